From an optimization exercise on the open Yosys and OpenROAD flow, aimed at small area; shortcuts taken in it are not production practice.
In this exercise RTL edits were held to simulation tests only and were not proved equivalent to the original.
The runs stand in the order in which they began. Some may have run side by side, so a run need not build on the results above it, and the first need not be the original design.
Some runs may be left out. An edit can pass the tests and still lose a function that they never use.
The clock cells of runs 5 and 6 come from the design's own scripts or RTL, not from TritonCTS.
The clock port is modelled as an ideal driver, which makes a skipped or thinned clock tree look cheaper than it is; a real chip needs a root buffer or a tree.
Power is estimated from default activity; no workload was simulated.

==> flow/design.v <==
package axi_pkg;
    typedef enum logic [1:0] {
        OKAY   = 2'b00,
        SLVERR = 2'b10
    } axi_resp_e;
    typedef struct packed {
        logic [31:0] addr;
        logic [2:0]  size;
    } axi_addr_t;
    typedef struct packed {
        logic [31:0] data;
        logic [3:0]  strb;
    } axi_w_t;
    typedef struct packed {
        logic [31:0] data;
        axi_resp_e   resp;
    } axi_r_t;
    typedef struct packed {
        axi_resp_e resp;
    } axi_b_t;
endpackage
package lsu_pkg;
    typedef enum logic [2:0] {
        LB,
        LBU,
        LH,
        LHU,
        LW,
        SB,
        SH,
        SW
    } lsu_op_e;
    typedef struct packed {
        lsu_op_e     op;
        logic [31:0] addr;
        logic [31:0] wdata;
    } lsu_req_t;
    typedef enum logic [2:0] {
        IDLE,
        AR_WAIT,
        AR,
        R,
        W,
        B
    } lsu_state_e;
    localparam int ISSUE_GAP  = 3;
    localparam int RREADY_GAP = 2;
    localparam int MEM_WORDS = 256;
endpackage
`timescale 1ns/100ps
module lsu_top
(
    input  logic              clk,
    input  logic              rst,
    input  logic              req,
    input  logic [2:0]        req_op,
    input  logic [31:0]       req_addr,
    input  logic [31:0]       req_wdata,
    output logic              done,
    output logic              busy,
    output logic              err,
    output logic [31:0]       rdata
);
    localparam int RINGS = 4;
    localparam int SLOTS = 64;
    logic [RINGS-1:0][31:0] tail;
    logic [5:0]  pos;
    logic        sweep;
    logic [2:0]  op_q;
    logic [1:0]  off_q;
    logic [1:0]  ring_q;
    logic [5:0]  slot_q;
    logic [31:0] data_q;
    logic        take;
    logic        oor;
    logic [2:0]  op_c;
    logic [1:0]  off_c;
    logic [1:0]  ring_c;
    logic [5:0]  slot_c;
    logic [31:0] wsrc;
    logic        store_c;
    logic        hit;
    logic        serve;
    logic        wr;
    logic [3:0]  lane_en;
    logic [31:0] wlane;
    logic [31:0] rword;
    assign take    = req && !busy;
    assign oor     = |req_addr[31:10];
    assign op_c    = busy ? op_q   : req_op;
    assign off_c   = busy ? off_q  : req_addr[1:0];
    assign ring_c  = busy ? ring_q : req_addr[9:8];
    assign slot_c  = busy ? slot_q : req_addr[7:2];
    assign wsrc    = busy ? data_q : req_wdata;
    assign store_c = op_c[2] && (op_c[1] || op_c[0]);
    assign hit     = (slot_c == pos);
    assign serve   = busy ? hit : (take && !oor && hit);
    assign wr      = serve && store_c;
    always_comb begin
        case (op_c[1:0])
            2'd1:    lane_en = 4'b0001 << off_c;
            2'd2:    lane_en = off_c[1] ? 4'b1100 : 4'b0011;
            default: lane_en = 4'b1111;
        endcase
    end
    assign wlane[7:0]   = wsrc[7:0];
    assign wlane[15:8]  = (op_c[1:0] == 2'd1) ? wsrc[7:0] : wsrc[15:8];
    assign wlane[23:16] = (op_c[1:0] == 2'd3) ? wsrc[23:16] : wsrc[7:0];
    assign wlane[31:24] = (op_c[1:0] == 2'd3) ? wsrc[31:24] :
                          (op_c[1:0] == 2'd2) ? wsrc[15:8] : wsrc[7:0];
    for (genvar r = 0; r < RINGS; r++) begin : g_ring
        logic [SLOTS*32-1:0] words;
        logic [31:0] head;
        assign tail[r] = words[SLOTS*32-1 -: 32];
        for (genvar l = 0; l < 4; l++) begin : g_lane
            assign head[8*l +: 8] =
                (wr && ring_c == r && lane_en[l]) ? wlane[8*l +: 8] :
                (sweep ? 8'h0 : tail[r][8*l +: 8]);
        end
        always_ff @(posedge clk) begin
            words <= {words[SLOTS*32-33:0], head};
        end
    end
    assign rword = (sweep || (!busy && oor)) ? 32'h0 : tail[ring_c];
    always_ff @(posedge clk) begin
        if (rst) begin
            pos   <= 6'd0;
            sweep <= 1'b1;
            busy  <= 1'b0;
            done  <= 1'b0;
        end else begin
            pos <= pos + 6'd1;
            if (pos == 6'd63) begin
                sweep <= 1'b0;
            end
            done <= serve || (take && oor);
            busy <= busy ? !hit : (take && !oor && !hit);
        end
    end
    always_ff @(posedge clk) begin
        if (!busy) begin
            op_q   <= req_op;
            off_q  <= req_addr[1:0];
            ring_q <= req_addr[9:8];
            slot_q <= req_addr[7:2];
            err    <= oor;
        end
        if (!busy && req_op[2] && (req_op[1] || req_op[0])) begin
            data_q <= req_wdata;
        end else if (!(busy && store_c)) begin
            data_q <= rword;
        end
    end
    logic [31:0] shifted;
    assign shifted = data_q >> {off_q, 3'b000};
    always_comb begin
        case (op_q)
            3'd0:    rdata = {{24{shifted[7]}}, shifted[7:0]};
            3'd1:    rdata = {24'h0, shifted[7:0]};
            3'd2:    rdata = {{16{shifted[15]}}, shifted[15:0]};
            3'd3:    rdata = {16'h0, shifted[15:0]};
            default: rdata = shifted;
        endcase
    end
endmodule
==> flow/run.sh <==
#!/bin/bash
# synth_recipe.tcl (not shown) runs the flow's synth.tcl, then flattens the netlist and writes it again
# the make line also repeats each setting of config.mk as NAME=value (left out here)
make -C /OpenROAD-flow-scripts/flow DESIGN_CONFIG=/design/flow/config.mk WORK_HOME=/design/flow/orfs CLKGATE_MAP_FILE= SYNTH_SCRIPT=/design/flow/synth_recipe.tcl finish
==> flow/config.mk <==
export PLATFORM = sky130hd
export DESIGN_NAME = lsu_top
export DESIGN_NICKNAME = lsu_top
export VERILOG_FILES = /design/flow/design.v
export SDC_FILE = /design/flow/constraint.sdc
export NUM_CORES = 8
export LEC_CHECK = 0
export CAP_MARGIN = 20
export CORE_MARGIN = 2
export CORE_UTILIZATION = 60
export PLACE_DENSITY = 0.7
export SLEW_MARGIN = 20
==> flow/constraint.sdc <==
create_clock -name core_clock -period 6.0 [get_ports {clk}]
set_input_delay 1.2000 -clock core_clock [delete_from_list [all_inputs] [get_ports {clk}]]
set_output_delay 1.2000 -clock core_clock [all_outputs]
set_load 0.01 [all_outputs]
==> out/results.ini, run 1 <==
[logic_synthesis]
synth_nets = 8964
synth_seq_area_share = 0.9670
yosys_warnings = 1
synthArstFlopShare = 0
ys_types = 51
synth_flop_cell = dfxtp_1
netlist_instances = 8889
synthSimpleGateAreaFrac = 0.009025
synth_comb_area_leader = multiplexers
synth_compound_area_frac = 0.004220
synth-edff-count = 33
synth.mux.area_fraction = 0.01704
synth_area_per_cell_sq_um = 19.25
synth_seq_cells = 8247
synth_fa_ha_area_frac = 0.0003657
synth-xor-area-share = 0.0006656
syn_area_sq_um = 171100

[global_routing]
grt_max_degree = 130
antenna_found_initial = 38
grt_pass1_wl_mm = 358.1
grtUsageTotal = 0.1611
grt_pass1_vias = 63030
grt_overflow = 0

[power]
p_per_area_nw_per_um2 = 497.9
p_leak_nw = 81.41
ir_worst_vdd_v = 0.0003202
power.total_mw = 99.64

[worst_setup_path]
cp_slowest_cell = a2111o_1
critical_path.cell_chain = buf_4, nor2b_1, buf_4, a21oi_1, a2111o_1, o21ai_0, clkdlybuf4s50_1
reg2reg_depth = 6
worstPathArrival_ps = 4220
start_kind = register
rr_startpoint = busy
criticalPathCategory = register to output pin
rrSetupSlack_ps = 2460
end_kind = output pin
critPathRequiredTime_ps = 4800
r2r_end = g_ring[2].words[1]
cpMostUsedCell = buf_4
path_max_fanout = 23
slowest_delay_ps = 810
crit_buf_inv = 3
cpLargestDelayFamily = compound AO/OA/AOI/OAI gates

[drt]
num_vias = 58950
ant_nets = 0
drt_wl_total_mm = 231.1
drt_iter0_markers = 2418
wl_per_cell_um = 16.51
firstDrtPassIters = 4
drt-vias-per-instance = 4.212
drc = 0

[place]
numPortBuffers = 104
place_congestion = 0.8237
placed_area_sq_um = 176700
dpl.cell_count = 12730
hpwlAfterDp_mm = 116.6
place_ws_ps = 1301

[floorplanning]
die_w_um = 538.0
start_util = 0.6014
rows = 196
die_h_um = 538.0
core_sq_um = 284500
io_pins = 105
design.die.area_sq_um = 289400

[sta]
slew_viol_final = 0
tns_ps = 0
setup_violations = 0
finalHoldWorstSlack_ps = 282.9
finalHoldViolCount = 0
fin_skew_ps = 61.87
fmax_mhz = 184.6
setup_ws_ps = 583.6
tightest_slew_ps = 1133
period_minus_slack_ps = 5416
rsz0062_at_grt = no
min_period_over_period = 0.9027
relSlewSlack = 0.2444

[finish]
final_common_cell = dfxtp_1
layout_common_cells = dfxtp_1, clkbuf_16, mux2i_1
instances_no_fill = 14000
final_util = 0.7035
area_growth_pct = 16.98
fin_area_sq_um = 200100
fin_nets = 9733
fill_cells = 16850
layout-drive-gt1-share = 0.1173

[clocking]
clk_pin_slew_ps = 70
ctsHoldBuffers = 0
cts-buffers-inserted = 690
cts.repair.resized = 0
postCtsSetupBuffers = 0
h-tree-depth = 6
cts_tree = done
cts.sinks = 8247
clock_path_buffers = 4
root_buffer = clkbuf_16
insertion_delay_ps = 1000

[hold_path]
worstHoldEndpoint = g_ring[0].words[1260]
min_from = g_ring[0].words[1228]
whs_path_depth = 0
hold_class = register to register

[outcome]
status = no timing/DRC/antenna violations

[run]
drv_cap = 0

-- layer usage --
| layer | global-route usage | up-vias | wire, um |
|---|---|---|---|
| li1 | - | 29480 | - |
| met1 | 0.2166 | 28050 | 108200 |
| met2 | 0.2546 | 879 | 105500 |
| met3 | 0.02821 | 538 | 7478 |
| met4 | 0.07950 | 0 | 9940 |
| met5 | 0 | - | 0 |
-- how the worst max path moves through the flow --
stage	slack (ps)	startpoint	end	depth (start not counted)
3_5_place_dp	1300	req_op[1]	g_ring[2].words[1]	7
6_report	580	off_q[1]	rdata[20]	7
5_1_grt	430	off_q[1]	rdata[23]	7
4_1_cts	400	off_q[1]	rdata[23]	7
3_3_place_gp	1330	req_op[0]	g_ring[2].words[1]	8
2_1_floorplan	2060	busy	g_ring[3].words[24]	12
-- cell type report --
class / count / area [sq um] / area share
flip-flops and latches: 8247 / 165400 / 0.8267
clock buffers: 1014 / 20160 / 0.1007
multi-input cells: 585 / 5366 / 0.02682
well taps: 3762 / 4707 / 0.02352
clock inverters: 233 / 3166 / 0.01582
repair buffers: 125 / 1202 / 0.006008
diodes: 20 / 50.05 / 0.0002501
inverters: 9 / 33.78 / 0.0001688
-- cell families after synthesis --
logic type      Yosys count
buf+inv                  57
simple gates            229
flops                  8247
mux                     245
compound gates           96
xor+xnor                 10
fa+ha+maj                 5
-- report_power, final --
group / internal, mW / switching [mW]
logic: 0.137 / 0.179
clock network: 25.3 / 19.2
registers: 54.8 / 0.0243
-- state kept, by name (all words and copies together) (netlist names) --
signal	flops
g_ring.words	8192
data_q	32
pos	6
slot_q	6
op_q	3
off_q	2
ring_q	2
busy	1
done	1
err	1
sweep	1
-- Yosys cell counts, drive strengths merged, types with 5 or more instances --
| cell | instances | area (sq um) |
|---|---|---|
| dfxtp | 8214 | 164400 |
| mux2i | 189 | 1917 |
| nand2b | 130 | 813.3 |
| edfxtp | 33 | 991.0 |
| a22o | 32 | 280.3 |
| mux4 | 32 | 720.7 |
| clkbuf | 29 | 108.9 |
| nand2 | 28 | 105.1 |
| nor2 | 27 | 121.4 |
| o21ai | 26 | 130.1 |
| mux2 | 24 | 277.8 |
| buf | 19 | 145.1 |
| nand4 | 17 | 329.1 |
| a21oi | 15 | 75.07 |
| a211oi | 10 | 112.6 |
| nor2b | 10 | 62.56 |
| inv | 9 | 33.78 |
| xor2 | 8 | 96.35 |
| a21boi | 6 | 48.79 |
| nor4 | 6 | 43.79 |
| ha | 5 | 62.56 |
| nand3 | 5 | 25.02 |
==> run 2: changes to the inputs <==
--- a/flow/design.v
+++ b/flow/design.v
@@ -66,3 +66,3 @@
     logic [RINGS-1:0][31:0] tail;
-    logic [5:0]  pos;
+    logic [5:0]  cnt;
     logic        sweep;
@@ -75,10 +75,5 @@
     logic        oor;
-    logic [2:0]  op_c;
-    logic [1:0]  off_c;
-    logic [1:0]  ring_c;
     logic [5:0]  slot_c;
-    logic [31:0] wsrc;
-    logic        store_c;
     logic        hit;
-    logic        serve;
+    logic        store_q;
     logic        wr;
@@ -86,18 +81,12 @@
     logic [31:0] wlane;
-    logic [31:0] rword;
-    assign take    = req && !busy;
-    assign oor     = |req_addr[31:10];
-    assign op_c    = busy ? op_q   : req_op;
-    assign off_c   = busy ? off_q  : req_addr[1:0];
-    assign ring_c  = busy ? ring_q : req_addr[9:8];
-    assign slot_c  = busy ? slot_q : req_addr[7:2];
-    assign wsrc    = busy ? data_q : req_wdata;
-    assign store_c = op_c[2] && (op_c[1] || op_c[0]);
-    assign hit     = (slot_c == pos);
-    assign serve   = busy ? hit : (take && !oor && hit);
-    assign wr      = serve && store_c;
+    assign take   = req && !busy;
+    assign oor    = |req_addr[31:10];
+    assign slot_c = busy ? slot_q : req_addr[7:2];
+    assign hit    = (slot_c == cnt);
+    assign store_q = op_q[2] && (op_q[1] || op_q[0]);
+    assign wr      = done && store_q && !err;
     always_comb begin
-        case (op_c[1:0])
-            2'd1:    lane_en = 4'b0001 << off_c;
-            2'd2:    lane_en = off_c[1] ? 4'b1100 : 4'b0011;
+        case (op_q[1:0])
+            2'd1:    lane_en = 4'b0001 << off_q;
+            2'd2:    lane_en = off_q[1] ? 4'b1100 : 4'b0011;
             default: lane_en = 4'b1111;
@@ -105,7 +94,7 @@
     end
-    assign wlane[7:0]   = wsrc[7:0];
-    assign wlane[15:8]  = (op_c[1:0] == 2'd1) ? wsrc[7:0] : wsrc[15:8];
-    assign wlane[23:16] = (op_c[1:0] == 2'd3) ? wsrc[23:16] : wsrc[7:0];
-    assign wlane[31:24] = (op_c[1:0] == 2'd3) ? wsrc[31:24] :
-                          (op_c[1:0] == 2'd2) ? wsrc[15:8] : wsrc[7:0];
+    assign wlane[7:0]   = data_q[7:0];
+    assign wlane[15:8]  = (op_q[1:0] == 2'd1) ? data_q[7:0] : data_q[15:8];
+    assign wlane[23:16] = (op_q[1:0] == 2'd3) ? data_q[23:16] : data_q[7:0];
+    assign wlane[31:24] = (op_q[1:0] == 2'd3) ? data_q[31:24] :
+                          (op_q[1:0] == 2'd2) ? data_q[15:8] : data_q[7:0];
     for (genvar r = 0; r < RINGS; r++) begin : g_ring
@@ -116,3 +105,3 @@
             assign head[8*l +: 8] =
-                (wr && ring_c == r && lane_en[l]) ? wlane[8*l +: 8] :
+                (wr && ring_q == r && lane_en[l]) ? wlane[8*l +: 8] :
                 (sweep ? 8'h0 : tail[r][8*l +: 8]);
@@ -123,6 +112,5 @@
     end
-    assign rword = (sweep || (!busy && oor)) ? 32'h0 : tail[ring_c];
     always_ff @(posedge clk) begin
         if (rst) begin
-            pos   <= 6'd0;
+            cnt   <= 6'd1;
             sweep <= 1'b1;
@@ -131,7 +119,7 @@
         end else begin
-            pos <= pos + 6'd1;
-            if (pos == 6'd63) begin
+            cnt <= cnt + 6'd1;
+            if (cnt == 6'd0) begin
                 sweep <= 1'b0;
             end
-            done <= serve || (take && oor);
+            done <= (take && oor) || ((take || busy) && hit);
             busy <= busy ? !hit : (take && !oor && !hit);
@@ -145,12 +133,10 @@
             slot_q <= req_addr[7:2];
+            data_q <= req_wdata;
             err    <= oor;
         end
-        if (!busy && req_op[2] && (req_op[1] || req_op[0])) begin
-            data_q <= req_wdata;
-        end else if (!(busy && store_c)) begin
-            data_q <= rword;
-        end
     end
+    logic [31:0] word;
     logic [31:0] shifted;
-    assign shifted = data_q >> {off_q, 3'b000};
+    assign word    = (sweep || err) ? 32'h0 : tail[ring_q];
+    assign shifted = word >> {off_q, 3'b000};
     always_comb begin
==> run 2 against run 1 <==
Effect of this change:
- synthesized cell count is 0.60% lower
- sequential share of layout area is 0.46 points higher
- flip-flop and latch count did not move
- total power up 0.66%
- critical path depth fell by 1
- largest power group unchanged
- critical endpoint is now rdata[11]
- first-iteration DRC count rose by 9.6%
- global-route usage increased by 2.9 points
- maximum frequency rose by 2.3%
- wire length is 17% higher
- still clean
- die area is 0.58% lower
- via count rose by 0.75%
==> out/results.ini, run 2 <==
[outcome]
status = no timing/DRC/antenna violations

[drt]
drc = 0  ; unchanged
wl_per_cell_um = 19.40  ; +17%
firstDrtPassIters = 5  ; +1
drt_wl_total_mm = 269.6  ; +17%
drt_iter0_markers = 2651  ; +9.6%
ant_nets = 0  ; unchanged
drt-vias-per-instance = 4.275  ; +1.5%
num_vias = 59390  ; +0.75%

[clocking]
ctsHoldBuffers = 0  ; unchanged
cts-buffers-inserted = 691  ; +0.14%
cts.sinks = 8247  ; unchanged
cts_tree = done
root_buffer = clkbuf_16
cts.repair.resized = 0  ; unchanged
h-tree-depth = 6  ; unchanged
postCtsSetupBuffers = 0  ; unchanged
insertion_delay_ps = 1020  ; +20 ps
clock_path_buffers = 4  ; unchanged
clk_pin_slew_ps = 90  ; +20 ps

[global_routing]
antenna_found_initial = 24  ; -37%
grt_overflow = 0  ; unchanged
grtUsageTotal = 0.1897  ; +0.02866
grt_pass1_vias = 66470  ; +5.5%
grt_pass1_wl_mm = 407.9  ; +14%
grt_max_degree = 74  ; -43%

[finish]
fin_nets = 9669  ; -0.66%
area_growth_pct = 17.07  ; about the same
layout-drive-gt1-share = 0.1161  ; -0.001215
fin_area_sq_um = 199100  ; -0.51%
largest_reg_flops = 8192  ; unchanged
top_register = g_ring.words
layout_common_cells = dfxtp_1, clkbuf_16, clkbuf_8
final_common_cell = dfxtp_1
largestRegisters = g_ring.words: 8192 flops, data_q: 32 flops

[logic_synthesis]
netlist.area_leader.share = 0.9660  ; +0.004840
synth_seq_area_share = 0.9731  ; +0.006110
netlist_instances = 8836  ; -0.60%
synthTopCellsByCount = dfxtp_1, mux2i_1, o21ai_0
ys_types = 55  ; +7.8%
synthArstFlopShare = 0  ; unchanged
synth_seq_cells = 8247  ; unchanged
syn_area_sq_um = 170100  ; -0.59%
synth_nets = 8912  ; -0.58%
yosys_warnings = 1  ; unchanged
synth_flop_cell = dfxtp_1
ys_top_cells_by_area = dfxtp_1, edfxtp_1, mux2i_1, mux4_2, nand3b_1
yosysTopAreaCell = dfxtp_1
yosysMostFrequentCell = dfxtp_1
synth_area_per_cell_sq_um = 19.25  ; about the same
synth-edff-count = 40  ; +21%

[sta]
min_period_over_period = 0.8826  ; -0.02011
setup_ws_ps = 704.2  ; +120.6 ps
rsz0062_at_grt = no
slew_viol_final = 0  ; unchanged
tns_ps = 0  ; unchanged
fin_skew_ps = 58.72  ; -3.148 ps
finalHoldViolCount = 0  ; unchanged
setup_violations = 0  ; unchanged
tightest_slew_ps = 973.8  ; -159.5 ps
period_minus_slack_ps = 5296  ; -120.6 ps
relSlewSlack = 0.3478  ; +0.1034
fmax_mhz = 188.8  ; +2.3%

[floorplanning]
io_pins = 105  ; unchanged
die_h_um = 536.4  ; -0.29%
die_w_um = 536.4  ; -0.29%
start_util = 0.6030  ; +0.001622
core_sq_um = 282000  ; -0.85%
rows = 195  ; -0.51%
design.die.area_sq_um = 287700  ; -0.58%

[power]
p_per_area_nw_per_um2 = 503.8  ; +1.2%
p_int_mw = 80.46  ; +0.31%
power.switching_mw = 19.84  ; +2.1%
p_leak_nw = 79.75  ; -2.0%
p_comb_frac = 0.002  ; about the same
seqPwrFrac = 0.547  ; -0.003
power_frac_clock = 0.451  ; +0.004
p_sw_frac = 0.1978  ; +0.002796
ir_worst_vdd_v = 0.0004550  ; +42%

[worst_setup_path]
worstPathArrival_ps = 4100  ; -120 ps
path_max_fanout = 17  ; -26%
start_kind = register
criticalPathCategory = register to output pin
critPathRequiredTime_ps = 4800  ; about the same
end_kind = output pin

[hold_path]
hold_class = register to register

[place]
placed_area_sq_um = 175700  ; -0.61%
place_ws_ps = 1800  ; +498.7 ps
numPortBuffers = 104  ; unchanged
place_congestion = 0.8334  ; +1.2%
hpwlAfterDp_mm = 130.3  ; +12%

[run]
drv_cap = 0  ; unchanged

run 2: final cells by class:
| type | count | area [sq um] |
|---|---|---|
| clock inverter | 196 | 2903 |
| timing repair buffer | 118 | 1159 |
| fill | 15920 | 82950 |
| sequential | 8247 | 165500 |
| inverter | 12 | 46.29 |
| tap | 3743 | 4683 |
| clock buffer | 1043 | 20500 |
| antenna | 11 | 27.53 |
| multi-input combinational | 523 | 4278 |
run 2: power groups by stage:
stage	Clock (mW)	Combinational, mW	Sequential (mW)
2_1_floorplan	0	0.127	56.0
5_1_grt	48.3	0.259	54.8
4_1_cts	46.3	0.250	54.8
6_report	45.2	0.242	54.8
3_5_place_dp	0	0.248	56.1
3_3_place_gp	0	0.249	56.1
run 2: layer usage:
layer	up-vias	share of wire	GRT usage
met4	0	0.028	0.06362
li1	29230	-	-
met5	-	0	0
met3	497	0.029	0.03065
met2	870	0.50	0.3261
met1	28790	0.45	0.2455
run 2: critical path, stage by stage, from the launching register on:
cell	delay (ps)
edfxtp_1	860
inv_2	400
nor2_1	500
a22o_1	230
a21oi_1	50
o21ai_0	420
clkdlybuf4s50_1	630
run 2: worst paths after layout:
| kind | to | slack [ps] | cells past startpoint | start |
|---|---|---|---|---|
| min reg2reg | g_ring[0].words[1296] | 280 | 0 | g_ring[0].words[1264] |
| min | g_ring[0].words[1296] | 280 | 0 | g_ring[0].words[1264] |
| max reg2reg | g_ring[2].words[20] | 2840 | 5 | off_q[0] |
| max | rdata[11] | 700 | 6 | off_q[0] |
run 2: logic make-up after synthesis:
family,after synthesis,share of synthesized area
AO/OA/AOI/OAI,136,0.004937
adder cells (fa/ha/maj),6,0.0004414
flip-flops,8247,0.9731
multiplexers,138,0.01048
AND/OR/NAND/NOR,233,0.008644
buffers and inverters,66,0.001876
XOR/XNOR,10,0.0005150
run 2: through the flow:
| stage | cells | util | power (mW) | hold slack, ps |
|---|---|---|---|---|
| 6_report | 13890 | 0.7059 | 100.3 | 275.3 |
| 5_1_grt | 13880 | 0.7058 | 103.3 | 284.6 |
| 4_1_cts | 13880 | 0.7058 | 101.4 | 276.2 |
| 3_5_place_dp | 12640 | 0.6228 | 56.32 | 312.1 |
| 3_3_place_gp | 12640 | 0.6228 | 56.32 | 309.5 |
| 2_1_floorplan | 8836 | - | 56.17 | 309.6 |
==> run 3: changes to the inputs <==
--- a/flow/config.mk
+++ b/flow/config.mk
@@ -10,2 +10,5 @@
 export CORE_UTILIZATION = 60
+export CTS_BUF_LIST = sky130_fd_sc_hd__clkbuf_16
+export CTS_CLUSTER_DIAMETER = 70
+export CTS_CLUSTER_SIZE = 28
 export PLACE_DENSITY = 0.7
==> run 3 against run 2 <==
Effect of this change:
- global-route usage decreased by 3.6 points
- count of clock-buffer cells in the layout decreased by 696
- first-iteration DRC count fell by 6.0%
- cell count is 5.9% lower
- non-clock buffer count did not move
- clock skew decreased by 9.8 ps
- flip-flop and latch count is the same
- wire length is 18% lower
- register-to-register slack hardly changed
- maximum frequency rose by 2.0%
- die area did not move
- critical endpoint is now rdata[9]
==> out/results.ini, run 3 <==
[outcome]
status = no timing/DRC/antenna violations

[clocking]
ctsHoldBuffers = 0  ; unchanged
cts_tree = done
clk_pin_slew_ps = 100  ; about the same
cts.repair.resized = 0  ; unchanged
cts-buffers-inserted = 344  ; -50%
root_buffer = clkbuf_16
postCtsSetupBuffers = 0  ; unchanged
insertion_delay_ps = 920  ; -100 ps
h-tree-depth = 5  ; -1
cts.sinks = 8247  ; unchanged
clock_path_buffers = 4  ; unchanged

[worst_setup_path]
slowest_delay_ps = 860  ; about the same
critical_path.cell_chain = inv_2, nor2_1, a22o_1, a21oi_1, o21ai_0, clkdlybuf4s50_1
critPathLaunch = off_q[0]
worstPathArrival_ps = 3990  ; -110 ps
criticalPathCategory = register to output pin
rr_startpoint = off_q[0]
end_kind = output pin
path_max_fanout = 17  ; unchanged
start_kind = register
cp_slowest_cell = edfxtp_1
critPathRequiredTime_ps = 4800  ; about the same

[hold_path]
hold_class = register to register
min_from = g_ring[1].words[1335]

[logic_synthesis]
synth_seq_cells = 8247  ; unchanged
synth_area_per_cell_sq_um = 19.25  ; unchanged
synth-edff-count = 40  ; unchanged
yosysMostFrequentCell = dfxtp_1
yosys_warnings = 1  ; unchanged
synth_seq_area_share = 0.9731  ; unchanged
synthArstFlopShare = 0  ; unchanged
synth_nets = 8912  ; unchanged
ys_top_cells_by_area = dfxtp_1, edfxtp_1, mux2i_1, mux4_2, nand3b_1
netlist_instances = 8836  ; unchanged
ys_types = 55  ; unchanged
syn_area_sq_um = 170100  ; unchanged
yosysTopAreaCell = dfxtp_1
synth_flop_cell = dfxtp_1
netlist.area_leader.share = 0.9660  ; unchanged
synthTopCellsByCount = dfxtp_1, mux2i_1, o21ai_0

[global_routing]
grt_pass1_wl_mm = 333.6  ; -18%
grtUsageTotal = 0.1538  ; -0.03593
grt_overflow = 0  ; unchanged
grt_util_met1 = 0.2209  ; -0.02460
grtUsageMet2 = 0.2429  ; -0.08323
grt_max_degree = 74  ; unchanged
grt_pass1_vias = 56650  ; -15%
use_met3 = 0.02317  ; -0.007484
busiest_layer = met2
antenna_found_initial = 19  ; -21%

[finish]
layout_common_cells = dfxtp_1, clkbuf_16, clkdlybuf4s50_1
largest_reg_flops = 8192  ; unchanged
final_util = 0.6565  ; -0.04937
area_growth_pct = 8.880
layout-drive-gt1-share = 0.05428  ; -0.06181
multi_input_area_sq_um = 4278  ; unchanged
fin_nets = 9322  ; -3.6%
fill_cells = 18340  ; +15%
seq_area_sq_um = 165500  ; unchanged
top_register = g_ring.words
fin_area_sq_um = 185200  ; -7.0%
largestRegisters = g_ring.words: 8192 flops, data_q: 32 flops
final_common_cell = dfxtp_1

[place]
placed_area_sq_um = 175700  ; unchanged
numPortBuffers = 104  ; unchanged
place_congestion = 0.8334  ; unchanged
hpwlAfterDp_mm = 130.3  ; unchanged
place_ws_ps = 1800  ; unchanged

[sta]
setup_ws_ps = 808.9  ; +104.6 ps
setup_violations = 0  ; unchanged
fmax_mhz = 192.6  ; +2.0%
rsz0062_at_grt = no
slew_viol_final = 0  ; unchanged
min_period_over_period = 0.8652  ; -0.01743
period_minus_slack_ps = 5191  ; -104.6 ps
finalHoldViolCount = 0  ; unchanged
fin_skew_ps = 48.95  ; -9.766 ps
relSlewSlack = 0.3256  ; -0.02228
tightest_slew_ps = 1007  ; +33.27 ps
tns_ps = 0  ; unchanged

[drt]
drt-vias-per-instance = 4.221  ; -1.3%
firstDrtPassIters = 4  ; -1
drt_iter0_markers = 2492  ; -6.0%
wl_per_cell_um = 16.98  ; -12%
drt_wl_total_mm = 221.9  ; -18%
ant_nets = 0  ; unchanged
drc = 0  ; unchanged
num_vias = 55160  ; -7.1%

[floorplanning]
io_pins = 105  ; unchanged
die_h_um = 536.4  ; unchanged
core_sq_um = 282000  ; unchanged
die_w_um = 536.4  ; unchanged
design.die.area_sq_um = 287700  ; unchanged
start_util = 0.6030  ; unchanged
rows = 195  ; unchanged

[power]
p_per_area_nw_per_um2 = 437.7  ; -13%
p_leak_nw = 72.95  ; -8.5%
power.total_mw = 81.05  ; -19%
ir_worst_vdd_v = 0.0003558  ; -22%

[run]
drv_cap = 0  ; unchanged

## run 3: cell counts after synthesis
No cell type changed its count.
## run 3: kinds of logic after synthesis
family          synth area share
flops                     0.9731
compound gates          0.004937
simple gates            0.008644
xor+xnor               0.0005150
mux                      0.01048
fa+ha+maj              0.0004414
buf+inv                 0.001876
## run 3: path summary, 6_finish.rpt
kind	to	depth (start not counted)	slack [ps]
worst min register to register	g_ring[1].words[1367]	0	290
worst max-delay path	rdata[9]	6	810
worst max register to register	g_ring[2].words[16]	5	2840
worst min-delay path	g_ring[1].words[1367]	0	290
## run 3: layout make-up
cell class / instances / share of cell area
multi-input combinational: 523 / 0.02310
tap: 3743 / 0.02529
antenna: 20 / 0.0002703
inverter: 12 / 0.0002500
clock buffer: 347 / 0.04689
sequential: 8247 / 0.8938
clock inverter: 57 / 0.004183
timing repair buffer: 118 / 0.006257
## run 3: routing by layer
metal	routed length [um]	vias to the layer above
li1	-	28050
met3	6901	354
met1	109900	26220
met5	0	-
met4	6118	0
met2	99010	536
## run 3: where the power goes
group          internal [mW]  switching (mW)  total (mW)  leakage [nW]
Sequential              54.8          0.0386        54.8          66.5
Combinational          0.104           0.138       0.243          1.81
Clock                   10.7            15.3        26.0          4.65
Total                   65.6            15.5        81.1          73.0
## run 3: worst max-delay path: cells and delay by family (launching register included)
kind	cells	cell delay [ps]
flip-flops	1	860
buffers and inverters	2	1030
AND/OR/NAND/NOR	1	490
AO/OA/AOI/OAI	3	690
## run 3: metrics by stage
stage | cells | hold slack, ps
detailed placement | 12640 | 312.1
global placement | 12640 | 309.5
global route | 13050 | 292.2
CTS | 13050 | 294.2
floorplan | 8836 | 309.6
finish | 13070 | 287.5
==> run 4: changes to the inputs <==
==> flow/flow/run.sh (new file) <==
#!/bin/bash
# Standard ORFS layout with two changes:
#  - the clock tree is built from clkbuf_8 leaf buffers driving clusters of
#    at most 20 flip-flops within 50 um, without dummy loads, which meets the
#    flip-flop clock-pin slew limit with far fewer buffers than the default;
#  - input and output ports are buffered with buf_1 cells.
set -e
{
  echo "== standard.sh"; cat standard.sh
  echo "== config.mk"; cat config.mk
} > flow_inputs.log
export BUFFER_PORTS_ARGS="-buffer_cell sky130_fd_sc_hd__buf_1"
export CTS_ARGS="-sink_clustering_enable -repair_clock_nets -buf_list sky130_fd_sc_hd__clkbuf_8 -sink_clustering_size 20 -sink_clustering_max_diameter 50 -dont_use_dummy_load"
bash standard.sh > standard.log 2>&1
==> flow/standard.sh (new file) <==
#!/bin/bash
# synth_recipe.tcl (not shown) runs the flow's synth.tcl, then flattens the netlist and writes it again
# the make line also repeats each setting of config.mk as NAME=value (left out here)
make -C /OpenROAD-flow-scripts/flow DESIGN_CONFIG=/design/flow/config.mk WORK_HOME=/design/flow/orfs CLKGATE_MAP_FILE= SYNTH_SCRIPT=/design/flow/synth_recipe.tcl "${@:-finish}"
--- a/flow/config.mk
+++ b/flow/config.mk
@@ -10,5 +10,2 @@
 export CORE_UTILIZATION = 60
-export CTS_BUF_LIST = sky130_fd_sc_hd__clkbuf_16
-export CTS_CLUSTER_DIAMETER = 70
-export CTS_CLUSTER_SIZE = 28
 export PLACE_DENSITY = 0.7
removed: flow/run.sh
==> run 4 against run 3 <==
Effect of this change:
- still clean on timing, DRC and antenna
- via count rose by 0.52%
- die area did not move
- synthesized cell count did not move
- hold slack got worse by 46 ps
- critical path type unchanged
==> out/results.ini, run 4 <==
[sta]
slew_viol_final = 0  ; unchanged
tightest_slew_ps = 939.9  ; -67.16 ps
setup_violations = 0  ; unchanged
tns_ps = 0  ; unchanged
fin_skew_ps = 123.7  ; +74.78 ps
fmax_mhz = 190.6  ; -1.0%
finalHoldViolCount = 0  ; unchanged
setup_ws_ps = 754.6  ; -54.24 ps
rsz0062_at_grt = no
relSlewSlack = 0.3716  ; +0.04606
period_minus_slack_ps = 5245  ; +54.24 ps
min_period_over_period = 0.8742  ; +0.009040

[drt]
ant_nets = 0  ; unchanged
drt-vias-per-instance = 4.204  ; -0.40%
drt_wl_total_mm = 214.8  ; -3.2%
drt_iter0_markers = 2340  ; -6.1%
firstDrtPassIters = 5  ; +1
drc = 0  ; unchanged
num_vias = 55450  ; +0.52%
wl_per_cell_um = 16.28  ; -4.1%

[place]
hpwlAfterDp_mm = 131.6  ; +1.0%
numPortBuffers = 104  ; unchanged
place_congestion = 0.8194  ; -1.7%
place_ws_ps = 1804  ; +3.430 ps

[power]
ir_worst_vdd_v = 0.0003406  ; -4.3%
p_leak_nw = 71.78  ; -1.6%
p_per_area_nw_per_um2 = 424.0  ; -3.1%
power.total_mw = 77.27  ; -4.7%

[run]
drv_cap = 0  ; unchanged

[hold_path]
whs_path_depth = 1  ; +1
min_from = req_wdata[4]
hold_class = input port to register

[logic_synthesis]
synthTopCellsByCount = dfxtp_1, mux2i_1, o21ai_0
synth-edff-count = 40  ; unchanged
syn_area_sq_um = 170100  ; unchanged
synth_nets = 8912  ; unchanged
synth_flop_cell = dfxtp_1
netlist.area_leader.share = 0.9660  ; unchanged
yosysMostFrequentCell = dfxtp_1
synth_seq_area_share = 0.9731  ; unchanged
ys_top_cells_by_area = dfxtp_1, edfxtp_1, mux2i_1, mux4_2, nand3b_1
ys_types = 55  ; unchanged
synth_area_per_cell_sq_um = 19.25  ; unchanged
yosys_warnings = 1  ; unchanged
synth_seq_cells = 8247  ; unchanged
netlist_instances = 8836  ; unchanged
yosysTopAreaCell = dfxtp_1
synthArstFlopShare = 0  ; unchanged

[floorplanning]
die_w_um = 536.4  ; unchanged
design.die.area_sq_um = 287700  ; unchanged
rows = 195  ; unchanged
core_sq_um = 282000  ; unchanged
io_pins = 105  ; unchanged
start_util = 0.6030  ; unchanged
die_h_um = 536.4  ; unchanged

[global_routing]
grt_util_met1 = 0.2151  ; -0.005826
grtUsageTotal = 0.1493  ; -0.004466
grt_pass1_wl_mm = 323.3  ; -3.1%
grt_max_degree = 65  ; -12%
use_met3 = 0.02620  ; +0.003038
grt_pass1_vias = 56540  ; -0.19%
grt_overflow = 0  ; unchanged
busiest_layer = met2
antenna_found_initial = 27  ; +8
grtUsageMet2 = 0.2266  ; -0.01629

[clocking]
cts-buffers-inserted = 520  ; +51%
cts_tree = done
clk_pin_slew_ps = 110  ; about the same
root_buffer = clkbuf_8
cts.repair.resized = 0  ; unchanged
clock_path_buffers = 4  ; unchanged
postCtsSetupBuffers = 0  ; unchanged
cts.sinks = 8247  ; unchanged
h-tree-depth = 6  ; +1
ctsHoldBuffers = 0  ; unchanged
insertion_delay_ps = 1110  ; +190 ps

[finish]
largest_reg_flops = 8192  ; unchanged
top_register = g_ring.words
layout_common_cells = dfxtp_1, clkbuf_8, buf_1
largestRegisters = g_ring.words: 8192 flops, data_q: 32 flops
fin_nets = 9500  ; +1.9%
area_growth_pct = 7.153
layout-drive-gt1-share = 0.06697  ; +0.01269
final_common_cell = dfxtp_1

[worst_setup_path]
reg2reg_depth = 7  ; +2
criticalPathCategory = register to output pin
worstPathArrival_ps = 4050  ; +60 ps
start_kind = register
critPathRequiredTime_ps = 4800  ; about the same
critPathLaunch = ring_q[0]
end_kind = output pin
rr_startpoint = op_q[1]
path_max_fanout = 37  ; +20

[outcome]
status = no timing/DRC/antenna violations

## run 4: final timing paths
check / endpoint / slack, ps
setup / recovery: rdata[15] / 750
hold / removal: data_q[4] / 240
setup reg to reg: g_ring[1].words[15] / 2860
hold reg to reg: g_ring[3].words[2043] / 250
## run 4: stage by stage
step / hold WS (ps) / utilization / cell area [sq um] / cells
finish: 241.4 / 0.6461 / 182200 / 13190
global route: 124.5 / 0.6459 / 182200 / 13170
CTS: 39.44 / 0.6459 / 182200 / 13170
detailed placement: 312.1 / 0.6205 / 175000 / 12650
global placement: 309.5 / 0.6205 / 175000 / 12650
floorplan: 309.6 / - / 170100 / 8836
## run 4: cell families after synthesis
| family | Yosys count | share of synthesized area |
|---|---|---|
| buf+inv | 66 | 0.001876 |
| compound gates | 136 | 0.004937 |
| mux | 138 | 0.01048 |
| flops | 8247 | 0.9731 |
| simple gates | 233 | 0.008644 |
| xor+xnor | 10 | 0.0005150 |
| fa+ha+maj | 6 | 0.0004414 |
## run 4: metal layers
| layer | vias up | part of all wire |
|---|---|---|
| met5 | - | 0.000051 |
| met1 | 26000 | 0.49 |
| li1 | 28260 | - |
| met3 | 508 | 0.042 |
| met4 | 2 | 0.036 |
| met2 | 679 | 0.43 |
## run 4: final cells by class
class,instances,area [sq um]
diodes,23,57.56
clock buffers,520,7157
fillers,18860,99810
inverters,12,45.04
multi-input cells,523,4272
flip-flops and latches,8247,165500
well taps,3743,4683
repair buffers,120,523.0
## run 4: critical path, stage by stage (launching register included)
cell      delay [ps]
edfxtp_1         870
buf_12           350
nor2b_1          450
nand2_1          130
nand4_1          150
nor2b_1          410
o21ai_0          340
buf_1            210
## run 4: power by group
group,internal [mW],switching [mW]
registers,54.8,0.0452
logic,0.0746,0.131
clock network,7.83,14.4
==> run 5: changes to the inputs <==
--- a/flow/design.v
+++ b/flow/design.v
@@ -104,5 +104,12 @@
         for (genvar l = 0; l < 4; l++) begin : g_lane
-            assign head[8*l +: 8] =
-                (wr && ring_q == r && lane_en[l]) ? wlane[8*l +: 8] :
-                (sweep ? 8'h0 : tail[r][8*l +: 8]);
+            logic wr_lane;
+            logic keep;
+            assign wr_lane = wr && (ring_q == r) && lane_en[l];
+            assign keep    = !wr_lane && !sweep;
+            for (genvar b = 0; b < 8; b++) begin : g_bit
+                lsu_head_bit i_head_bit (
+                    .wr(wr_lane), .wdata(wlane[8*l+b]),
+                    .keep, .tail(tail[r][8*l+b]), .head(head[8*l+b])
+                );
+            end
         end
@@ -151 +158,11 @@
 endmodule
+module lsu_head_bit
+(
+    input  logic wr,
+    input  logic wdata,
+    input  logic keep,
+    input  logic tail,
+    output logic head
+);
+    assign head = (wr && wdata) || (keep && tail);
+endmodule
==> flow/flow/run.sh (replaced) <==
#!/bin/bash
# Standard ORFS layout with three changes:
#  - the clock tree is built by flow/mycts.tcl in place of TritonCTS: leaf
#    clkbuf_8 buffers each drive about 21 nearby flip-flops (split in two
#    where the clock edge at a flip-flop would be too slow), and upper levels
#    of clkbuf_8 group 12 buffers each up to one clkbuf_16 root buffer;
#  - input and output ports are buffered with buf_1 cells;
#  - nothing else: synthesis, placement, timing repair and routing are the
#    standard ones (standard.sh).
set -e
export PRE_CTS_TCL="$PWD/flow/mycts.tcl"
export MYCTS_LEAF_SIZE=21
export MYCTS_FANOUT=12
export MYCTS_SLEW_MAX=0.118
export BUFFER_PORTS_ARGS="-buffer_cell sky130_fd_sc_hd__buf_1"
bash standard.sh > standard.log 2>&1
==> flow/flow/mycts.tcl (new file) <==
# Clock tree built by recursive bisection, in place of TritonCTS.
# Leaf buffers each drive a compact group of flip-flop clock pins; a leaf
# whose pins see too slow a clock edge is split in two. Upper levels group
# the buffers of the level below until one root buffer remains, which the
# clock port drives alone.

proc mycts_env {name default} {
  if {[info exists ::env($name)] && $::env($name) != ""} { return $::env($name) }
  return $default
}

# split items ({x y payload}) into groups of at most $target, cutting the
# longer side of the bounding box at the count-proportional position
proc mycts_bisect {items target} {
  set n [llength $items]
  if {$n <= $target} { return [list $items] }
  set k [expr {int(ceil(double($n) / $target))}]
  set k1 [expr {$k / 2}]
  set n1 [expr {int(round(double($n) * $k1 / $k))}]
  set xs [lmap it $items {lindex $it 0}]
  set ys [lmap it $items {lindex $it 1}]
  set dx [expr {[tcl::mathfunc::max {*}$xs] - [tcl::mathfunc::min {*}$xs]}]
  set dy [expr {[tcl::mathfunc::max {*}$ys] - [tcl::mathfunc::min {*}$ys]}]
  set idx [expr {$dx >= $dy ? 0 : 1}]
  set sorted [lsort -real -index $idx $items]
  set a [lrange $sorted 0 [expr {$n1 - 1}]]
  set b [lrange $sorted $n1 end]
  return [concat [mycts_bisect $a $target] [mycts_bisect $b $target]]
}

proc mycts_xy {it} {
  set bb [[$it getInst] getBBox]
  return [list [expr {([$bb xMin] + [$bb xMax]) / 2}] [expr {([$bb yMin] + [$bb yMax]) / 2}]]
}

# a buffer driving the given items ({x y iterm}) from $parent, at their centroid
proc mycts_buffer {master name items parent} {
  set block [ord::get_db_block]
  set sx 0; set sy 0
  foreach it $items { set sx [expr {$sx + [lindex $it 0]}]; set sy [expr {$sy + [lindex $it 1]}] }
  set cx [expr {int($sx / [llength $items])}]
  set cy [expr {int($sy / [llength $items])}]
  set inst [odb::dbInst_create $block $master "clkbuf_${name}_clk"]
  $inst setLocation [expr {$cx - [$master getWidth] / 2}] $cy
  $inst setPlacementStatus PLACED
  set net [odb::dbNet_create $block "clknet_${name}_clk"]
  $net setSigType CLOCK
  [$inst findITerm X] connect $net
  foreach it $items {
    set term [lindex $it 2]
    $term disconnect
    $term connect $net
  }
  [$inst findITerm A] connect $parent
  return $inst
}

proc mycts_loads {inst} {
  set items {}
  foreach it [[[$inst findITerm X] getNet] getITerms] {
    if {[$it getInst] == $inst} continue
    lassign [mycts_xy $it] x y
    lappend items [list $x $y $it]
  }
  return $items
}

proc mycts_worst_slew {inst} {
  set worst 0
  foreach it [mycts_loads $inst] {
    set term [lindex $it 2]
    set pin [get_pins [[$term getInst] getName]/[[$term getMTerm] getName]]
    set s [get_property $pin slew_max]
    if {$s > $worst} { set worst $s }
  }
  return $worst
}

proc mycts_legalize {} {
  detailed_placement
  estimate_parasitics -placement
}

proc mycts_build {} {
  set db [ord::get_db]
  set block [ord::get_db_block]
  set leaf_size [mycts_env MYCTS_LEAF_SIZE 21]
  set fan [mycts_env MYCTS_FANOUT 8]
  set limit [mycts_env MYCTS_SLEW_MAX 0.118]
  set leaf_master [$db findMaster [mycts_env MYCTS_LEAF_BUF sky130_fd_sc_hd__clkbuf_8]]
  set split_master [$db findMaster [mycts_env MYCTS_SPLIT_BUF sky130_fd_sc_hd__clkbuf_4]]
  set big_master [$db findMaster sky130_fd_sc_hd__clkbuf_16]
  set tree_master [$db findMaster [mycts_env MYCTS_TREE_BUF sky130_fd_sc_hd__clkbuf_8]]
  set root_master [$db findMaster [mycts_env MYCTS_ROOT_BUF sky130_fd_sc_hd__clkbuf_16]]

  set clk_net [[$block findBTerm clk] getNet]
  set sinks {}
  foreach it [$clk_net getITerms] {
    if {[$it getIoType] == "INPUT"} {
      lassign [mycts_xy $it] x y
      lappend sinks [list $x $y $it]
    }
  }
  puts "MYCTS: [llength $sinks] sinks, leaf size $leaf_size, fanout $fan, slew limit $limit"

  # leaves
  set leaves {}
  set gi 0
  foreach g [mycts_bisect $sinks $leaf_size] {
    lappend leaves [mycts_buffer $leaf_master "leaf_$gi" $g $clk_net]
    incr gi
  }
  puts "MYCTS: [llength $leaves] leaf buffers"
  set_propagated_clock [all_clocks]
  mycts_legalize

  # split leaves whose flip-flops see too slow a clock edge
  set split {}
  foreach inst $leaves {
    if {[mycts_worst_slew $inst] <= $limit} continue
    set halves [mycts_bisect [mycts_loads $inst] [expr {int(ceil([llength [mycts_loads $inst]] / 2.0))}]]
    set name [$inst getName]
    set net [[$inst findITerm X] getNet]
    [$inst findITerm X] disconnect
    [$inst findITerm A] disconnect
    odb::dbInst_destroy $inst
    odb::dbNet_destroy $net
    foreach h $halves {
      lappend split [mycts_buffer $split_master "leaf_$gi" $h $clk_net]
      incr gi
    }
  }
  puts "MYCTS: split [expr {[llength $split] / 2}] leaves"
  set leaves [concat [lmap i $leaves {expr {[catch {$i getName}] ? "" : $i}}] $split]
  set leaves [lsearch -all -inline -not -exact $leaves ""]
  mycts_legalize

  # upsize any leaf still too slow
  for {set pass 0} {$pass < 3} {incr pass} {
    set fixed 0
    foreach inst [$block getInsts] {
      if {![string match "clkbuf_leaf_*" [$inst getName]]} continue
      if {[mycts_worst_slew $inst] <= $limit} continue
      set m [[$inst getMaster] getName]
      if {$m == [$split_master getName]} {
        $inst swapMaster $leaf_master
      } elseif {$m == [$leaf_master getName]} {
        $inst swapMaster $big_master
      } else continue
      incr fixed
    }
    puts "MYCTS: pass $pass upsized $fixed leaf buffers"
    if {$fixed == 0} break
    estimate_parasitics -placement
  }

  # upper levels
  set items {}
  foreach inst [$block getInsts] {
    if {![string match "clkbuf_leaf_*" [$inst getName]]} continue
    set it [$inst findITerm A]
    lassign [mycts_xy $it] x y
    lappend items [list $x $y $it]
  }
  set level 1
  while {[llength $items] > 1} {
    if {[llength $items] <= $fan} {
      set groups [list $items]
      set master $root_master
      set tag root
    } else {
      set groups [mycts_bisect $items $fan]
      set master $tree_master
      set tag L$level
    }
    set next {}
    set gi 0
    foreach g $groups {
      set inst [mycts_buffer $master "${tag}_$gi" $g $clk_net]
      set it [$inst findITerm A]
      lassign [mycts_xy $it] x y
      lappend next [list $x $y $it]
      incr gi
    }
    puts "MYCTS: level $level ($tag): [llength $groups] buffers of [$master getName]"
    set items $next
    incr level
  }
  mycts_legalize
}

rename clock_tree_synthesis mycts_orig_clock_tree_synthesis
proc clock_tree_synthesis {args} {
  mycts_build
  set_propagated_clock [all_clocks]
}
--- a/flow/config.mk
+++ b/flow/config.mk
@@ -12 +12,3 @@
 export SLEW_MARGIN = 20
+export SYNTH_HIERARCHICAL = 1
+export SYNTH_MINIMUM_KEEP_SIZE = 0
==> run 5 against run 4 <==
Effect of this change:
- highest routed layer unchanged
- synthesized cell count down 1.5%
- largest cell class unchanged
- cell count decreased by 1.4%
- synthesized area shrank 0.49%
- critical path type unchanged
==> out/results.ini, run 5 <==
[finish]
multi_input_area_sq_um = 3556  ; -17%
largestRegisters = g_ring.words: 8192 flops, data_q: 32 flops
area_growth_pct = 6.616
seq_area_sq_um = 165500  ; about the same
largest_reg_flops = 8192  ; unchanged
top_register = g_ring.words
fin_nets = 9327  ; -1.8%
layout_common_cells = dfxtp_1, clkbuf_8, a22o_1
final_common_cell = dfxtp_1
layout-drive-gt1-share = 0.05655  ; -0.01042
fill_cells = 18690  ; -0.94%

[worst_setup_path]
cp_slowest_cell = edfxtp_1
critPathRequiredTime_ps = 4800  ; about the same
start_kind = register
end_kind = output pin
criticalPathCategory = register to output pin
worstPathArrival_ps = 3890  ; -160 ps
path_max_fanout = 28  ; -24%
slowest_delay_ps = 860  ; about the same
critical_path.cell_chain = buf_12, mux4_2, mux2i_1, o21bai_1, buf_1

[logic_synthesis]
synth-edff-count = 40  ; unchanged
synth_flop_cell = dfxtp_1
synth_nets = 8780  ; -1.5%
ys_top_cells_by_area = dfxtp_1, edfxtp_1, a22o_1, mux4_2, mux2i_1
syn_area_sq_um = 169200  ; -0.49%
synthTopCellsByCount = dfxtp_1, a22o_1, edfxtp_1, nor2_1, mux2i_1
ys_types = 47  ; -15%
synth_seq_cells = 8247  ; unchanged
synth_seq_area_share = 0.9779  ; +0.004813
synthArstFlopShare = 0  ; unchanged
yosys_warnings = 7  ; +6
netlist_instances = 8704  ; -1.5%
yosysMostFrequentCell = dfxtp_1
netlist.area_leader.share = 0.9708  ; +0.004778
synth_area_per_cell_sq_um = 19.44  ; +1.0%
yosysTopAreaCell = dfxtp_1

[drt]
wl_met2_mm = 88.55  ; -3.8%
wl_met1_mm = 103.3  ; -2.5%
top_layer_used = met5
ant_nets = 0  ; unchanged
drt_iter0_markers = 2376  ; +1.5%
wl_per_cell_um = 16.10  ; -1.1%
num_vias = 54650  ; -1.4%
met3WireLength_mm = 8.447  ; -5.3%
drt_wl_total_mm = 209.3  ; -2.5%
drc = 0  ; unchanged
firstDrtPassIters = 4  ; -1
drt-vias-per-instance = 4.205  ; about the same

[floorplanning]
rows = 194  ; -0.51%
start_util = 0.6047  ; +0.001694
io_pins = 105  ; unchanged
design.die.area_sq_um = 286300  ; -0.49%
core_sq_um = 279900  ; -0.77%
die_w_um = 535.1  ; -0.25%
die_h_um = 535.1  ; -0.25%

[global_routing]
grtUsageTotal = 0.1441  ; -0.005193
antenna_found_initial = 31  ; +15%
grt_max_degree = 41  ; -37%
grt_pass1_wl_mm = 315.4  ; -2.5%
grt_overflow = 0  ; unchanged
grt_pass1_vias = 54890  ; -2.9%

[clocking]
insertion_delay_ps = 1090  ; -20 ps
ctsHoldBuffers = 0  ; unchanged
postCtsSetupBuffers = 0  ; unchanged
clk_pin_slew_ps = 110  ; about the same
cts.repair.resized = 0  ; unchanged

[run]
drv_cap = 0  ; unchanged

[sta]
period_minus_slack_ps = 5094  ; -151.0 ps
finalHoldViolCount = 0  ; unchanged
fin_skew_ps = 83.45  ; -40.28 ps
rsz0062_at_grt = no
min_period_over_period = 0.8491  ; -0.02517
setup_ws_ps = 905.6  ; +151.0 ps
setup_violations = 0  ; unchanged
finalHoldWorstSlack_ps = 276.8  ; +35.45 ps
slew_viol_final = 0  ; unchanged
tns_ps = 0  ; unchanged
fmax_mhz = 196.3  ; +3.0%
relSlewSlack = 0.2291  ; -0.1426
tightest_slew_ps = 1152  ; +212.2 ps

[outcome]
status = no timing/DRC/antenna violations

[power]
power.total_mw = 75.70  ; -2.0%
ir_worst_vdd_v = 0.0003270  ; -4.0%
p_leak_nw = 71.34  ; -0.61%
p_per_area_nw_per_um2 = 419.6  ; -1.0%

[hold_path]
hold_class = input port to register

[place]
place_congestion = 0.7938  ; -3.1%
hpwlAfterDp_mm = 129.7  ; -1.5%
numPortBuffers = 104  ; unchanged
place_ws_ps = 1887  ; +83.52 ps

[run 5: cell count changes after synthesis, moves of 8 or more]
cell      before  now
a22o_1         7  129
a21oi_1       20    3
nand2b_1      33    1
o21bai_1       0    8
clkbuf_1      27    8
mux2i_1       72   34
nor3_1         2   12
nand3b_1      64    1
nor2b_1       40   11
o21ai_0       70    9
a21o_1         1   17
o21ai_1       10    1
mux2_2        37   18
nor2_1        21   40
[run 5: final cells by class]
class / count / share of cell area
Antenna cell: 25 / 0.0003467
Buffer: 451 / 0.03367
Inverter: 13 / 0.0002774
Multi-Input combinational cell: 417 / 0.01971
Sequential cell: 8247 / 0.9172
Tap cell: 3724 / 0.02582
Timing Repair Buffer: 121 / 0.002940
[run 5: report_power, final]
| part | internal, mW | switching [mW] |
|---|---|---|
| combinational | 0.0624 | 0.156 |
| clock | 6.64 | 14.0 |
| sequential | 54.8 | 0.0389 |
| total | 61.5 | 14.2 |
[run 5: cell families (layout without fill, tap and decap cells)]
logic type               after synthesis  in the layout  share of synthesized area
other                                  0             25                          0
flip-flops                          8247           8247                     0.9779
AO/OA/AOI/OAI                        188            188                   0.009175
multiplexers                          81             81                   0.007068
AND/OR/NAND/NOR                      132            132                   0.003808
adder cells (fa/ha/maj)                6              6                  0.0004436
buffers and inverters                 40            585                   0.001065
XOR/XNOR                              10             10                  0.0005176
[run 5: final timing paths]
check	start	end	slack [ps]	cells past startpoint
max	ring_q[0]	rdata[2]	910	5
min	req_wdata[6]	data_q[6]	280	1
max reg2reg	op_q[0]	g_ring[1].words[4]	1930	7
min reg2reg	g_ring[2].words[1851]	g_ring[2].words[1883]	290	0
[run 5: stage by stage]
stage,util,instances,instance area (sq um)
final,0.6447,13000,180400
after detailed placement,0.6228,12520,174300
after global placement,0.6228,12520,174300
after global routing,0.6445,12980,180400
after CTS,0.6445,12970,180400
after floorplan,-,8704,169200
[run 5: critical path, delay by kind of cell, from the launching register on]
kind / cells / cell delay [ps]
AO/OA/AOI/OAI: 1 / 180
multiplexers: 2 / 1220
flip-flops: 1 / 860
buffers and inverters: 2 / 520
[run 5: routing by layer]
metal | up-vias | track usage
li1 | 27890 | -
met1 | 25680 | 0.2083
met2 | 675 | 0.2208
met3 | 407 | 0.02222
met4 | 4 | 0.05664
met5 | - | 0
[run 5: modules after synthesis, one instance, submodules excluded]
module	copies in the design	cells inside	flip-flops and latches
lsu_top	1	8576	8247
lsu_head_bit	128	1	0
==> run 6: changes to the inputs <==
--- a/flow/design.v
+++ b/flow/design.v
@@ -94,7 +94,16 @@
     end
-    assign wlane[7:0]   = data_q[7:0];
-    assign wlane[15:8]  = (op_q[1:0] == 2'd1) ? data_q[7:0] : data_q[15:8];
-    assign wlane[23:16] = (op_q[1:0] == 2'd3) ? data_q[23:16] : data_q[7:0];
-    assign wlane[31:24] = (op_q[1:0] == 2'd3) ? data_q[31:24] :
-                          (op_q[1:0] == 2'd2) ? data_q[15:8] : data_q[7:0];
+    logic is_sb, is_sh, is_sw, not_sb, not_sw, sb_or_sh;
+    assign is_sb    = (op_q[1:0] == 2'd1);
+    assign is_sh    = (op_q[1:0] == 2'd2);
+    assign is_sw    = (op_q[1:0] == 2'd3);
+    assign not_sb   = !is_sb;
+    assign not_sw   = !is_sw;
+    assign sb_or_sh = is_sb || is_sh;
+    for (genvar b = 0; b < 8; b++) begin : g_wlane
+        assign wlane[b] = data_q[b];
+        lsu_ao2 i_l1 (.a0(is_sb), .b0(data_q[b]), .a1(not_sb), .b1(data_q[8+b]), .y(wlane[8+b]));
+        lsu_ao2 i_l2 (.a0(not_sw), .b0(data_q[b]), .a1(is_sw), .b1(data_q[16+b]), .y(wlane[16+b]));
+        lsu_ao3 i_l3 (.a0(is_sb), .b0(data_q[b]), .a1(is_sh), .b1(data_q[8+b]),
+                      .a2(is_sw), .b2(data_q[24+b]), .y(wlane[24+b]));
+    end
     for (genvar r = 0; r < RINGS; r++) begin : g_ring
@@ -109,5 +118,5 @@
             for (genvar b = 0; b < 8; b++) begin : g_bit
-                lsu_head_bit i_head_bit (
-                    .wr(wr_lane), .wdata(wlane[8*l+b]),
-                    .keep, .tail(tail[r][8*l+b]), .head(head[8*l+b])
+                lsu_ao2 i_head_bit (
+                    .a0(wr_lane), .b0(wlane[8*l+b]),
+                    .a1(keep), .b1(tail[r][8*l+b]), .y(head[8*l+b])
                 );
@@ -144,25 +153,58 @@
     end
+    logic [3:0]  rsel;
+    logic [3:0]  osel;
     logic [31:0] word;
-    logic [31:0] shifted;
-    assign word    = (sweep || err) ? 32'h0 : tail[ring_q];
-    assign shifted = word >> {off_q, 3'b000};
-    always_comb begin
-        case (op_q)
-            3'd0:    rdata = {{24{shifted[7]}}, shifted[7:0]};
-            3'd1:    rdata = {24'h0, shifted[7:0]};
-            3'd2:    rdata = {{16{shifted[15]}}, shifted[15:0]};
-            3'd3:    rdata = {16'h0, shifted[15:0]};
-            default: rdata = shifted;
-        endcase
-    end
-endmodule
-module lsu_head_bit
-(
-    input  logic wr,
-    input  logic wdata,
-    input  logic keep,
-    input  logic tail,
-    output logic head
-);
-    assign head = (wr && wdata) || (keep && tail);
-endmodule
+    for (genvar r = 0; r < 4; r++) begin : g_sel
+        assign rsel[r] = (ring_q == r) && !sweep && !err;
+        assign osel[r] = (off_q == r);
+    end
+    for (genvar b = 0; b < 32; b++) begin : g_word
+        lsu_ao4 i_word (
+            .a0(rsel[0]), .b0(tail[0][b]), .a1(rsel[1]), .b1(tail[1][b]),
+            .a2(rsel[2]), .b2(tail[2][b]), .a3(rsel[3]), .b3(tail[3][b]),
+            .y(word[b])
+        );
+    end
+    logic mid_lo, mid_hi, byte_sx, high_w, high_sx, sign;
+    assign mid_lo  = op_q[2] || (op_q[1] && !off_q[1]);
+    assign mid_hi  = !op_q[2] && op_q[1] && off_q[1];
+    assign byte_sx = (op_q == 3'd0);
+    assign high_w  = op_q[2];
+    assign high_sx = (op_q == 3'd0) || (op_q == 3'd2);
+    assign sign    = op_q[1] ? rdata[15] : rdata[7];
+    for (genvar b = 0; b < 8; b++) begin : g_rd
+        lsu_ao4 i_lo (
+            .a0(osel[0]), .b0(word[b]), .a1(osel[1]), .b1(word[8+b]),
+            .a2(osel[2]), .b2(word[16+b]), .a3(osel[3]), .b3(word[24+b]),
+            .y(rdata[b])
+        );
+        lsu_ao3 i_mid (
+            .a0(mid_lo), .b0(word[8+b]), .a1(mid_hi), .b1(word[24+b]),
+            .a2(byte_sx), .b2(rdata[7]), .y(rdata[8+b])
+        );
+    end
+    for (genvar b = 16; b < 32; b++) begin : g_rd_hi
+        lsu_ao2 i_hi (.a0(high_w), .b0(word[b]), .a1(high_sx), .b1(sign), .y(rdata[b]));
+    end
+endmodule
+module lsu_ao2
+(
+    input  logic a0, b0, a1, b1,
+    output logic y
+);
+    assign y = (a0 && b0) || (a1 && b1);
+endmodule
+module lsu_ao3
+(
+    input  logic a0, b0, a1, b1, a2, b2,
+    output logic y
+);
+    assign y = (a0 && b0) || (a1 && b1) || (a2 && b2);
+endmodule
+module lsu_ao4
+(
+    input  logic a0, b0, a1, b1, a2, b2, a3, b3,
+    output logic y
+);
+    assign y = (a0 && b0) || (a1 && b1) || (a2 && b2) || (a3 && b3);
+endmodule
==> flow/flow/run.sh (replaced) <==
#!/bin/bash
# Standard ORFS layout with two changes:
#  - the clock tree is built by flow/mycts.tcl in place of TritonCTS: leaf
#    buf_4 buffers each drive about 13 nearby flip-flops (split in two, or
#    upsized, where the clock edge at a flip-flop would be too slow), and
#    upper levels of buf_4 group 12 buffers each up to one clkbuf_16 root;
#  - input and output ports are buffered with buf_1 cells.
# Synthesis, placement, timing repair and routing are the standard ones
# (standard.sh); its output goes to standard.log and ORFS's logs.
set -e
B=sky130_fd_sc_hd
export PRE_CTS_TCL="$PWD/flow/mycts.tcl"
export MYCTS_LEAF_SIZE=13
export MYCTS_FANOUT=12
export MYCTS_SLEW_MAX=0.112
export MYCTS_LEAF_BUF=${B}__buf_4
export MYCTS_SPLIT_BUF=${B}__buf_2
export MYCTS_UPSIZE="${B}__buf_2 ${B}__buf_4 ${B}__buf_8"
export MYCTS_TREE_BUF=${B}__buf_4
export BUFFER_PORTS_ARGS="-buffer_cell ${B}__buf_1"
bash standard.sh > standard.log 2>&1
--- a/flow/flow/mycts.tcl
+++ b/flow/flow/mycts.tcl
@@ -91,3 +91,3 @@
   set split_master [$db findMaster [mycts_env MYCTS_SPLIT_BUF sky130_fd_sc_hd__clkbuf_4]]
-  set big_master [$db findMaster sky130_fd_sc_hd__clkbuf_16]
+  set upsize [mycts_env MYCTS_UPSIZE {sky130_fd_sc_hd__clkbuf_4 sky130_fd_sc_hd__clkbuf_8 sky130_fd_sc_hd__clkbuf_16}]
   set tree_master [$db findMaster [mycts_env MYCTS_TREE_BUF sky130_fd_sc_hd__clkbuf_8]]
@@ -144,7 +144,5 @@
       set m [[$inst getMaster] getName]
-      if {$m == [$split_master getName]} {
-        $inst swapMaster $leaf_master
-      } elseif {$m == [$leaf_master getName]} {
-        $inst swapMaster $big_master
-      } else continue
+      set i [lsearch $upsize $m]
+      if {$i < 0 || $i == [llength $upsize] - 1} continue
+      $inst swapMaster [$db findMaster [lindex $upsize [expr {$i + 1}]]]
       incr fixed
==> run 6 against run 5 <==
Effect of this change:
- still clean
- hold slack worse by 60 ps
- synthesized area decreased by 0.33%
- register-to-register slack improved by 630 ps
- critical path type unchanged
- largest power group unchanged
==> out/results.ini, run 6 <==
[logic_synthesis]
ys_top_cells_by_area = dfxtp_1, a22o_1, edfxtp_1, a22oi_1, nand2_1
synthArstFlopShare = 0  ; unchanged
synth_compound_area_frac = 0.01354  ; +0.004370
synth-xor-area-share = 0.0005192  ; +0.000001712
synth_fa_ha_area_frac = 0.0004451  ; +0.000001468
synth_nets = 8772  ; -0.091%
synth_flop_cell = dfxtp_1
yosysTopAreaCell = dfxtp_1
synth_comb_area_leader = compound AO/OA/AOI/OAI gates
synth_seq_cells = 8247  ; unchanged
synth.mux.area_fraction = 0.0004228  ; -0.006645
synth_seq_area_share = 0.9812  ; +0.003235
netlist.area_leader.share = 0.9740  ; +0.003212
yosysMostFrequentCell = dfxtp_1
ys_types = 34  ; -28%
synth_area_per_cell_sq_um = 19.40  ; -0.24%
yosys_warnings = 7  ; unchanged
synthTopCellsByCount = dfxtp_1, a22o_1, a22oi_1
synthSimpleGateAreaFrac = 0.003064  ; -0.0007440
netlist_instances = 8696  ; -0.092%
syn_area_sq_um = 168700  ; -0.33%
synth-edff-count = 40  ; unchanged

[global_routing]
grtUsageTotal = 0.1483  ; +0.004178
grt_pass1_wl_mm = 324.9  ; +3.0%
grt_overflow = 0  ; unchanged
grt_max_degree = 31  ; -24%
antenna_found_initial = 24  ; -23%
grt_pass1_vias = 57450  ; +4.7%

[sta]
relSlewSlack = 0.2730  ; +0.04393
rsz0062_at_grt = no
tightest_slew_ps = 1091  ; -61.64 ps
min_period_over_period = 0.9435  ; +0.09448
tns_ps = 0  ; unchanged
fin_skew_ps = 114.7  ; +31.22 ps
setup_violations = 0  ; unchanged
period_minus_slack_ps = 5661  ; +566.9 ps
finalHoldWorstSlack_ps = 216.9  ; -59.94 ps
finalHoldViolCount = 0  ; unchanged
slew_viol_final = 0  ; unchanged
fmax_mhz = 176.6  ; -10%

[finish]
layout-drive-gt1-share = 0.08108  ; +0.02454
multi_input_area_sq_um = 3067  ; -14%
top_register = g_ring.words
largestRegisters = g_ring.words: 8192 flops, data_q: 32 flops
area_growth_pct = 6.370
fill_cells = 18960  ; +1.4%
largest_reg_flops = 8192  ; unchanged
final_common_cell = dfxtp_1
fin_nets = 9636  ; +3.3%
seq_area_sq_um = 165500  ; about the same
layout_common_cells = dfxtp_1, buf_4, a22o_1

[floorplanning]
core_sq_um = 279400  ; -0.17%
die_w_um = 534.2  ; -0.16%
rows = 194  ; unchanged
design.die.area_sq_um = 285400  ; -0.33%
start_util = 0.6037  ; -0.0009467
die_h_um = 534.2  ; -0.16%
io_pins = 105  ; unchanged

[worst_setup_path]
cpLargestDelayFamily = compound AO/OA/AOI/OAI gates
criticalPathCategory = register to output pin
end_kind = output pin
slowest_delay_ps = 620  ; -240 ps
critPathRequiredTime_ps = 4800  ; about the same
cpMostUsedCell = a22oi_1
crit_buf_inv = 3  ; +1
start_kind = register
path_max_fanout = 25  ; -11%
cp_slowest_cell = edfxtp_1
critical_path.cell_chain = nor3_2, buf_4, a22oi_1, nand2_1, a22oi_1, nand2_2, a222oi_1, inv_1, mux2_2, a22o_1, buf_1
worstPathArrival_ps = 4460  ; +570 ps

[drt]
wl_per_cell_um = 16.08  ; -0.18%
drt_wl_total_mm = 213.9  ; +2.2%
ant_nets = 0  ; unchanged
drt-vias-per-instance = 4.234  ; +0.70%
drt_iter0_markers = 2062  ; -13%
firstDrtPassIters = 9  ; +5
num_vias = 56330  ; +3.1%
drc = 0  ; unchanged

[run]
drv_cap = 0  ; unchanged

[place]
numPortBuffers = 104  ; unchanged
hpwlAfterDp_mm = 130.8  ; +0.83%
place_congestion = 0.8588  ; +8.2%

[hold_path]
hold_class = input port to register

[clocking]
clk_pin_slew_ps = 110  ; about the same
insertion_delay_ps = 1190  ; +100 ps

[power]
p_leak_nw = 71.60  ; +0.36%
power.total_mw = 75.36  ; -0.45%
ir_worst_vdd_v = 0.0002955  ; -9.7%
p_per_area_nw_per_um2 = 420.0  ; +0.11%

[outcome]
status = no timing/DRC/antenna violations

## run 6: kinds of logic (layout without fill, tap and decap cells)
family,Yosys count,count (layout)
compound gates,276,276
flops,8247,8247
fa+ha+maj,6,6
mux,7,7
other cells,0,22
simple gates,114,114
xor+xnor,10,10
buf+inv,36,898
## run 6: path summary, 6_finish.rpt
path,cells after the start,slack [ps],start,to
worst min-delay path,1,220,req_wdata[16],data_q[16]
worst min register to register,0,240,g_ring[1].words[1737],g_ring[1].words[1769]
worst max register to register,7,2560,op_q[1],g_ring[1].words[14]
worst max-delay path,11,340,err,rdata[28]
## run 6: final cells by class
type,instances,area share
diodes,22,0.0003068
plain buffers,741,0.03050
inverters,33,0.0006904
multi-input cells,413,0.01709
flip-flops and latches,8247,0.9224
well taps,3724,0.02597
repair buffers,124,0.003013
## run 6: stage by stage
| step | instance area (sq um) | setup WS, ps | utilization | instances |
|---|---|---|---|---|
| final | 179400 | 338.8 | 0.6422 | 13300 |
| after global routing | 179400 | 26.03 | 0.6420 | 13280 |
| after CTS | 179300 | 23.29 | 0.6419 | 13280 |
| after detailed placement | 173900 | 1017 | 0.6223 | 12540 |
| after global placement | 173800 | 1059 | 0.6223 | 12540 |
| after floorplan | 168700 | 321.3 | - | 8696 |
## run 6: Yosys stat by module, one instance, submodules excluded
| module | flip-flops and latches | cell area (sq um) | copies in the design | cells inside |
|---|---|---|---|---|
| lsu_ao2 | 0 | 8.758 | 160 | 1 |
| lsu_ao3 | 0 | 13.76 | 16 | 2 |
| lsu_ao4 | 0 | 18.77 | 40 | 3 |
| lsu_top | 8247 | 166300 | 1 | 8384 |
## run 6: routing by layer
metal | vias up | global-route usage | routed length [um]
li1 | 28520 | - | -
met5 | - | 0 | 92
met1 | 26450 | 0.2015 | 101100
met2 | 852 | 0.2387 | 96840
met4 | 14 | 0.05720 | 7515
met3 | 501 | 0.02710 | 8360
## run 6: what timing repair did
item                                    CTS  global route
endpoints found under the hold margin     0             0
endpoints found under the setup margin   16            16
setup buffers                             0             2
gates resized for setup                   1             2
hold buffers                              0             0
pin swaps                                 0             1
## run 6: power breakdown
| group | switching, mW | internal (mW) | total, mW |
|---|---|---|---|
| Clock | 14.3 | 6.12 | 20.4 |
| Combinational | 0.138 | 0.0426 | 0.180 |
| Sequential | 0.0478 | 54.7 | 54.8 |
| Total | 14.4 | 60.9 | 75.4 |

## afterwards: timing with drivers on the ports
How much do the figures lean on ideal ports? The routed layouts below were timed once more, with nothing changed but the port constraints.
Step 1: set_driving_cell puts a clkbuf_16 on clk and a buf_2 on each other input, an assumption about the parent block.
Step 2 adds t to the input delays and takes it off the output delays; t is the mean of the earliest and latest rising clock arrival at the registers after step 1. Input paths then give back, and output paths get back, about the clock's delay inside the block.
Slacks: ideal ports / drivers / drivers and shift; pairs: ideal ports / drivers.
run | t (ns) | slack for setup (ns) | worst slew at a driven data input, ns | cell pins on the clock port's net
run 1 | 1.068 | 0.584 / 0.490 / 1.515 | 0.35 | 1
run 2 | 1.091 | 0.704 / 0.609 / 1.699 | 0.09 | 1
run 3 | 0.999 | 0.809 / 0.718 / 1.717 | 0.11 | 1
run 4 | 1.146 | 0.755 / 0.668 / 1.814 | 0.09 | 1
run 5 | 1.136 | 0.906 / 0.810 / 1.932 | 0.19 | 1
run 6 | 1.202 | 0.339 / 0.251 / 1.453 | 0.16 | 1
After both steps every run listed still meets setup and hold.
